This design comes from an exercise in tuning for small area on the open sky130 flow, not from production work.
Where RTL was checked, it was by simulation tests only, not by an equivalence proof against the original.
The runs stand in the order in which they began. Some may have run side by side, so a run need not build on the results above it, and the first need not be the original design.
The series may have gaps, and a smaller design here may also do less where the tests do not look.
For runs 2, 3, 5 and 10, only the layout was checked, not whether the RTL still works.
The flow treats the clock pin as an ideal source, which a real chip does not have.
Power figures rest on the tool's default switching activity, not on a simulated workload.

[flow/run.sh]
#!/bin/bash
# synth_recipe.tcl (not shown) runs the flow's synth.tcl, then flattens the netlist and writes it again
# the make line also repeats each setting of config.mk as NAME=value (left out here)
make -C /OpenROAD-flow-scripts/flow DESIGN_CONFIG=/design/flow/config.mk WORK_HOME=/design/flow/orfs CLKGATE_MAP_FILE= SYNTH_SCRIPT=/design/flow/synth_recipe.tcl finish
[flow/config.mk]
export PLATFORM = sky130hd
export DESIGN_NAME = seq_mac_unit
export DESIGN_NICKNAME = seq_mac_unit
export VERILOG_FILES = /design/flow/design.v
export SDC_FILE = /design/flow/constraint.sdc
export NUM_CORES = 4
export LEC_CHECK = 0
export CAP_MARGIN = 20
export CORE_MARGIN = 2
export CORE_UTILIZATION = 40
export SLEW_MARGIN = 20
[flow/constraint.sdc]
create_clock -name core_clock -period 10.0 [get_ports {clk_i}]
set_input_delay 2.0000 -clock core_clock [delete_from_list [all_inputs] [get_ports {clk_i}]]
set_output_delay 2.0000 -clock core_clock [all_outputs]
set_load 0.01 [all_outputs]
[flow/design.v]
module seq_mac_unit #(
    parameter int N                  = 41,
    parameter int CLK_DIV_MULTIPLIER = 50
) (
    input  logic           clk_i,
    input  logic           rst_i,
    input  logic           MUL_Start_STRB_i,
    input  logic [2*N-1:0] a_i,
    input  logic [2*N-1:0] b_i,
    input  logic [2*N-1:0] acc_i,
    output logic           MUL_Done_STRB_o,
    output logic [2*N-1:0] out_o,
    output logic           busy_o
);
    localparam int W  = 2 * N;
    localparam int SW = $clog2(N + 1);
    localparam int DW = (CLK_DIV_MULTIPLIER > 1) ? $clog2(CLK_DIV_MULTIPLIER) : 1;
    localparam logic [N-1:0]  N_ONE     = N'(1);
    localparam logic [W-1:0]  W_ONE     = W'(1);
    localparam logic [SW-1:0] STEP_ONE  = SW'(1);
    localparam logic [SW-1:0] LAST_STEP = SW'(N - 1);
    localparam logic [DW-1:0] DIV_ONE   = DW'(1);
    localparam logic [DW-1:0] DIV_LAST  = DW'(CLK_DIV_MULTIPLIER - 1);
    typedef enum logic [1:0] {
        IDLE   = 2'd0,
        RUN    = 2'd1,
        FINISH = 2'd2
    } state_t;
    function automatic logic [N-1:0] magnitude(input logic [N-1:0] v);
        if (v[N-1]) begin
            magnitude = ~v + N_ONE;
        end else begin
            magnitude = v;
        end
    endfunction
    state_t        state_q,  state_d;
    logic [W-1:0]  mcand_q,  mcand_d;
    logic [N-1:0]  mplier_q, mplier_d;
    logic [W-1:0]  prod_q,   prod_d;
    logic [W-1:0]  acc_q,    acc_d;
    logic          sign_q,   sign_d;
    logic [SW-1:0] step_q,   step_d;
    logic [DW-1:0] div_q,    div_d;
    logic [W-1:0]  out_q,    out_d;
    logic          done_q,   done_d;
    logic          busy_q,   busy_d;
    logic [N-1:0]  a_n_s;
    logic [N-1:0]  b_n_s;
    logic          unused_upper_s;
    assign a_n_s = a_i[N-1:0];
    assign b_n_s = b_i[N-1:0];
    assign unused_upper_s = ^{a_i[W-1:N], b_i[W-1:N]};
    always_comb begin
        state_d  = state_q;
        mcand_d  = mcand_q;
        mplier_d = mplier_q;
        prod_d   = prod_q;
        acc_d    = acc_q;
        sign_d   = sign_q;
        step_d   = step_q;
        div_d    = div_q;
        out_d    = out_q;
        done_d   = 1'b0;
        busy_d   = busy_q;
        case (state_q)
            IDLE: begin
                if (MUL_Start_STRB_i) begin
                    state_d  = RUN;
                    mcand_d  = {{N{1'b0}}, magnitude(a_n_s)};
                    mplier_d = magnitude(b_n_s);
                    sign_d   = a_n_s[N-1] ^ b_n_s[N-1];
                    acc_d    = acc_i;
                    prod_d   = {W{1'b0}};
                    step_d   = {SW{1'b0}};
                    div_d    = {DW{1'b0}};
                    busy_d   = 1'b1;
                end else begin
                    state_d  = IDLE;
                end
            end
            RUN: begin
                if (div_q == DIV_LAST) begin
                    div_d = {DW{1'b0}};
                    if (mplier_q[0]) begin
                        prod_d = prod_q + mcand_q;
                    end else begin
                        prod_d = prod_q;
                    end
                    mcand_d  = {mcand_q[W-2:0], 1'b0};
                    mplier_d = {1'b0, mplier_q[N-1:1]};
                    step_d   = step_q + STEP_ONE;
                    if (step_q == LAST_STEP) begin
                        state_d = FINISH;
                    end else begin
                        state_d = RUN;
                    end
                end else begin
                    div_d = div_q + DIV_ONE;
                end
            end
            FINISH: begin
                out_d   = acc_q + (sign_q ? (~prod_q + W_ONE) : prod_q);
                done_d  = 1'b1;
                busy_d  = 1'b0;
                state_d = IDLE;
            end
            default: begin
                state_d = IDLE;
                busy_d  = 1'b0;
            end
        endcase
    end
    always_ff @(posedge clk_i or posedge rst_i) begin
        if (rst_i) begin
            state_q  <= IDLE;
            mcand_q  <= {W{1'b0}};
            mplier_q <= {N{1'b0}};
            prod_q   <= {W{1'b0}};
            acc_q    <= {W{1'b0}};
            sign_q   <= 1'b0;
            step_q   <= {SW{1'b0}};
            div_q    <= {DW{1'b0}};
            out_q    <= {W{1'b0}};
            done_q   <= 1'b0;
            busy_q   <= 1'b0;
        end else begin
            state_q  <= state_d;
            mcand_q  <= mcand_d;
            mplier_q <= mplier_d;
            prod_q   <= prod_d;
            acc_q    <= acc_d;
            sign_q   <= sign_d;
            step_q   <= step_d;
            div_q    <= div_d;
            out_q    <= out_d;
            done_q   <= done_d;
            busy_q   <= busy_d;
        end
    end
    assign out_o           = out_q;
    assign MUL_Done_STRB_o = done_q;
    assign busy_o          = busy_q;
endmodule
==> flow_summary_export.csv, run 1 <==
group,metric,value,unit
status,status,"complete, no violations",
layout,design_area,32500,um^2
clocking,cts_hold_buf,0,
clocking,cts_root_buffer,"clkbuf_16",
global_routing,grt_pass1_vias,23300,
clocking,clkSinkCount,386,
critical_path,r2r_end,"out_q[80]$_DFFE_PP0P_",
critical_path,startpoint_type,"register",
timing,tightest_slew,1.14,ns
timing,period_share,70.8,%
critical_path,worstSetupStartpoint,"prod_q[14]$_DFFE_PP0P_",
critical_path,r2r-start,"prod_q[14]$_DFFE_PP0P_",
timing,setup_viol,0,
critical_path,crit_required,10.52,ns
power_and_ir_drop,power_density,167,nW/um^2
detailed_routing,via_per_inst,5.52,
clocking,h-tree-depth,2,
timing,finalHoldViolations,0,
synthesis,synth_edf_count,0,
detailed_routing,ant_nets,0,
power_and_ir_drop,p_leak,15.2,nW
clocking,clockBufferDepth,3,
layout,fin_nets,3989,
layout,multi_input_area,17300,um^2
detailed_routing,route.vias.total,25100,
timing,fin_ws,2.92,ns
detailed_routing,dr.pass1.iters,5,
timing,relSlewSlack,23.9,%
synthesis,synth_async_sr_flop_share,100,%
flow_run,cap_violations,0,
placed_design,placed_area,31000,um^2
timing,period_needed,7.08,ns
critical_path,cp_max_fo,6,
clocking,cts_setup_buffers,0,
floorplan,die_w,268,um
floorplan,dieArea,71700,um^2
placed_design,dp_cells,4448,
timing,setup_tns,0,ns
floorplan,die_y,268,um
detailed_routing,drtIter0Drc,1554,
global_routing,antenna_found_initial,15,
global_routing,grt_use_total,22.1,%
clocking,clk_pin_slew_worst_paths,0.06,ns
clocking,cts_tree,"built",
global_routing,grt_max_degree,145,
synthesis,synth.mux.area_fraction,0.144,%
floorplan,num_rows,96,
timing,maxSlewViolCount,0,
timing,rsz0062_at_grt,"false",
synthesis,synth.avg_cell_area,8.08,um^2
placed_design,pre_cts_slack,2.95,ns
hold_path,hold_path.class,"register to register",
critical_path,r2r_slack,2.92,ns
timing,whs,0.475,ns
synthesis,synth_compound_area_share,24.9,%
critical_path,crit_type,"register to register",
critical_path,reg2reg_depth,19,
power_and_ir_drop,peakVddDrop,0.000103,V
global_routing,grt.overflow.total,0,
synthesis,ys.flop_type,"dfrtp_1",
synthesis,ys_seq_elements,386,
synthesis,synth_comb_area_leader,"compound AO/OA/AOI/OAI gates",
global_routing,grt_first_pass_wirelength,128000,um
floorplan,initial_core_util,40.5,%
detailed_routing,drc_errors,0,
synthesis,syn-num-nets,3866,
layout,syn2layout_area_growth,16.9,%
layout,fin_cells,4537,
floorplan,io_pins,333,
synthesis,synthesis.area,27800,um^2
detailed_routing,drt-total-wl,80000,um
critical_path,cp-endpoint,"out_q[80]$_DFFE_PP0P_",
floorplan,core,68700,um^2
timing,fin_skew,0.0328,ns
synthesis,synthXorXnorAreaFrac,9.48,%
layout,drive_gt1_share,3.81,%
timing,max_freq,0.141,GHz
critical_path,crit_path_end_kind,"register",
clocking,tritoncts.num_buffers,45,
placed_design,portBuffers,250,
synthesis,ys_seq_area_share,34.7,%
synthesis,netlist-cell-type-count,69,
placed_design,hpwlAfterDp,60200,um
critical_path,crit_arrival,7.61,ns
placed_design,gp_congestion,0.926,
synthesis,syn_inst,3441,
synthesis,synthSimpleGateAreaFrac,19.4,%
synthesis,synth_fa_ha_area_share,7.97,%
layout,num-fill-cells,6765,
clocking,clock_latency,0.59,ns
detailed_routing,routedWlPerCell,17.6,um
layout,seq_area,9660,um^2
synthesis,synth.yosys.warnings,1,
clocking,cts_resized,0,
[where the power goes]
group          internal (W)  switching, W  total, W
clock               0.00102      0.000682   0.00171
combinational      0.000738       0.00111   0.00185
sequential          0.00167      0.000203   0.00188
[worst min path at each step]
stage                     slack [ns]                        to  cells after the start                     start
after floorplan                 0.45  mplier_q[40]$_DFFE_PP0P_                      2  mplier_q[40]$_DFFE_PP0P_
after global placement          0.46   mplier_q[7]$_DFFE_PP0P_                      1   mplier_q[7]$_DFFE_PP0P_
after detailed placement        0.47   mplier_q[7]$_DFFE_PP0P_                      1   mplier_q[7]$_DFFE_PP0P_
after CTS                       0.48   mplier_q[7]$_DFFE_PP0P_                      1   mplier_q[7]$_DFFE_PP0P_
after global routing            0.50  mplier_q[32]$_DFFE_PP0P_                      2  mplier_q[32]$_DFFE_PP0P_
final                           0.47     out_q[53]$_DFFE_PP0P_                      2     out_q[53]$_DFFE_PP0P_
[layout make-up]
cell class	count	area share [%]
multi-input cells	2804	53.1
flip-flops and latches	386	29.7
repair buffers	272	8.24
clock buffers	62	3.94
well taps	931	3.58
clock inverters	19	0.708
inverters	55	0.646
diodes	8	0.0616
[critical path, cell delays in order (launching register included)]
cell and delay (ns):
dfrtp_1 0.45, or4_1 0.58, or3_1 0.36, or3_1 0.35, or3_1 0.36, or2_2 0.30
nor2_1 0.33, nand4_1 0.43, or2_2 0.48, nand2_1 0.10, xnor2_1 0.25, ha_1 0.39
and2_1 0.23, a221oi_1 0.31, o21ai_0 0.23, a221oi_1 0.31, a21boi_0 0.59, o21ai_0 0.26
or4b_2 0.64, nand3_1 0.10
[cells in the final DEF (no fill, tap or decap), types with 12 or more instances in the layout]
cell             instances
nand2b_1                15
xnor2_1                193
nor4_1                  13
nor3_1                  48
o31ai_1                 65
o21a_1                  24
a21oi_1                264
dfrtp_1                385
a31oi_1                 21
or4_1                   25
xor2_1                 108
or2_2                   18
o21ai_0                372
nand2_1                621
buf_4                   21
o21bai_1                41
a211oi_1                20
a221oi_1                15
or3_1                   21
and2_1                  12
o41ai_1                 28
ha_1                   174
nand4_1                 61
a22o_1                  42
o211ai_1                17
nand3_1                114
clkbuf_16               47
and3_1                  23
nor2_1                 205
inv_1                   53
a21o_1                 123
clkdlybuf4s50_1        250
[sequential cells by signal, indices dropped and copies added, names as in the netlist]
register  count
prod_q       82
busy_q        1
out_q        82
mplier_q     41
div_q         6
step_q        6
mcand_q      82
state_q       2
acc_q        82
sign_q        1
done_q        1
[cells by family after synthesis]
logic type | count (synthesis)
AOI/OAI and AO/OA | 1110
xor gates and xnor gates | 301
adders and majority gates | 176
buffers and inverters | 251
DFF | 386
muxes | 4
and+or+nand+nor | 1213
[Yosys cell counts (42+ instances only)]
cell type | count | area share [%]
xnor2_1 | 193 | 6.1
dfrtp_1 | 386 | 35
a22o_1 | 42 | 1.3
nor2_1 | 206 | 2.8
nand3_1 | 114 | 2.1
xor2_1 | 108 | 3.4
o21ai_0 | 372 | 6.7
o31ai_1 | 65 | 1.8
ha_1 | 174 | 7.8
nand2_1 | 624 | 8.4
clkbuf_1 | 175 | 2.4
a21oi_1 | 265 | 4.8
nor3_1 | 48 | 0.86
inv_1 | 54 | 0.73
a21o_1 | 123 | 3.3
nand4_1 | 61 | 1.4
[through the flow]
step | total power [W] | util (%)
floorplan | 0.00320 | -
global placement | 0.00372 | 45.1
detailed placement | 0.00372 | 45.1
CTS | 0.00545 | 47.3
global route | 0.00578 | 47.3
finish | 0.00543 | 47.3
[metal layers]
metal | vias up | GRT usage [%] | share of wire (%)
li1 | 12600 | - | -
met1 | 11700 | 33.4 | 50
met2 | 602 | 32.6 | 42
met3 | 97 | 3.82 | 6.0
met4 | 16 | 4.65 | 1.8
met5 | - | 0 | 0.13
==> run 2: changes to the inputs <==
==> flow/design.v (replaced) <==
module seq_mac_unit #(
    parameter int N                  = 41,
    parameter int CLK_DIV_MULTIPLIER = 50
) (
    input  logic           clk_i,
    input  logic           rst_i,
    input  logic           MUL_Start_STRB_i,
    input  logic [2*N-1:0] a_i,
    input  logic [2*N-1:0] b_i,
    input  logic [2*N-1:0] acc_i,
    output logic           MUL_Done_STRB_o,
    output logic [2*N-1:0] out_o,
    output logic           busy_o
);
    localparam int W = 2 * N;
    localparam int LAT = N * CLK_DIV_MULTIPLIER + 1;
    localparam int P   = N + 1;            
    localparam logic [5:0] P_LAST   = 6'(P - 1);
    localparam logic [5:0] P_SIGN   = 6'(N - 1);
    localparam logic [5:0] S_SUB    = 6'(N - 1);    
    localparam logic [5:0] S_FINAL  = 6'(N);        
    localparam logic [5:0] S_DONE   = 6'((LAT - 1) / P);
    localparam logic [5:0] P_DONE   = 6'((LAT - 1) % P);
    logic          busy_q, done_q;
    logic [5:0]    p_q, s_q;
    logic          c_q;
    logic [N-1:0]  h_q, l_q;
    logic [N:0]    a_q;        
    logic [N-1:0]  ah_q;       
    logic accept, last, p_last, p_sign, in_mul, in_fin, sub;
    logic h0, x, sum, maj, s41;
    logic unused_upper_s;
    assign unused_upper_s = ^{a_i[W-1:N], b_i[W-1:N]};
    assign accept = MUL_Start_STRB_i & ~busy_q;
    assign p_last = (p_q == P_LAST);
    assign p_sign = (p_q == P_SIGN);
    assign last   = (s_q == S_DONE) & (p_q == P_DONE);
    assign in_mul = (s_q < S_FINAL);
    assign in_fin = (s_q == S_FINAL) & ~p_last;
    assign sub    = (s_q == S_SUB);
    assign h0  = h_q[0];
    assign x   = in_mul ? ((l_q[0] & a_q[0]) ^ sub) : ah_q[0];
    assign sum = h0 ^ x ^ c_q;
    assign maj = (h0 & x) | (c_q & (h0 ^ x));
    assign s41 = h0 ^ x ^ maj;      
    always_ff @(posedge clk_i or posedge rst_i) begin
        if (rst_i) begin
            busy_q <= 1'b0;
            done_q <= 1'b0;
        end else begin
            busy_q <= accept | (busy_q & ~last);
            done_q <= busy_q & last;
        end
    end
    always_ff @(posedge clk_i) begin
        if (!busy_q) begin
            p_q <= 6'd0;
            s_q <= 6'd0;
        end else if (p_last) begin
            p_q <= 6'd0;
            s_q <= s_q + 6'd1;
        end else begin
            p_q <= p_q + 6'd1;
        end
    end
    always_ff @(posedge clk_i) begin
        if (!busy_q) begin
            a_q  <= {acc_i[N-1], a_i[N-1:0]};
            ah_q <= acc_i[W-1:N];
        end else begin
            a_q  <= {a_q[0], a_q[N:1]};
            ah_q <= {ah_q[0], ah_q[N-1:1]};
        end
    end
    always_ff @(posedge clk_i) begin
        if (!busy_q) begin
            c_q <= 1'b0;
        end else if (p_last) begin
            c_q <= (s_q == S_SUB - 6'd1) | (sub & a_q[0]);
        end else if (p_sign & in_mul) begin
            c_q <= s41;
        end else begin
            c_q <= maj;
        end
    end
    logic sel_ld, sel_step, sel_rot, sel_hold;
    logic [N-1:0] h_d, l_d;
    assign sel_ld   = accept;
    assign sel_step = busy_q & in_mul & p_last;
    assign sel_rot  = busy_q & (in_mul | in_fin) & ~p_last;
    assign sel_hold = ~(sel_ld | sel_step | sel_rot);
    assign h_d = ({N{sel_ld}}   & acc_i[N-1:0])
               | ({N{sel_step}} & {c_q, h_q[N-1:1]})
               | ({N{sel_rot}}  & {sum, h_q[N-1:1]})
               | ({N{sel_hold}} & h_q);
    assign l_d = ({N{sel_ld}}   & b_i[N-1:0])
               | ({N{sel_step}} & {h_q[0], l_q[N-1:1]})
               | ({N{~(sel_ld | sel_step)}} & l_q);
    always_ff @(posedge clk_i) begin
        h_q <= h_d;
        l_q <= l_d;
    end
    assign out_o           = {h_q, l_q};
    assign MUL_Done_STRB_o = done_q;
    assign busy_o          = busy_q;
endmodule
==> flow_summary_export.csv, run 2 <==
group,metric,value,unit
status,status,"complete, no violations",
detailed_routing,wl_met1,6850,um
critical_path,startpoint_type,"input port",
synthesis,synth.yosys.warnings,1,
global_routing,antenna_found_initial,0,
detailed_routing,ant_nets,0,
global_routing,grt.overflow.total,0,
clocking,cts_setup_buffers,0,
synthesis,synthesis.area,6690,um^2
clocking,cts_hold_buf,0,
flow_run,cap_violations,0,
layout,fin_nets,1088,
critical_path,crit_type,"input port to register",
timing,setup_viol,0,
critical_path,r2r_end,"h_q[40]$_DFF_P_",
power_and_ir_drop,power_switching,0.000756,W
power_and_ir_drop,swShare,29.5,%
timing,relSlewSlack,36.3,%
timing,max_freq,0.257,GHz
synthesis,ys.flop_type,"dfxtp_1",
detailed_routing,drt-total-wl,15800,um
detailed_routing,route.met3.wl,1250,um
synthesis,synthTopCellsByCount,"178 x dfxtp_1, 91 x nand2_1, 83 x mux2_2",
timing,rsz0062_at_grt,"false",
critical_path,reg2reg_depth,8,
synthesis,synth_top_area_share,53.2,%
critical_path,worstSetupStartpoint,"MUL_Start_STRB_i",
power_and_ir_drop,pwr-share-comb,31.6,%
global_routing,grt_first_pass_wirelength,25600,um
layout,diodes,0,
layout,syn2layout_area_growth,47.6,%
critical_path,r2r-start,"s_q[0]$_SDFFE_PN0N_",
detailed_routing,dr.pass1.iters,4,
floorplan,core,16500,um^2
global_routing,grt_use_total,17.9,%
timing,fin_skew,0.00967,ns
detailed_routing,drtIter0Drc,167,
critical_path,crit_path_end_kind,"register",
critical_path,cp-endpoint,"h_q[40]$_DFF_P_",
detailed_routing,drc_errors,0,
critical_path,cp_max_fo,84,
layout,top_register,"a_q",
power_and_ir_drop,power_density,260,nW/um^2
clocking,clk_pin_slew_worst_paths,0.07,ns
detailed_routing,via_per_inst,4.84,
power_and_ir_drop,clock_power_share,25.2,%
power_and_ir_drop,peakVddDrop,0.000138,V
synthesis,ys_top_cells_by_area,"dfxtp_1 53%, mux2_2 14%, a22o_1 5.2%",
clocking,cts_resized,0,
global_routing,grt_pass1_vias,5029,
clocking,clkSinkCount,180,
placed_design,portBuffers,250,
floorplan,num_rows,47,
critical_path,crit_arrival,4.19,ns
global_routing,grt_max_degree,93,
detailed_routing,topRoutingLayerUsed,"met4",
synthesis,ys_seq_elements,180,
layout,layout.cells.most_common,"clkdlybuf4s50_1",
power_and_ir_drop,p_leak,4.33,nW
synthesis,synth_area_leader_cell,"dfxtp_1",
power_and_ir_drop,power_frac_seq,43.1,%
synthesis,netlist-cell-type-count,41,
floorplan,die_w,133,um
clocking,tritoncts.num_buffers,17,
synthesis,synth_edf_count,0,
timing,period_needed,3.89,ns
synthesis,synth_most_common_cell,"dfxtp_1",
floorplan,io_pins,333,
power_and_ir_drop,p_int,0.00181,W
timing,tightest_slew,0.955,ns
detailed_routing,routedWlPerCell,14.9,um
layout,layout_common_cells,"250 x clkdlybuf4s50_1, 178 x dfxtp_1, 91 x nand2_1",
critical_path,r2r_slack,7.26,ns
layout,post-route-util,60.0,%
clocking,clockBufferDepth,2,
floorplan,die_y,133,um
clocking,cts_root_buffer,"clkbuf_16",
hold_path,hold_path.class,"register to register",
clocking,clock_latency,0.43,ns
detailed_routing,dr_wl_met2,7530,um
placed_design,hpwlAfterDp,11000,um
floorplan,initial_core_util,40.6,%
timing,period_share,38.9,%
layout,largest_reg_flops,42,
clocking,cts_tree,"built",
floorplan,dieArea,17800,um^2
timing,setup_tns,0,ns
synthesis,synth_async_sr_flop_share,1.11,%
synthesis,syn_inst,594,
synthesis,ys_seq_area_share,54.0,%
clocking,h-tree-depth,4,
synthesis,synth.avg_cell_area,11.3,um^2
timing,maxSlewViolCount,0,
placed_design,gp_congestion,0.787,
critical_path,crit_required,10.30,ns
synthesis,syn-num-nets,853,
timing,finalHoldViolations,0,
layout,drive_gt1_share,15.3,%
detailed_routing,route.vias.total,5137,
[run 2: worst min path at each step]
stage                                start               end  slack, ns  depth (start not counted)
after floorplan            a_q[34]$_DFF_P_   a_q[33]$_DFF_P_       0.43                          1
after global placement    ah_q[20]$_DFF_P_  ah_q[19]$_DFF_P_       0.43                          1
after detailed placement   a_q[38]$_DFF_P_   a_q[37]$_DFF_P_       0.44                          1
after CTS                   a_q[9]$_DFF_P_    a_q[8]$_DFF_P_       0.46                          1
after global routing      ah_q[37]$_DFF_P_  ah_q[36]$_DFF_P_       0.47                          1
final                       a_q[9]$_DFF_P_    a_q[8]$_DFF_P_       0.45                          1
[run 2: worst max-delay path: stages]
cell and delay, ns:
clkdlybuf4s50_1 0.49, nor2b_4 0.14, buf_4 0.71, nor2_4 0.38, a221o_1 0.39
[run 2: layout make-up]
cell class                      count  area (um^2)
Tap cell                          220          275
Fill cell                        1411         6590
Clock buffer                       18          429
Clock inverter                     14          141
Multi-Input combinational cell    368         2830
Inverter                            7         26.3
Sequential cell                   180         3620
Timing Repair Buffer              255         2560
[run 2: metrics by stage]
stage                     std cells  hold WS [ns]  instance area (um^2)  total power [W]  worst slack (ns)
after global routing           1062         0.468                  9880          0.00273              6.01
after global placement         1029         0.435                  9280          0.00192              5.78
final                          1062         0.453                  9880          0.00257              6.11
after detailed placement       1029         0.440                  9280          0.00194              5.73
after floorplan                 594         0.433                  6690          0.00149              6.84
after CTS                      1061         0.458                  9850          0.00260              5.63
[run 2: routing by layer]
| layer | track usage, % | up-vias |
|---|---|---|
| met5 | 0 | - |
| met4 | 6.21 | 0 |
| met3 | 6.58 | 16 |
| met2 | 29.2 | 167 |
| met1 | 21.7 | 2389 |
| li1 | - | 2565 |
[run 2: cell families (layout without fill, tap and decap cells)]
kind of cell | after synthesis | count (layout) | share of synthesized area [%]
flip-flops | 180 | 180 | 54.0
AO/OA/AOI/OAI | 133 | 133 | 15.7
AND/OR/NAND/NOR | 131 | 131 | 8.92
multiplexers | 84 | 84 | 14.1
buffers and inverters | 46 | 294 | 3.85
adder cells (fa/ha/maj) | 10 | 10 | 2.09
XOR/XNOR | 10 | 10 | 1.31
[run 2: power by group through the flow]
stage	Combinational (W)	Clock, W	Sequential (W)
after floorplan	0.000327	0	0.00116
after global placement	0.000807	0	0.00111
after detailed placement	0.000817	0	0.00112
after CTS	0.000822	0.000667	0.00111
after global routing	0.000883	0.000703	0.00114
final	0.000812	0.000647	0.00111
==> run 3: changes to the inputs <==
==> flow/flow/run.sh (new file) <==
#!/bin/bash
# Standard ORFS layout (standard.sh, standard synthesis unchanged) with
# two changes of cell choice: the port buffers are the smallest buffer, and
# the clock tree uses small clock buffers without dummy loads.
set -euo pipefail
export BUFFER_PORTS_ARGS="-buffer_cell sky130_fd_sc_hd__buf_1"
export CTS_ARGS="-sink_clustering_enable -repair_clock_nets -dont_use_dummy_load -buf_list sky130_fd_sc_hd__clkbuf_8 -root_buf sky130_fd_sc_hd__clkbuf_8"
bash standard.sh > standard.log 2>&1
==> flow/standard.sh (new file) <==
#!/bin/bash
# synth_recipe.tcl (not shown) runs the flow's synth.tcl, then flattens the netlist and writes it again
# the make line also repeats each setting of config.mk as NAME=value (left out here)
make -C /OpenROAD-flow-scripts/flow DESIGN_CONFIG=/design/flow/config.mk WORK_HOME=/design/flow/orfs CLKGATE_MAP_FILE= SYNTH_SCRIPT=/design/flow/synth_recipe.tcl "${@:-finish}"
removed: flow/run.sh
==> flow_summary_export.csv, run 3 <==
group,metric,value,unit
timing,max_freq,0.259,GHz
detailed_routing,ant_nets,0,
layout,syn2layout_area_growth,18.9,%
global_routing,grt_max_degree,87,
timing,fin_ws,6.14,ns
synthesis,ys_seq_elements,180,
timing,setup_viol,0,
placed_design,gp_congestion,0.779,
floorplan,dieArea,17800,um^2
synthesis,ys_seq_area_share,54.0,%
floorplan,num_rows,47,
layout,num-fill-cells,1649,
synthesis,synth_top_area_share,53.2,%
timing,relSlewSlack,29.9,%
timing,setup_tns,0,ns
placed_design,hpwlAfterDp,9720,um
synthesis,synthesis.area,6690,um^2
synthesis,ys.flop_type,"dfxtp_1",
layout,drive_gt1_share,13.9,%
timing,period_share,38.6,%
clocking,cts_hold_buf,0,
clocking,cts_resized,0,
synthesis,synth_most_common_cell,"dfxtp_1",
detailed_routing,via_per_inst,4.79,
clocking,cts_setup_buffers,0,
detailed_routing,drtIter0Drc,219,
status,status,"complete, no violations",
global_routing,grt_pass1_vias,4800,
detailed_routing,drt-total-wl,14300,um
placed_design,dp_cells,1030,
power_and_ir_drop,power_density,256,nW/um^2
placed_design,pre_cts_slack,5.73,ns
clocking,clockBufferDepth,2,
clocking,clkSinkCount,180,
layout,fin_cells,1047,
placed_design,portBuffers,250,
critical_path,crit_type,"input port to register",
synthesis,netlist-cell-type-count,41,
timing,maxSlewViolCount,0,
synthesis,synthTopCellsByCount,"178 x dfxtp_1, 91 x nand2_1, 83 x mux2_2",
floorplan,core,16500,um^2
clocking,clk_pin_slew_worst_paths,0.08,ns
power_and_ir_drop,power,0.00204,W
clocking,cts_tree,"built",
hold_path,hold_path.class,"register to register",
synthesis,synth.yosys.warnings,1,
synthesis,synth_async_sr_flop_share,1.11,%
floorplan,die_w,133,um
layout,largest_reg_flops,42,
critical_path,cp_max_fo,43,
global_routing,antenna_found_initial,0,
layout,diodes,0,
power_and_ir_drop,p_leak,3.50,nW
layout,top_register,"a_q",
global_routing,grt.overflow.total,0,
layout,layout_common_cells,"250 x buf_1, 178 x dfxtp_1, 91 x nand2_1",
detailed_routing,route.vias.total,5017,
timing,finalHoldViolations,0,
flow_run,cap_violations,0,
timing,fin_skew,0.0371,ns
global_routing,grt_first_pass_wirelength,22700,um
clocking,h-tree-depth,4,
timing,rsz0062_at_grt,"false",
detailed_routing,drc_errors,0,
synthesis,syn-num-nets,853,
layout,post-route-util,48.3,%
detailed_routing,routedWlPerCell,13.6,um
clocking,cts_root_buffer,"clkbuf_8",
layout,fin_nets,1088,
synthesis,ys_top_cells_by_area,"dfxtp_1 53%, mux2_2 14%, a22o_1 5.2%",
detailed_routing,dr.pass1.iters,5,
layout,layout.cells.most_common,"buf_1",
clocking,tritoncts.num_buffers,17,
synthesis,syn_inst,594,
floorplan,initial_core_util,40.6,%
power_and_ir_drop,peakVddDrop,0.0000991,V
synthesis,synth.avg_cell_area,11.3,um^2
floorplan,die_y,133,um
floorplan,io_pins,333,
clocking,clock_latency,0.43,ns
synthesis,synth_area_leader_cell,"dfxtp_1",
critical_path,startpoint_type,"input port",
timing,tightest_slew,1.05,ns
timing,period_needed,3.86,ns
global_routing,grt_use_total,15.7,%
critical_path,crit_path_end_kind,"register",
synthesis,synth_edf_count,0,
critical_path,crit_arrival,4.15,ns
critical_path,crit_required,10.29,ns
## run 3: critical path, stage by stage
cell and delay [ns]:
buf_1 0.10, nor2b_4 0.79, buf_4 0.57, nor2_4 0.29, a221o_1 0.35
## run 3: through the flow
step	hold slack, ns	instance area, um^2
final	0.448	7960
after detailed placement	0.439	7730
after global placement	0.437	7730
after global routing	0.454	7960
after floorplan	0.433	6690
after CTS	0.453	7960
## run 3: final timing paths
path                                     start                to  slack, ns  depth (start not counted)
hold reg to reg                a_q[40]$_DFF_P_   a_q[39]$_DFF_P_       0.45                          1
max in group asynchronous                rst_i  busy_q$_DFF_PP0_       8.51                          2
setup / recovery              MUL_Start_STRB_i   h_q[40]$_DFF_P_       6.14                          5
min in group asynchronous                rst_i  busy_q$_DFF_PP0_       1.37                          2
hold / removal                 a_q[40]$_DFF_P_   a_q[39]$_DFF_P_       0.45                          1
setup reg to reg           s_q[0]$_SDFFE_PN0N_   h_q[40]$_DFF_P_       7.23                          8
## run 3: kinds of logic (layout without fill, tap and decap cells)
kind of cell               Yosys count  in the layout  share of synthesized area [%]
AOI/OAI and AO/OA                  133            133                           15.7
xor gates and xnor gates            10             10                           1.31
adders and majority gates           10             10                           2.09
buffers and inverters               46            279                           3.85
DFF                                180            180                           54.0
muxes                               84             84                           14.1
and+or+nand+nor                    131            131                           8.92
## run 3: final cells by class
cell class | count | area (um^2) | area share [%]
inverters | 7 | 26.3 | 0.330
clock buffers | 17 | 234 | 2.94
repair buffers | 255 | 976 | 12.3
multi-input cells | 368 | 2830 | 35.6
well taps | 220 | 275 | 3.46
flip-flops and latches | 180 | 3620 | 45.4
## run 3: power by group
| part | switching, W | internal (W) |
|---|---|---|
| sequential | 0.000159 | 0.000947 |
| clock | 0.000214 | 0.000151 |
| combinational | 0.000292 | 0.000280 |
## run 3: per-layer routing
metal / GRT usage, % / part of all wire (%)
met5: 0 / 0
met4: 4.67 / 1.1
met3: 6.85 / 8.7
met2: 24.3 / 45
met1: 19.9 / 45
==> run 4: changes to the inputs <==
==> flow/design.v (replaced) <==
module seq_mac_unit #(
    parameter int N                  = 41,
    parameter int CLK_DIV_MULTIPLIER = 50
) (
    input  logic           clk_i,
    input  logic           rst_i,
    input  logic           MUL_Start_STRB_i,
    input  logic [2*N-1:0] a_i,
    input  logic [2*N-1:0] b_i,
    input  logic [2*N-1:0] acc_i,
    output logic           MUL_Done_STRB_o,
    output logic [2*N-1:0] out_o,
    output logic           busy_o
);
    localparam int W    = 2 * N;
    localparam int LAT  = N * CLK_DIV_MULTIPLIER + 1;  
    localparam int P    = N + 1;                       
    localparam int WORK = N * P + N;                   
    localparam int WAIT = LAT - WORK;                  
    localparam int P0   = (P - (WAIT % P)) % P;        
    localparam int NPL  = (WAIT + P0) / P;             
    localparam logic [5:0] P_INIT = 6'(P0);
    localparam logic [5:0] S_INIT = 6'(64 - NPL);
    localparam logic [5:0] P_LAST = 6'(P - 1);
    localparam logic [5:0] P_SIGN = 6'(N - 1);
    localparam logic [5:0] S_SUB  = 6'(N - 1);         
    localparam logic [5:0] S_FIN  = 6'(N);             
    localparam int AR = WAIT % P;
    localparam int HR = (WAIT + N * P) % N;
    logic          busy_q, done_q;
    logic [5:0]    p_q, s_q;
    logic          c_q;
    logic [N-1:0]  h_q, l_q;
    logic [N:0]    a_q;        
    logic [N-1:0]  ah_q;       
    logic [N:0]    a_ld;
    logic [N-1:0]  ah_ld;
    logic last, p_last, p_sign, in_mul, in_fin, sub, pol;
    logic a0, ah0, h0, x, sum, maj, s41;
    logic unused_upper_s;
    assign unused_upper_s = ^{a_i[W-1:N], b_i[W-1:N]};
    assign p_last = (p_q == P_LAST);
    assign p_sign = (p_q == P_SIGN);
    assign in_mul = (s_q < S_FIN);
    assign in_fin = (s_q == S_FIN);
    assign sub    = (s_q == S_SUB);
    assign last   = in_fin & p_sign;
    assign pol    = ~p_q[0];    
    assign a0  = a_q[0] ^ pol;
    assign ah0 = ah_q[0] ^ pol;
    assign h0  = h_q[0];
    assign x   = in_mul ? ((l_q[0] & a0) ^ sub) : ah0;
    assign sum = h0 ^ x ^ c_q;
    assign maj = (h0 & x) | (c_q & (h0 ^ x));
    assign s41 = h0 ^ x ^ maj;      
    always_ff @(posedge clk_i or posedge rst_i) begin
        if (rst_i) begin
            busy_q <= 1'b0;
            done_q <= 1'b0;
        end else begin
            busy_q <= (MUL_Start_STRB_i & ~busy_q) | (busy_q & ~last);
            done_q <= busy_q & last;
        end
    end
    always_ff @(posedge clk_i) begin
        if (!busy_q) begin
            p_q <= P_INIT;
            s_q <= S_INIT;
        end else if (p_last) begin
            p_q <= 6'd0;
            s_q <= s_q + 6'd1;
        end else begin
            p_q <= p_q + 6'd1;
        end
    end
    for (genvar i = 0; i <= N; i++) begin : g_a_ld
        if (((i + P - AR) % P) == N) begin : g_acc40
            assign a_ld[i] = acc_i[N-1];
        end else begin : g_a
            assign a_ld[i] = a_i[(i + P - AR) % P];
        end
    end
    for (genvar i = 0; i < N; i++) begin : g_ah_ld
        assign ah_ld[i] = acc_i[N + ((i + N - HR) % N)];
    end
    logic [N:0]   a_d;
    logic [N-1:0] ah_d;
    for (genvar i = 0; i <= N; i++) begin : g_a
        smac_ring u_r (.sel(busy_q), .a(a_q[(i + 1) % (N + 1)]), .b(a_ld[i]), .y(a_d[i]));
    end
    for (genvar i = 0; i < N; i++) begin : g_ah
        smac_ring u_r (.sel(busy_q), .a(ah_q[(i + 1) % N]), .b(ah_ld[i]), .y(ah_d[i]));
    end
    always_ff @(posedge clk_i) begin
        a_q  <= a_d;
        ah_q <= ah_d;
    end
    always_ff @(posedge clk_i) begin
        if (p_last) begin
            c_q <= (s_q == S_SUB - 6'd1) | (sub & a0);
        end else if (p_sign & in_mul) begin
            c_q <= s41;
        end else begin
            c_q <= maj;
        end
    end
    logic sel_ld, sel_step, sel_sh, sel_hold, sel_lhold, h_top;
    logic [N-1:0] h_d, l_d, h_nx, l_nx;
    assign sel_ld    = MUL_Start_STRB_i & ~busy_q;
    assign sel_step  = busy_q & in_mul & p_last;
    assign sel_sh    = busy_q & (in_mul | in_fin);
    assign sel_hold  = ~(sel_ld | sel_sh);
    assign sel_lhold = ~(sel_ld | sel_step);
    assign h_top     = p_last ? c_q : sum;
    assign h_nx      = {h_top, h_q[N-1:1]};
    assign l_nx      = {h_q[0], l_q[N-1:1]};
    for (genvar i = 0; i < N; i++) begin : g_hl
        smac_sel3 u_h (.ld(sel_ld), .sh(sel_sh), .hd(sel_hold),
                       .a(acc_i[i]), .b(h_nx[i]), .c(h_q[i]), .y(h_d[i]));
        smac_sel3 u_l (.ld(sel_ld), .sh(sel_step), .hd(sel_lhold),
                       .a(b_i[i]), .b(l_nx[i]), .c(l_q[i]), .y(l_d[i]));
    end
    always_ff @(posedge clk_i) begin
        h_q <= h_d;
        l_q <= l_d;
    end
    assign out_o           = {h_q, l_q};
    assign MUL_Done_STRB_o = done_q;
    assign busy_o          = busy_q;
endmodule
module smac_ring (
    input  logic sel,
    input  logic a,
    input  logic b,
    output logic y
);
    assign y = ~(sel ? a : b);
endmodule
module smac_sel3 (
    input  logic ld,
    input  logic sh,
    input  logic hd,
    input  logic a,
    input  logic b,
    input  logic c,
    output logic y
);
    assign y = (ld & a) | (sh & b) | (hd & c);
endmodule
--- a/flow/config.mk
+++ b/flow/config.mk
@@ -10,2 +10,4 @@
 export CORE_UTILIZATION = 40
 export SLEW_MARGIN = 20
+export SYNTH_HIERARCHICAL = 1
+export SYNTH_MINIMUM_KEEP_SIZE = 0
==> flow_summary_export.csv, run 4 <==
group,metric,value,unit
critical_path,r2r_slack,7.22,ns
layout,largest_reg_flops,42,
critical_path,crit_family,"flip-flops",
floorplan,num_rows,45,
detailed_routing,drtIter0Drc,492,
layout,drive_gt1_share,4.20,%
synthesis,synth_area_leader_cell,"dfxtp_1",
clocking,cts_tree,"built",
floorplan,dieArea,16400,um^2
placed_design,hpwlAfterDp,10400,um
floorplan,io_pins,333,
detailed_routing,drc_errors,0,
timing,relSlewSlack,36.0,%
synthesis,ys_seq_area_share,58.7,%
power_and_ir_drop,peakVddDrop,0.000124,V
flow_run,cap_violations,0,
clocking,cts_hold_buf,0,
timing,setup_viol,0,
synthesis,synth_async_sr_flop_share,1.11,%
synthesis,syn_inst,515,
critical_path,crit_type,"register to output pin",
layout,layout.cells.most_common,"buf_1",
clocking,clk_pin_slew_worst_paths,0.09,ns
synthesis,syn-num-nets,773,
timing,rsz0062_at_grt,"false",
placed_design,gp_congestion,0.807,
layout,top_register,"a_q",
timing,finalHoldViolations,0,
floorplan,die_w,128,um
global_routing,grt_max_degree,85,
critical_path,cp_max_fo,38,
detailed_routing,drt-total-wl,14500,um
critical_path,r2r-start,"s_q[0]$_SDFFE_PN1P_",
synthesis,synth.yosys.warnings,7,
synthesis,synthesis.area,6150,um^2
clocking,clkSinkCount,180,
clocking,h-tree-depth,4,
detailed_routing,via_per_inst,5.22,
floorplan,core,15100,um^2
synthesis,ys.flop_type,"dfxtp_1",
power_and_ir_drop,p_leak,3.82,nW
detailed_routing,dr.pass1.iters,6,
layout,fin_cells,973,
global_routing,antenna_found_initial,0,
placed_design,pre_cts_slack,6.13,ns
critical_path,crit_arrival,1.47,ns
layout,layout_common_cells,"250 x buf_1, 178 x dfxtp_1, 90 x inv_1",
clocking,clockBufferDepth,2,
synthesis,synth_most_common_cell,"dfxtp_1",
critical_path,critPathBufInv,1,
global_routing,grt_use_total,17.8,%
synthesis,ys_seq_elements,180,
clocking,cts_root_buffer,"clkbuf_8",
clocking,clock_latency,0.44,ns
power_and_ir_drop,power,0.00179,W
synthesis,netlist-cell-type-count,31,
global_routing,grt_first_pass_wirelength,23400,um
layout,fin_nets,1045,
critical_path,crit_slowest_cell,"dfrtp_4",
critical_path,reg2reg_depth,11,
critical_path,cpPeakStageDelay,0.77,ns
critical_path,startpoint_type,"register",
timing,setup_tns,0,ns
timing,fin_ws,6.53,ns
critical_path,path_depth,1,
clocking,cts_setup_buffers,0,
layout,syn2layout_area_growth,24.1,%
timing,tightest_slew,0.960,ns
critical_path,r2r_end,"h_q[4]$_DFF_P_",
status,status,"complete, no violations",
floorplan,die_y,128,um
detailed_routing,routedWlPerCell,14.9,um
critical_path,crit_chain,"buf_1",
synthesis,synthTopCellsByCount,"178 x dfxtp_1, 90 x inv_1, 83 x mux2i_1",
detailed_routing,ant_nets,0,
critical_path,worstSetupStartpoint,"busy_q$_DFF_PP0_",
critical_path,crit_path_end_kind,"output pin",
placed_design,dp_cells,955,
floorplan,initial_core_util,40.8,%
synthesis,ys_top_cells_by_area,"dfxtp_1 58%, mux2i_1 14%, a222oi_1 13%",
placed_design,portBuffers,250,
clocking,tritoncts.num_buffers,17,
hold_path,hold_path.class,"register to register",
timing,period_needed,3.47,ns
detailed_routing,route.vias.total,5075,
synthesis,synth_top_area_share,57.9,%
timing,max_freq,0.289,GHz
critical_path,crit_required,8.00,ns
synthesis,synth_edf_count,0,
layout,post-route-util,50.6,%
synthesis,synth.avg_cell_area,11.9,um^2
power_and_ir_drop,power_density,234,nW/um^2
timing,period_share,34.7,%
global_routing,grt.overflow.total,0,
clocking,cts_resized,0,
timing,maxSlewViolCount,0,
layout,diodes,0,
critical_path,cp-endpoint,"busy_o",
global_routing,grt_pass1_vias,5020,
timing,fin_skew,0.0318,ns
[run 4: changes by cell type in the layout (fill, tap and decap cells not counted), sizes merged, moves of 41 or more]
cell,change
inv,+83
mux2i,+82
mux2,-82
a222oi,+82
a22oi,-41
nand2,-73
[run 4: worst min path at each step]
stage / cells past startpoint / end / from
3_3_place_gp: 1 / ah_q[9]$_DFF_P_ / ah_q[10]$_DFF_P_
3_5_place_dp: 1 / a_q[29]$_DFF_P_ / a_q[30]$_DFF_P_
4_1_cts: 1 / ah_q[39]$_DFF_P_ / ah_q[40]$_DFF_P_
5_1_grt: 1 / ah_q[39]$_DFF_P_ / ah_q[40]$_DFF_P_
2_1_floorplan: 1 / a_q[0]$_DFF_P_ / a_q[1]$_DFF_P_
6_report: 1 / ah_q[39]$_DFF_P_ / ah_q[40]$_DFF_P_
[run 4: where the power goes]
part | internal (W) | switching, W | total, W
clock | 0.000150 | 0.000208 | 0.000359
combinational | 0.000196 | 0.000220 | 0.000416
sequential | 0.000893 | 0.000121 | 0.00101
[run 4: modules after synthesis, one instance, submodules excluded]
module        flip-flops and latches  times used  cell area, um^2
smac_ring                          0          83             10.0
smac_sel3                          0          82             13.8
seq_mac_unit                     180           1             4190
[run 4: cells by family after synthesis]
family | synth area share, %
compound gates | 14.5
simple gates | 3.56
xor+xnor | 1.57
buf+inv | 5.80
fa+ha+maj | 2.07
flops | 58.7
mux | 13.7
[run 4: area by class of cell]
type,count,area (um^2)
Fill cell,1431,7450
Sequential cell,180,3620
Multi-Input combinational cell,242,2210
Timing Repair Buffer,256,1000
Inverter,90,338
Tap cell,188,235
Clock buffer,17,234
[run 4: per-layer routing]
layer	routed length (um)	vias to the layer above	global-route usage [%]
met5	0	-	0
met3	879	46	4.55
met1	5870	2395	21.5
li1	-	2446	-
met4	617	0	9.44
met2	7090	188	29.3
[run 4: stage by stage]
stage               area (um^2)  hold slack, ns
floorplan                  6150           0.391
global placement           7370           0.392
detailed placement         7370           0.397
CTS                        7610           0.389
global route               7640           0.415
finish                     7640           0.394
==> run 5: changes to the inputs <==
--- a/flow/design.v
+++ b/flow/design.v
@@ -36,13 +36,14 @@
     logic [N:0]    a_ld;
     logic [N-1:0]  ah_ld;
-    logic last, p_last, p_sign, in_mul, in_fin, sub, pol;
+    logic last, p_last, p_sign, in_mul, in_fin, sub, pre, pol;
     logic a0, ah0, h0, x, sum, maj, s41;
     logic unused_upper_s;
     assign unused_upper_s = ^{a_i[W-1:N], b_i[W-1:N]};
-    assign p_last = (p_q == P_LAST);
-    assign p_sign = (p_q == P_SIGN);
-    assign in_mul = (s_q < S_FIN);
-    assign in_fin = (s_q == S_FIN);
-    assign sub    = (s_q == S_SUB);
+    assign p_last = p_q[5] & p_q[3] & p_q[0];                  
+    assign p_sign = p_q[5] & p_q[3] & ~p_q[0];                 
+    assign in_mul = ~s_q[5] | (~s_q[4] & ~(s_q[3] & s_q[0]));  
+    assign in_fin = s_q[5] & ~s_q[4] & s_q[3] & s_q[0];        
+    assign sub    = s_q[5] & ~s_q[4] & s_q[3] & ~s_q[0];       
+    assign pre    = s_q[5] & ~s_q[3] & s_q[2] & s_q[1] & s_q[0];  
     assign last   = in_fin & p_sign;
     assign pol    = ~p_q[0];    
@@ -98,5 +99,5 @@
     always_ff @(posedge clk_i) begin
         if (p_last) begin
-            c_q <= (s_q == S_SUB - 6'd1) | (sub & a0);
+            c_q <= pre | (sub & a0);
         end else if (p_sign & in_mul) begin
             c_q <= s41;
@@ -109,5 +110,5 @@
     assign sel_ld    = MUL_Start_STRB_i & ~busy_q;
     assign sel_step  = busy_q & in_mul & p_last;
-    assign sel_sh    = busy_q & (in_mul | in_fin);
+    assign sel_sh    = busy_q & ~(s_q[5] & s_q[4]);    
     assign sel_hold  = ~(sel_ld | sel_sh);
     assign sel_lhold = ~(sel_ld | sel_step);
==> flow/flow/run.sh (replaced) <==
#!/bin/bash
# Standard ORFS layout (standard.sh, standard synthesis unchanged) with
# changes of cell choice only: the port buffers are the smallest buffer, the
# clock tree is built from clkbuf_8 without dummy loads, and after CTS each
# clock buffer is downsized where the flip-flop clock slew stays low.
set -euo pipefail
export BUFFER_PORTS_ARGS="-buffer_cell sky130_fd_sc_hd__buf_1"
export CTS_ARGS="-sink_clustering_enable -repair_clock_nets -dont_use_dummy_load -buf_list sky130_fd_sc_hd__clkbuf_8 -root_buf sky130_fd_sc_hd__clkbuf_8"
export POST_CTS_TCL="$PWD/flow/downsize.tcl"
bash standard.sh > standard.log 2>&1
==> flow/flow/downsize.tcl (new file) <==
# Downsize clock buffers to clkbuf_4 (then clkbuf_2) where the flip-flop clock
# pins they drive keep a slew under the limit (placement parasitics).
proc ctsd_worst_clk_slew {} {
  set worst 0
  foreach pin [get_pins -hierarchical */CLK] {
    set s [get_property $pin slew_max]
    if {$s > $worst} {set worst $s}
  }
  return $worst
}
set ctsd_limit 0.110
estimate_parasitics -placement
foreach size {4 2} {
  foreach inst [get_cells *] {
    set m [get_property $inst ref_name]
    if {![string match "sky130_fd_sc_hd__clkbuf_*" $m]} continue
    set cur [string range $m [expr [string last _ $m]+1] end]
    if {$cur <= $size} continue
    replace_cell $inst sky130_fd_sc_hd__clkbuf_$size
    estimate_parasitics -placement
    if {[ctsd_worst_clk_slew] > $ctsd_limit} {
      replace_cell $inst $m
      estimate_parasitics -placement
    } else {
      puts "CTSD [get_property $inst name] $m -> clkbuf_$size"
    }
  }
}
puts "CTSD worst clock slew [ctsd_worst_clk_slew]"
detailed_placement
check_placement
--- a/flow/config.mk
+++ b/flow/config.mk
@@ -6,8 +6,8 @@
 export NUM_CORES = 4
 export LEC_CHECK = 0
-export CAP_MARGIN = 20
+export CAP_MARGIN = 0
 export CORE_MARGIN = 2
 export CORE_UTILIZATION = 40
-export SLEW_MARGIN = 20
+export SLEW_MARGIN = 0
 export SYNTH_HIERARCHICAL = 1
 export SYNTH_MINIMUM_KEEP_SIZE = 0
==> flow_summary_export.csv, run 5 <==
group,metric,value,unit
layout,layout.cells.most_common,"buf_1",
critical_path,startpoint_type,"input port",
flow_run,cap_violations,0,
timing,setup_viol,0,
clocking,clkSinkCount,180,
timing,fin_ws,6.44,ns
synthesis,synth_async_sr_flop_share,1.11,%
critical_path,r2r-start,"busy_q$_DFF_PP0_",
synthesis,synthesis.area,6130,um^2
detailed_routing,ant_nets,0,
global_routing,grt_max_degree,70,
synthesis,netlist-cell-type-count,37,
floorplan,num_rows,45,
clocking,clk_pin_slew_worst_paths,0.09,ns
global_routing,grt_first_pass_wirelength,22500,um
critical_path,worstSetupStartpoint,"MUL_Start_STRB_i",
timing,tightest_slew,1.15,ns
synthesis,synth_most_common_cell,"dfxtp_1",
floorplan,die_y,128,um
detailed_routing,drt-total-wl,14600,um
layout,fin_nets,1033,
synthesis,ys_seq_area_share,59.0,%
global_routing,antenna_found_initial,0,
synthesis,synth.yosys.warnings,7,
detailed_routing,dr.pass1.iters,9,
timing,period_needed,3.56,ns
timing,whs,0.398,ns
synthesis,syn-num-nets,766,
synthesis,synth_top_area_share,58.2,%
detailed_routing,drtIter0Drc,587,
timing,setup_tns,0,ns
global_routing,grt.overflow.total,0,
clocking,clock_latency,0.56,ns
timing,period_share,35.6,%
timing,max_freq,0.281,GHz
synthesis,synth.avg_cell_area,11.9,um^2
timing,finalHoldViolations,0,
floorplan,dieArea,16300,um^2
synthesis,ys_top_cells_by_area,"dfxtp_1 58%, mux2i_1 14%, a222oi_1 13%",
power_and_ir_drop,peakVddDrop,0.000103,V
status,status,"complete, no violations",
floorplan,io_pins,333,
synthesis,synth_edf_count,0,
placed_design,gp_congestion,0.803,
critical_path,cp_max_fo,69,
placed_design,pre_cts_slack,5.90,ns
timing,maxSlewViolCount,0,
critical_path,crit_path_end_kind,"register",
power_and_ir_drop,p_leak,3.73,nW
detailed_routing,drc_errors,0,
synthesis,ys_seq_elements,180,
layout,seq_area,3620,um^2
synthesis,ys.flop_type,"dfxtp_1",
layout,syn2layout_area_growth,23.0,%
hold_path,hold_start,"a_q[29]$_DFF_P_",
clocking,cts_tree,"built",
layout,top_register,"a_q",
critical_path,crit_type,"input port to register",
layout,post-route-util,49.9,%
synthesis,synthTopCellsByCount,"178 x dfxtp_1, 86 x inv_1, 83 x mux2i_1",
hold_path,hold_path.class,"register to register",
timing,fin_skew,0.0270,ns
floorplan,initial_core_util,40.6,%
layout,largest_reg_flops,42,
synthesis,syn_inst,513,
placed_design,hpwlAfterDp,10500,um
layout,num-fill-cells,1438,
detailed_routing,via_per_inst,5.24,
critical_path,crit_arrival,3.99,ns
detailed_routing,route.vias.total,5063,
global_routing,grt_use_total,17.5,%
layout,diodes,0,
synthesis,synth_area_leader_cell,"dfxtp_1",
layout,multi_input_area,2180,um^2
timing,rsz0062_at_grt,"false",
critical_path,crit_required,10.43,ns
floorplan,core,15100,um^2
floorplan,die_w,128,um
layout,drive_gt1_share,4.11,%
timing,relSlewSlack,23.2,%
layout,layout_common_cells,"250 x buf_1, 178 x dfxtp_1, 86 x inv_1",
placed_design,portBuffers,250,
power_and_ir_drop,power_density,235,nW/um^2
global_routing,grt_pass1_vias,4655,
detailed_routing,routedWlPerCell,15.1,um
run 5: cell count changes in the layout (fill, tap and decap cells not counted), moves of 4 or more:
cell and change:
nand3_1 +5, o21ai_0 +4, clkbuf_8 -5, clkbuf_4 +5
nor2_1 -7, inv_1 -4, nand2_1 -5, ha_1 -5
xor2_1 -4
run 5: metal layers:
layer,part of all wire [%],vias up,global-route usage [%]
met3,11,31,7.80
met1,42,2295,21.1
met2,45,265,27.4
met4,2.1,0,7.11
met5,0,-,0
li1,-,2472,-
run 5: power breakdown:
group	internal, W	switching, W	total (W)	leakage, nW
clock	0.000128	0.000210	0.000338	0.109
sequential	0.000897	0.000131	0.00103	1.52
combinational	0.000191	0.000217	0.000407	2.10
run 5: kinds of logic after synthesis:
| group | synth area share [%] |
|---|---|
| XOR/XNOR | 0.858 |
| buffers and inverters | 5.84 |
| adder cells (fa/ha/maj) | 1.06 |
| flip-flops | 59.0 |
| AND/OR/NAND/NOR | 4.33 |
| AO/OA/AOI/OAI | 15.4 |
| multiplexers | 13.6 |
run 5: worst max-delay path: stages:
cell and delay (ns):
buf_1 0.10, nor2b_4 0.41, buf_4 0.64, nor2_2 0.07
buf_4 0.28, a222oi_1 0.39, inv_1 0.07
run 5: final cells by class:
class | count | share of cell area [%]
Timing Repair Buffer | 255 | 13.0
Multi-Input combinational cell | 240 | 28.9
Sequential cell | 180 | 48.0
Clock buffer | 17 | 2.69
Inverter | 86 | 4.29
Tap cell | 188 | 3.12
run 5: path summary, 6_finish.rpt:
path | slack, ns | cells past startpoint | to
setup / recovery | 6.44 | 7 | l_q[33]$_DFF_P_
hold / removal | 0.40 | 1 | a_q[28]$_DFF_P_
setup reg to reg | 6.66 | 7 | l_q[33]$_DFF_P_
hold reg to reg | 0.40 | 1 | a_q[28]$_DFF_P_
max in group asynchronous | 8.61 | 2 | busy_q$_DFF_PP0_
min in group asynchronous | 1.24 | 2 | done_q$_DFF_PP0_
run 5: per-module statistics from Yosys (local to each module, per instance):
module,copies in the design,flops+latches,cells
smac_sel3,82,0,2
smac_ring,83,0,1
seq_mac_unit,1,180,266
run 5: stage by stage:
step	std cells	instance area, um^2	power [W]
floorplan	513	6130	0.00128
finish	966	7530	0.00177
global placement	949	7330	0.00144
global route	966	7530	0.00190
detailed placement	949	7330	0.00146
==> run 6: changes to the inputs <==
--- a/flow/design.v
+++ b/flow/design.v
@@ -18,16 +18,13 @@
     localparam int WORK = N * P + N;                   
     localparam int WAIT = LAT - WORK;                  
-    localparam int P0   = (P - (WAIT % P)) % P;        
-    localparam int NPL  = (WAIT + P0) / P;             
-    localparam logic [5:0] P_INIT = 6'(P0);
+    localparam int NPL  = (WAIT + P - 1) / P;          
     localparam logic [5:0] S_INIT = 6'(64 - NPL);
-    localparam logic [5:0] P_LAST = 6'(P - 1);
-    localparam logic [5:0] P_SIGN = 6'(N - 1);
-    localparam logic [5:0] S_SUB  = 6'(N - 1);         
-    localparam logic [5:0] S_FIN  = 6'(N);             
     localparam int AR = WAIT % P;
     localparam int HR = (WAIT + N * P) % N;
     logic          busy_q, done_q;
-    logic [5:0]    p_q, s_q;
+    logic          t2_q;
+    logic [1:0]    q3_q;
+    logic [2:0]    q7_q;
+    logic [5:0]    s_q;
     logic          c_q;
     logic [N-1:0]  h_q, l_q;
@@ -40,6 +37,6 @@
     logic unused_upper_s;
     assign unused_upper_s = ^{a_i[W-1:N], b_i[W-1:N]};
-    assign p_last = p_q[5] & p_q[3] & p_q[0];                  
-    assign p_sign = p_q[5] & p_q[3] & ~p_q[0];                 
+    assign p_last = t2_q & ~q3_q[0] & (q7_q == 3'b001);                
+    assign p_sign = ~t2_q & q3_q[1] & q3_q[0] & (q7_q == 3'b100);      
     assign in_mul = ~s_q[5] | (~s_q[4] & ~(s_q[3] & s_q[0]));  
     assign in_fin = s_q[5] & ~s_q[4] & s_q[3] & s_q[0];        
@@ -47,5 +44,5 @@
     assign pre    = s_q[5] & ~s_q[3] & s_q[2] & s_q[1] & s_q[0];  
     assign last   = in_fin & p_sign;
-    assign pol    = ~p_q[0];    
+    assign pol    = ~t2_q;    
     assign a0  = a_q[0] ^ pol;
     assign ah0 = ah_q[0] ^ pol;
@@ -66,11 +63,13 @@
     always_ff @(posedge clk_i) begin
         if (!busy_q) begin
-            p_q <= P_INIT;
-            s_q <= S_INIT;
-        end else if (p_last) begin
-            p_q <= 6'd0;
-            s_q <= s_q + 6'd1;
+            t2_q <= 1'b0;
+            q3_q <= 2'b01;
+            q7_q <= 3'b001;
+            s_q  <= S_INIT;
         end else begin
-            p_q <= p_q + 6'd1;
+            t2_q <= ~t2_q;
+            q3_q <= {q3_q[0], q3_q[1] ^ q3_q[0]};
+            q7_q <= {q7_q[1:0], q7_q[2] ^ q7_q[1]};
+            s_q  <= s_q + {5'd0, p_last};
         end
     end
==> flow_summary_export.csv, run 6 <==
group,metric,value,unit
timing,finalHoldViolations,0,
synthesis,ys_seq_area_share,60.1,%
global_routing,antenna_found_initial,0,
timing,setup_viol,0,
critical_path,crit_arrival,1.72,ns
global_routing,grt_first_pass_wirelength,21700,um
synthesis,syn_inst,488,
synthesis,synthXorXnorAreaFrac,1.17,%
timing,setup_tns,0,ns
critical_path,r2r-start,"busy_q$_DFF_PP0_",
floorplan,initial_core_util,41.2,%
synthesis,synth_compound_area_share,14.3,%
timing,period_needed,3.72,ns
synthesis,synth_async_sr_flop_share,1.11,%
placed_design,hpwlAfterDp,9960,um
synthesis,synth_top_area_share,59.3,%
layout,fin_nets,1014,
hold_path,hold_start,"a_q[10]$_DFF_P_",
hold_path,min_to,"a_q[9]$_DFF_P_",
power_and_ir_drop,peakVddDrop,0.000161,V
global_routing,grt.overflow.total,0,
timing,rsz0062_at_grt,"false",
synthesis,ys_top_cells_by_area,"dfxtp_1 59%, mux2i_1 14%, a222oi_1 14%",
synthesis,netlist-cell-type-count,29,
timing,fin_skew,0.0485,ns
detailed_routing,drtIter0Drc,491,
layout,num-fill-cells,1382,
detailed_routing,route.vias.total,4847,
synthesis,synth.mux.area_fraction,14.5,%
timing,maxSlewViolCount,0,
critical_path,r2r_end,"l_q[17]$_DFF_P_",
synthesis,synth.yosys.warnings,7,
detailed_routing,drt-total-wl,13900,um
timing,tightest_slew,0.842,ns
timing,fin_ws,6.28,ns
synthesis,synthSimpleGateAreaFrac,3.25,%
synthesis,ys.flop_type,"dfxtp_1",
clocking,clock_latency,0.58,ns
critical_path,reg2reg_depth,8,
synthesis,synth_area_leader_cell,"dfxtp_1",
floorplan,io_pins,333,
critical_path,crit_path_end_kind,"output pin",
placed_design,portBuffers,250,
critical_path,worstSetupStartpoint,"busy_q$_DFF_PP0_",
layout,syn2layout_area_growth,23.7,%
placed_design,pre_cts_slack,5.91,ns
floorplan,core,14600,um^2
critical_path,startpoint_type,"register",
global_routing,grt_use_total,16.7,%
power_and_ir_drop,p_leak,3.72,nW
synthesis,ys_seq_elements,180,
floorplan,dieArea,16000,um^2
critical_path,critPathBufInv,1,
layout,diodes,0,
critical_path,crit_required,8.00,ns
critical_path,crit_chain,"buf_1",
synthesis,synth_comb_area_leader,"multiplexers",
detailed_routing,drc_errors,0,
layout,seq_area,3620,um^2
placed_design,gp_congestion,0.783,
layout,layout.cells.most_common,"buf_1",
synthesis,synth_fa_ha_area_share,1.08,%
timing,period_share,37.2,%
timing,relSlewSlack,43.8,%
detailed_routing,routedWlPerCell,14.7,um
clocking,clkSinkCount,180,
layout,largest_reg_flops,42,
critical_path,crit_slowest_cell,"dfrtp_4",
synthesis,synthesis.area,6010,um^2
critical_path,crit_type,"register to output pin",
hold_path,worstHoldPathCells,1,
synthesis,synthTopCellsByCount,"178 x dfxtp_1, 85 x inv_1, 85 x mux2i_1",
synthesis,synth_most_common_cell,"dfxtp_1",
synthesis,synth_edf_count,0,
layout,layout_common_cells,"250 x buf_1, 178 x dfxtp_1, 85 x inv_1, 85 x mux2i_1, 82 x a222oi_1",
global_routing,grt_max_degree,85,
critical_path,cp_max_fo,53,
flow_run,cap_violations,0,
synthesis,syn-num-nets,741,
hold_path,hold_path.class,"register to register",
layout,top_register,"a_q",
power_and_ir_drop,power_density,239,nW/um^2
detailed_routing,dr.pass1.iters,8,
timing,max_freq,0.269,GHz
clocking,clk_pin_slew_worst_paths,0.09,ns
floorplan,num_rows,44,
critical_path,r2r_slack,6.90,ns
layout,multi_input_area,2090,um^2
global_routing,grt_pass1_vias,4638,
floorplan,die_w,127,um
critical_path,cpPeakStageDelay,0.93,ns
detailed_routing,ant_nets,0,
synthesis,synth.avg_cell_area,12.3,um^2
layout,drive_gt1_share,4.48,%
clocking,cts_tree,"built",
critical_path,crit_family,"flip-flops",
status,status,"complete, no violations",
detailed_routing,via_per_inst,5.14,
floorplan,die_y,127,um
run 6: Yosys stat by module, one instance, submodules excluded:
| module | flops+latches | cell area [um^2] | copies in the design | cells |
|---|---|---|---|---|
| smac_ring | 0 | 10.0 | 83 | 1 |
| smac_sel3 | 0 | 13.8 | 82 | 2 |
| seq_mac_unit | 180 | 4050 | 1 | 241 |
run 6: power by group:
part,leakage (nW),internal (W),total [W],switching [W]
clock network,0.106,0.000122,0.000328,0.000206
logic,2.10,0.000207,0.000448,0.000242
registers,1.52,0.000889,0.00100,0.000113
total,3.72,0.00122,0.00178,0.000561
run 6: kinds of logic (layout without fill, tap and decap cells):
family,count (synthesis),after routing
adder cells (fa/ha/maj),4,4
AO/OA/AOI/OAI,87,87
buffers and inverters,87,358
multiplexers,87,87
AND/OR/NAND/NOR,35,35
XOR/XNOR,8,8
flip-flops,180,180
run 6: through the flow:
step	instance area (um^2)	utilization, %	hold WS, ns	total power [W]	std cells
3_5_place_dp	7240	49.6	0.399	0.00147	926
6_report	7430	50.9	0.396	0.00178	943
3_3_place_gp	7240	49.6	0.393	0.00145	926
5_1_grt	7430	50.9	0.412	0.00190	943
2_1_floorplan	6010	-	0.391	0.00129	488
run 6: how the worst max path moves through the flow:
| stage | slack (ns) | cells after the start | end |
|---|---|---|---|
| 2_1_floorplan | 2.14 | 5 | l_q[0]$_DFF_P_ |
| 3_3_place_gp | 5.99 | 7 | h_q[12]$_DFF_P_ |
| 3_5_place_dp | 5.91 | 7 | h_q[12]$_DFF_P_ |
| 5_1_grt | 6.13 | 1 | busy_o |
| 6_report | 6.28 | 1 | busy_o |
run 6: cell type report:
type,instances,area share (%)
multi-input cells,221,28.1
well taps,184,3.10
repair buffers,256,13.2
flip-flops and latches,180,48.7
clock buffers,17,2.61
inverters,85,4.29
run 6: worst register-to-register path: stages, from the launching register on:
cell and delay [ns]:
dfrtp_4 0.93, a21boi_4 0.28, buf_4 0.41, and3_1 0.23, buf_4 0.38, nor2_2 0.05, buf_4 0.28, a222oi_1 0.38
inv_1 0.06
run 6: routing by layer:
metal,up-vias,track usage (%),wire (um),part of all wire [%]
li1,2367,-,-,-
met1,2253,18.5,5550,40
met2,202,28.5,6720,48
met3,25,6.58,1280,9.2
met4,0,6.72,316,2.3
met5,-,0,0,0
==> run 7: changes to the inputs <==
--- a/flow/flow/downsize.tcl
+++ b/flow/flow/downsize.tcl
@@ -9,5 +9,5 @@
   return $worst
 }
-set ctsd_limit 0.110
+set ctsd_limit 0.120
 estimate_parasitics -placement
 foreach size {4 2} {
--- a/flow/config.mk
+++ b/flow/config.mk
@@ -8,5 +8,6 @@
 export CAP_MARGIN = 0
 export CORE_MARGIN = 2
-export CORE_UTILIZATION = 40
+export CORE_UTILIZATION = 55
+export PLACE_DENSITY = 0.68
 export SLEW_MARGIN = 0
 export SYNTH_HIERARCHICAL = 1
==> flow_summary_export.csv, run 7 <==
group,metric,value,unit
status,status,"complete, no violations",
critical_path,r2r-start,"busy_q$_DFF_PP0_",
detailed_routing,drtIter0Drc,622,
floorplan,initial_core_util,55.9,%
detailed_routing,dr.pass1.iters,8,
hold_path,min_to,"ah_q[5]$_DFF_P_",
detailed_routing,route.vias.total,4887,
power_and_ir_drop,swShare,31.7,%
hold_path,hold_path.class,"register to register",
synthesis,synth.avg_cell_area,12.3,um^2
layout,largest_reg_flops,42,
layout,multi_input_area,2090,um^2
global_routing,grt_pass1_vias,4458,
critical_path,r2r_end,"l_q[29]$_DFF_P_",
floorplan,dieArea,11800,um^2
hold_path,worstHoldPathCells,1,
timing,setup_viol,0,
placed_design,portBuffers,250,
timing,relSlewSlack,24.9,%
critical_path,crit_required,10.42,ns
synthesis,netlist-cell-type-count,29,
floorplan,io_pins,333,
critical_path,reg2reg_depth,7,
critical_path,critPathBufInv,4,
flow_run,cap_violations,0,
power_and_ir_drop,power_switching,0.000557,W
synthesis,synth.mux.area_fraction,14.5,%
power_and_ir_drop,clock_power_share,17.7,%
synthesis,synthesis.area,6010,um^2
clocking,clock_latency,0.56,ns
synthesis,ys.flop_type,"dfxtp_1",
placed_design,gp_congestion,0.789,
detailed_routing,ant_nets,0,
synthesis,synthTopCellsByCount,"178 x dfxtp_1, 85 x inv_1, 85 x mux2i_1",
timing,tightest_slew,1.12,ns
timing,max_freq,0.260,GHz
global_routing,grt_first_pass_wirelength,20700,um
synthesis,syn_inst,488,
synthesis,synth.yosys.warnings,7,
layout,layout.cells.most_common,"buf_1",
timing,rsz0062_at_grt,"false",
layout,seq_area,3620,um^2
global_routing,antenna_found_initial,1,
placed_design,pre_cts_slack,5.62,ns
power_and_ir_drop,power_density,239,nW/um^2
critical_path,crit_slowest_cell,"buf_4",
power_and_ir_drop,peakVddDrop,0.000167,V
critical_path,crit_chain,"buf_1 -> nor2b_4 -> buf_4 -> nor2_2 -> buf_4 -> a222oi_1 -> inv_1",
timing,period_share,38.5,%
timing,setup_tns,0,ns
layout,layout_common_cells,"250 x buf_1, 178 x dfxtp_1, 85 x inv_1, 85 x mux2i_1, 82 x a222oi_1",
synthesis,synthSimpleGateAreaFrac,3.25,%
power_and_ir_drop,pwr-share-comb,25.3,%
timing,maxSlewViolCount,0,
layout,syn2layout_area_growth,22.3,%
critical_path,cp_common_cell,"buf_4",
floorplan,die_w,109,um
power_and_ir_drop,p_int,0.00120,W
detailed_routing,routedWlPerCell,15.1,um
synthesis,synth_edf_count,0,
power_and_ir_drop,power,0.00176,W
synthesis,synth_area_leader_cell,"dfxtp_1",
detailed_routing,drc_errors,0,
synthesis,ys_seq_area_share,60.1,%
floorplan,num_rows,38,
timing,fin_ws,6.15,ns
global_routing,grt.overflow.total,0,
synthesis,synth_async_sr_flop_share,1.11,%
layout,fin_nets,1013,
synthesis,synth_top_area_share,59.3,%
critical_path,cpPeakStageDelay,0.63,ns
timing,fin_skew,0.0354,ns
synthesis,synth_comb_area_leader,"multiplexers",
synthesis,synth_most_common_cell,"dfxtp_1",
detailed_routing,via_per_inst,5.44,
critical_path,crit_path_end_kind,"register",
critical_path,crit_type,"input port to register",
critical_path,r2r_slack,6.55,ns
hold_path,hold_start,"ah_q[6]$_DFF_P_",
synthesis,synth_compound_area_share,14.3,%
synthesis,synth_fa_ha_area_share,1.08,%
critical_path,crit_arrival,4.27,ns
global_routing,grt_use_total,22.7,%
critical_path,startpoint_type,"input port",
detailed_routing,drt-total-wl,13600,um
layout,top_register,"a_q",
clocking,clkSinkCount,180,
timing,finalHoldViolations,0,
power_and_ir_drop,p_leak,3.71,nW
clocking,clk_pin_slew_worst_paths,0.11,ns
synthesis,synthXorXnorAreaFrac,1.17,%
synthesis,ys_top_cells_by_area,"dfxtp_1 59%, mux2i_1 14%, a222oi_1 14%",
critical_path,crit_family,"buffers and inverters",
floorplan,core,10700,um^2
global_routing,grt_max_degree,74,
critical_path,cp_max_fo,66,
timing,period_needed,3.85,ns
placed_design,hpwlAfterDp,9600,um
power_and_ir_drop,power_frac_seq,57.0,%
synthesis,ys_seq_elements,180,
layout,num-fill-cells,902,
floorplan,die_y,109,um
synthesis,syn-num-nets,741,
clocking,cts_tree,"built",
layout,drive_gt1_share,4.35,%
==> run 7: logic make-up (layout without fill, tap and decap cells) <==
family	Yosys count	after routing
flip-flops	180	180
AO/OA/AOI/OAI	87	87
other	0	1
multiplexers	87	87
AND/OR/NAND/NOR	35	35
XOR/XNOR	8	8
adder cells (fa/ha/maj)	4	4
buffers and inverters	87	357
==> run 7: worst max path at each step <==
stage                startpoint              end  slack (ns)  depth (start not counted)
2_1_floorplan  busy_q$_DFF_PP0_   l_q[0]$_DFF_P_        2.14                          5
5_1_grt        MUL_Start_STRB_i  l_q[29]$_DFF_P_        6.03                          7
3_5_place_dp   MUL_Start_STRB_i  l_q[29]$_DFF_P_        5.62                          7
3_3_place_gp   MUL_Start_STRB_i  l_q[28]$_DFF_P_        5.71                          7
6_report       MUL_Start_STRB_i  l_q[29]$_DFF_P_        6.15                          7
==> run 7: layer usage <==
metal | part of all wire [%] | up-vias | track usage [%]
met2 | 51 | 186 | 37.4
met1 | 39 | 2309 | 27.1
met3 | 8.0 | 25 | 7.59
met5 | 0 | - | 0
met4 | 2.2 | 0 | 9.98
li1 | - | 2367 | -
==> run 7: power groups by stage <==
stage          Combinational (W)  Sequential [W]  Clock (W)
5_1_grt                 0.000502         0.00102   0.000352
2_1_floorplan           0.000252         0.00104          0
3_3_place_gp            0.000431         0.00101          0
3_5_place_dp            0.000448         0.00102          0
6_report                0.000445         0.00100   0.000311
==> run 7: worst register-to-register path: stages (launching register included) <==
cell and delay, ns:
dfrtp_4 0.72, a21boi_4 0.96, and3_1 0.28, buf_4 0.39, nor2_2 0.27, buf_4 0.30
a222oi_1 0.36, inv_1 0.07
==> run 7: area by class of cell <==
class	count	area share [%]
inverter	85	4.34
antenna	1	0.0340
tap	140	2.38
timing repair buffer	255	13.3
sequential	180	49.2
clock buffer	17	2.33
multi-input combinational	221	28.4
==> run 7: stage by stage <==
| step | hold slack, ns | instances | utilization (%) | cell area, um^2 |
|---|---|---|---|---|
| finish | 0.372 | 899 | 68.4 | 7350 |
| global route | 0.368 | 899 | 68.4 | 7350 |
| detailed placement | 0.400 | 881 | 66.8 | 7180 |
| global placement | 0.392 | 881 | 66.8 | 7180 |
| floorplan | 0.391 | 488 | - | 6010 |
==> run 7: Yosys stat by module (local to each module, per instance) <==
| module | cells | times used | area (um^2) |
|---|---|---|---|
| seq_mac_unit | 241 | 1 | 4050 |
| smac_sel3 | 2 | 82 | 13.8 |
| smac_ring | 1 | 83 | 10.0 |
==> run 8: changes to the inputs <==
--- a/flow/config.mk
+++ b/flow/config.mk
@@ -6,4 +6,5 @@
 export NUM_CORES = 4
 export LEC_CHECK = 0
+export ABC_CLOCK_PERIOD_IN_PS = 10000
 export CAP_MARGIN = 0
 export CORE_MARGIN = 2
==> flow_summary_export.csv, run 8 <==
group,metric,value,unit
status,status,"complete, no violations",
timing,finalHoldViolations,0,
clocking,clock_latency,0.56,ns
synthesis,ys_seq_area_share,60.1,%
power_and_ir_drop,power_density,239,nW/um^2
timing,period_share,38.5,%
critical_path,crit_type,"input port to register",
timing,relSlewSlack,24.9,%
clocking,clkSinkCount,180,
synthesis,synth.yosys.warnings,7,
placed_design,gp_congestion,0.789,
layout,design_area,7350,um^2
layout,num-fill-cells,902,
detailed_routing,via_per_inst,5.44,
timing,tightest_slew,1.12,ns
timing,setup_tns,0,ns
clocking,cts_tree,"built",
synthesis,synthesis.area,6010,um^2
floorplan,dieArea,11800,um^2
synthesis,synth_most_common_cell,"dfxtp_1",
synthesis,ys.flop_type,"dfxtp_1",
critical_path,crit_path_end_kind,"register",
detailed_routing,routedWlPerCell,15.1,um
clocking,clk_pin_slew_worst_paths,0.11,ns
layout,drive_gt1_share,4.35,%
layout,fin_nets,1013,
detailed_routing,route.vias.total,4887,
global_routing,grt_max_degree,74,
floorplan,die_y,109,um
floorplan,io_pins,333,
synthesis,synthTopCellsByCount,"178 x dfxtp_1, 85 x inv_1, 85 x mux2i_1",
synthesis,ys_seq_elements,180,
timing,maxSlewViolCount,0,
hold_path,hold_start,"ah_q[6]$_DFF_P_",
global_routing,grt.overflow.total,0,
timing,max_freq,0.260,GHz
global_routing,grt_pass1_vias,4458,
layout,largest_reg_flops,42,
placed_design,portBuffers,250,
layout,layout.cells.most_common,"buf_1",
critical_path,worstSetupStartpoint,"MUL_Start_STRB_i",
synthesis,synth_area_leader_cell,"dfxtp_1",
critical_path,crit_required,10.42,ns
synthesis,synth.avg_cell_area,12.3,um^2
critical_path,cp_max_fo,66,
detailed_routing,drt-total-wl,13600,um
placed_design,placed_area,7180,um^2
critical_path,crit_arrival,4.27,ns
critical_path,startpoint_type,"input port",
layout,syn2layout_area_growth,22.3,%
placed_design,dp_cells,881,
detailed_routing,drc_errors,0,
flow_run,cap_violations,0,
timing,period_needed,3.85,ns
layout,top_register,"a_q",
synthesis,synth_async_sr_flop_share,1.11,%
synthesis,synth_edf_count,0,
critical_path,r2r-start,"busy_q$_DFF_PP0_",
detailed_routing,ant_nets,0,
power_and_ir_drop,peakVddDrop,0.000167,V
global_routing,antenna_found_initial,1,
layout,fin_cells,899,
detailed_routing,dr.pass1.iters,8,
timing,rsz0062_at_grt,"false",
detailed_routing,drtIter0Drc,622,
hold_path,hold_path.class,"register to register",
synthesis,syn_inst,488,
floorplan,die_w,109,um
placed_design,pre_cts_slack,5.62,ns
floorplan,core,10700,um^2
timing,fin_ws,6.15,ns
floorplan,num_rows,38,
placed_design,hpwlAfterDp,9600,um
global_routing,grt_use_total,22.7,%
timing,fin_skew,0.0354,ns
global_routing,grt_first_pass_wirelength,20700,um
synthesis,netlist-cell-type-count,29,
synthesis,synth_top_area_share,59.3,%
floorplan,initial_core_util,55.9,%
synthesis,syn-num-nets,741,
layout,layout_common_cells,"250 x buf_1, 178 x dfxtp_1, 85 x inv_1, 85 x mux2i_1, 82 x a222oi_1",
timing,setup_viol,0,
synthesis,ys_top_cells_by_area,"dfxtp_1 59%, mux2i_1 14%, a222oi_1 14%",
power_and_ir_drop,p_leak,3.71,nW
==> run 8: cell counts in the layout (fill, tap and decap cells not counted) <==
Identical to the previous run, type by type.
==> run 8: layer usage <==
layer	up-vias	global-route usage, %	part of all wire, %
met5	-	0	0
met4	0	9.98	2.2
met3	25	7.59	8.0
met2	186	37.4	51
met1	2309	27.1	39
li1	2367	-	-
==> run 8: per-module statistics from Yosys (local to each module, per instance) <==
| module | cell area [um^2] | flops+latches |
|---|---|---|
| smac_sel3 | 13.8 | 0 |
| seq_mac_unit | 4050 | 180 |
| smac_ring | 10.0 | 0 |
==> run 8: metrics by stage <==
step,power [W],utilization [%],hold WS [ns]
after global placement,0.00144,66.8,0.392
after detailed placement,0.00146,66.8,0.400
final,0.00176,68.4,0.372
after floorplan,0.00129,-,0.391
after global routing,0.00188,68.4,0.368
==> run 8: logic make-up after synthesis <==
| kind of cell | synth area share, % |
|---|---|
| muxes | 14.5 |
| xor gates and xnor gates | 1.17 |
| buffers and inverters | 5.50 |
| AOI/OAI and AO/OA | 14.3 |
| and+or+nand+nor | 3.25 |
| adders and majority gates | 1.08 |
| DFF | 60.1 |
==> run 8: path summary, 6_finish.rpt <==
kind / endpoint / slack (ns) / cells after the start
worst max-delay path: l_q[29]$_DFF_P_ / 6.15 / 7
worst min-delay path: ah_q[5]$_DFF_P_ / 0.37 / 1
worst max register to register: l_q[29]$_DFF_P_ / 6.55 / 7
worst min register to register: ah_q[5]$_DFF_P_ / 0.37 / 1
max in group asynchronous: busy_q$_DFF_PP0_ / 8.60 / 2
min in group asynchronous: busy_q$_DFF_PP0_ / 1.28 / 2
==> run 8: where the power goes <==
part | switching, W | leakage, nW | internal, W | total [W]
combinational | 0.000240 | 2.09 | 0.000205 | 0.000445
clock | 0.000204 | 0.0963 | 0.000107 | 0.000311
sequential | 0.000113 | 1.52 | 0.000889 | 0.00100
==> run 8: final cells by class <==
class                           count  area, um^2  area share, %
Inverter                           85         319           4.34
Multi-Input combinational cell    221        2090           28.4
Timing Repair Buffer              255         976           13.3
Antenna cell                        1        2.50         0.0340
Tap cell                          140         175           2.38
Clock buffer                       17         171           2.33
Sequential cell                   180        3620           49.2
==> run 8: worst max-delay path, cell delays in order <==
cell	delay (ns)
buf_1	0.11
nor2b_4	0.45
buf_4	0.63
nor2_2	0.32
buf_4	0.30
a222oi_1	0.36
inv_1	0.07
==> run 9: changes to the inputs <==
--- a/flow/flow/downsize.tcl
+++ b/flow/flow/downsize.tcl
@@ -9,5 +9,5 @@
   return $worst
 }
-set ctsd_limit 0.120
+set ctsd_limit 0.124
 estimate_parasitics -placement
 foreach size {4 2} {
--- a/flow/config.mk
+++ b/flow/config.mk
@@ -6,5 +6,4 @@
 export NUM_CORES = 4
 export LEC_CHECK = 0
-export ABC_CLOCK_PERIOD_IN_PS = 10000
 export CAP_MARGIN = 0
 export CORE_MARGIN = 2
==> flow_summary_export.csv, run 9 <==
group,metric,value,unit
global_routing,grt_use_total,22.7,%
critical_path,r2r-start,"busy_q$_DFF_PP0_",
synthesis,synth.avg_cell_area,12.3,um^2
layout,syn2layout_area_growth,22.0,%
placed_design,pre_cts_slack,5.62,ns
timing,rsz0062_at_grt,"false",
critical_path,crit_chain,"buf_1 -> nor2b_4 -> buf_4 -> nor2_2 -> buf_4 -> a222oi_1 -> inv_1",
global_routing,grt_first_pass_wirelength,20700,um
synthesis,synthTopCellsByCount,"178 x dfxtp_1, 85 x inv_1, 85 x mux2i_1",
critical_path,crit_required,10.43,ns
power_and_ir_drop,power_density,238,nW/um^2
synthesis,synth_top_area_share,59.3,%
power_and_ir_drop,p_leak,3.70,nW
critical_path,crit_slowest_cell,"buf_4",
status,status,"complete, no violations",
critical_path,worstSetupStartpoint,"MUL_Start_STRB_i",
clocking,clkSinkCount,180,
layout,layout_common_cells,"250 x buf_1, 178 x dfxtp_1, 85 x inv_1, 85 x mux2i_1, 82 x a222oi_1",
power_and_ir_drop,peakVddDrop,0.000164,V
timing,maxSlewViolCount,0,
critical_path,startpoint_type,"input port",
detailed_routing,drc_errors,0,
synthesis,synth_edf_count,0,
layout,drive_gt1_share,4.35,%
critical_path,cp-endpoint,"l_q[22]$_DFF_P_",
placed_design,hpwlAfterDp,9600,um
critical_path,critPathBufInv,4,
floorplan,num_rows,38,
timing,setup_tns,0,ns
timing,tightest_slew,1.12,ns
floorplan,initial_core_util,55.9,%
layout,layout.cells.most_common,"buf_1",
critical_path,r2r_slack,6.56,ns
detailed_routing,dr.pass1.iters,10,
synthesis,synthesis.area,6010,um^2
synthesis,syn-num-nets,741,
critical_path,r2r_end,"l_q[22]$_DFF_P_",
timing,max_freq,0.259,GHz
clocking,cts_tree,"built",
critical_path,cp_common_cell,"buf_4",
critical_path,crit_family,"buffers and inverters",
critical_path,cpPeakStageDelay,0.62,ns
synthesis,ys_seq_area_share,60.1,%
detailed_routing,drtIter0Drc,624,
layout,num-fill-cells,906,
floorplan,die_w,109,um
layout,fin_nets,1013,
global_routing,grt_pass1_vias,4459,
floorplan,dieArea,11800,um^2
clocking,clk_pin_slew_worst_paths,0.12,ns
synthesis,synth_async_sr_flop_share,1.11,%
timing,relSlewSlack,25.3,%
global_routing,grt_max_degree,74,
critical_path,crit_arrival,4.30,ns
timing,period_share,38.7,%
critical_path,crit_path_end_kind,"register",
detailed_routing,drt-total-wl,13600,um
synthesis,ys_seq_elements,180,
global_routing,antenna_found_initial,1,
hold_path,hold_path.class,"register to register",
floorplan,io_pins,333,
timing,period_needed,3.87,ns
layout,largest_reg_flops,42,
global_routing,grt.overflow.total,0,
layout,top_register,"a_q",
detailed_routing,via_per_inst,5.43,
flow_run,cap_violations,0,
detailed_routing,routedWlPerCell,15.1,um
timing,fin_skew,0.0437,ns
placed_design,portBuffers,250,
critical_path,cp_max_fo,66,
floorplan,die_y,109,um
critical_path,reg2reg_depth,7,
synthesis,synth_most_common_cell,"dfxtp_1",
synthesis,ys_top_cells_by_area,"dfxtp_1 59%, mux2i_1 14%, a222oi_1 14%",
detailed_routing,ant_nets,0,
synthesis,netlist-cell-type-count,29,
synthesis,ys.flop_type,"dfxtp_1",
placed_design,gp_congestion,0.789,
timing,finalHoldViolations,0,
floorplan,core,10700,um^2
critical_path,path_depth,7,
synthesis,syn_inst,488,
detailed_routing,route.vias.total,4885,
timing,setup_viol,0,
timing,fin_ws,6.13,ns
synthesis,synth_area_leader_cell,"dfxtp_1",
clocking,clock_latency,0.56,ns
synthesis,synth.yosys.warnings,7,
hold_path,worstHoldPathCells,1,
critical_path,crit_type,"input port to register",
[run 9: cell counts after synthesis]
No cell type changed its count.
[run 9: how the worst min path moves through the flow]
stage	slack (ns)	start	endpoint
2_1_floorplan	0.39	a_q[1]$_DFF_P_	a_q[0]$_DFF_P_
3_3_place_gp	0.39	ah_q[17]$_DFF_P_	ah_q[16]$_DFF_P_
3_5_place_dp	0.40	ah_q[20]$_DFF_P_	ah_q[19]$_DFF_P_
5_1_grt	0.36	ah_q[24]$_DFF_P_	ah_q[23]$_DFF_P_
6_report	0.36	ah_q[24]$_DFF_P_	ah_q[23]$_DFF_P_
[run 9: cell families after synthesis]
logic type / share of synthesized area, %
flops: 60.1
compound gates: 14.3
buf+inv: 5.50
mux: 14.5
simple gates: 3.25
xor+xnor: 1.17
fa+ha+maj: 1.08
[run 9: layer usage]
| metal | vias to the layer above | part of all wire [%] | global-route usage [%] |
|---|---|---|---|
| met4 | 0 | 2.0 | 9.98 |
| met2 | 192 | 51 | 37.4 |
| met5 | - | 0 | 0 |
| met3 | 21 | 7.9 | 7.59 |
| met1 | 2302 | 40 | 27.1 |
| li1 | 2370 | - | - |
[run 9: modules after synthesis (local to each module, per instance)]
module | cells | copies in the design
smac_sel3 | 2 | 82
smac_ring | 1 | 83
seq_mac_unit | 241 | 1
[run 9: layout make-up]
type	count	area [um^2]	area share (%)
repair buffers	255	976	13.3
inverters	85	319	4.35
diodes	1	2.50	0.0341
clock buffers	17	153	2.08
multi-input cells	221	2090	28.5
well taps	140	175	2.39
flip-flops and latches	180	3620	49.3
[run 9: power by group]
part | internal [W] | switching, W
logic | 0.000205 | 0.000241
clock network | 0.0000946 | 0.000202
registers | 0.000889 | 0.000113
total | 0.00119 | 0.000556
[run 9: per-stage QoR]
stage / area [um^2] / total power (W) / hold WS [ns] / utilization, % / std cells
floorplan: 6010 / 0.00129 / 0.391 / - / 488
global placement: 7180 / 0.00144 / 0.392 / 66.8 / 881
detailed placement: 7180 / 0.00146 / 0.400 / 66.8 / 881
global route: 7330 / 0.00186 / 0.365 / 68.2 / 899
finish: 7330 / 0.00174 / 0.361 / 68.2 / 899
==> run 10: changes to the inputs <==
--- a/flow/design.v
+++ b/flow/design.v
@@ -107,9 +107,11 @@
     logic sel_ld, sel_step, sel_sh, sel_hold, sel_lhold, h_top;
     logic [N-1:0] h_d, l_d, h_nx, l_nx;
-    assign sel_ld    = MUL_Start_STRB_i & ~busy_q;
-    assign sel_step  = busy_q & in_mul & p_last;
-    assign sel_sh    = busy_q & ~(s_q[5] & s_q[4]);    
-    assign sel_hold  = ~(sel_ld | sel_sh);
-    assign sel_lhold = ~(sel_ld | sel_step);
+    logic sel_lld;
+    smac_sel u_hsel (.start(MUL_Start_STRB_i), .busy(busy_q),
+                     .shift(~(s_q[5] & s_q[4])),    
+                     .ld(sel_ld), .sh(sel_sh), .hd(sel_hold));
+    smac_sel u_lsel (.start(MUL_Start_STRB_i), .busy(busy_q),
+                     .shift(in_mul & p_last),       
+                     .ld(sel_lld), .sh(sel_step), .hd(sel_lhold));
     assign h_top     = p_last ? c_q : sum;
     assign h_nx      = {h_top, h_q[N-1:1]};
@@ -118,5 +120,5 @@
         smac_sel3 u_h (.ld(sel_ld), .sh(sel_sh), .hd(sel_hold),
                        .a(acc_i[i]), .b(h_nx[i]), .c(h_q[i]), .y(h_d[i]));
-        smac_sel3 u_l (.ld(sel_ld), .sh(sel_step), .hd(sel_lhold),
+        smac_sel3 u_l (.ld(sel_lld), .sh(sel_step), .hd(sel_lhold),
                        .a(b_i[i]), .b(l_nx[i]), .c(l_q[i]), .y(l_d[i]));
     end
@@ -148,2 +150,14 @@
     assign y = (ld & a) | (sh & b) | (hd & c);
 endmodule
+module smac_sel (
+    input  logic start,
+    input  logic busy,
+    input  logic shift,
+    output logic ld,
+    output logic sh,
+    output logic hd
+);
+    assign ld = start & ~busy;
+    assign sh = busy & shift;
+    assign hd = ~(ld | sh);
+endmodule
--- a/flow/flow/downsize.tcl
+++ b/flow/flow/downsize.tcl
@@ -9,5 +9,5 @@
   return $worst
 }
-set ctsd_limit 0.124
+set ctsd_limit 0.120
 estimate_parasitics -placement
 foreach size {4 2} {
==> flow_summary_export.csv, run 10 <==
group,metric,value,unit
status,status,"complete, no violations",
hold_path,hold_path.class,"register to register",
timing,setup_viol,0,
layout,design_area,7360,um^2
timing,relSlewSlack,18.8,%
placed_design,placed_area,7190,um^2
placed_design,gp_congestion,0.813,
synthesis,synth_top_area_share,59.0,%
critical_path,r2r-start,"busy_q$_DFF_PP0_",
global_routing,grt.overflow.total,0,
clocking,clk_pin_slew_worst_paths,0.11,ns
timing,max_freq,0.276,GHz
detailed_routing,routedWlPerCell,15.5,um
layout,drive_gt1_share,4.07,%
timing,whs,0.374,ns
global_routing,grt_use_total,23.1,%
detailed_routing,dr.pass1.iters,6,
clocking,clock_latency,0.56,ns
global_routing,grt_first_pass_wirelength,20900,um
critical_path,crit_type,"register to output pin",
critical_path,crit_required,8.00,ns
critical_path,crit_path_end_kind,"output pin",
power_and_ir_drop,peakVddDrop,0.000149,V
floorplan,die_w,109,um
detailed_routing,drt-total-wl,14000,um
synthesis,synthTopCellsByCount,"178 x dfxtp_1, 87 x inv_1, 85 x mux2i_1",
synthesis,synthesis.area,6040,um^2
placed_design,dp_cells,884,
placed_design,portBuffers,250,
synthesis,synth.yosys.warnings,7,
layout,fin_cells,901,
flow_run,cap_violations,0,
timing,period_needed,3.63,ns
timing,fin_skew,0.0332,ns
critical_path,reg2reg_depth,3,
timing,finalHoldViolations,0,
synthesis,synth.avg_cell_area,12.2,um^2
synthesis,syn-num-nets,746,
synthesis,ys_seq_elements,180,
layout,layout.cells.most_common,"buf_1",
layout,syn2layout_area_growth,21.9,%
timing,setup_tns,0,ns
detailed_routing,drtIter0Drc,679,
synthesis,synth_area_leader_cell,"dfxtp_1",
clocking,cts_tree,"built",
critical_path,r2r_end,"h_q[4]$_DFF_P_",
critical_path,cp_max_fo,38,
timing,maxSlewViolCount,0,
synthesis,synth_async_sr_flop_share,1.11,%
layout,largest_reg_flops,42,
critical_path,crit_slowest_cell,"dfrtp_4",
timing,fin_ws,6.37,ns
global_routing,grt_pass1_vias,4438,
layout,diodes,0,
synthesis,syn_inst,493,
layout,top_register,"a_q",
power_and_ir_drop,p_leak,3.73,nW
synthesis,synth_edf_count,0,
placed_design,hpwlAfterDp,10000,um
floorplan,die_y,109,um
critical_path,crit_arrival,1.63,ns
hold_path,worstHoldPathCells,1,
timing,tightest_slew,1.19,ns
layout,layout_common_cells,"250 x buf_1, 178 x dfxtp_1, 87 x inv_1",
critical_path,critPathBufInv,1,
layout,fin_nets,1016,
global_routing,grt_max_degree,68,
floorplan,io_pins,333,
synthesis,ys_seq_area_share,59.9,%
power_and_ir_drop,power_density,242,nW/um^2
detailed_routing,via_per_inst,5.49,
detailed_routing,drc_errors,0,
floorplan,initial_core_util,55.9,%
global_routing,antenna_found_initial,0,
synthesis,ys_top_cells_by_area,"dfxtp_1 59%, mux2i_1 14%, a222oi_1 14%",
critical_path,crit_chain,"buf_1",
hold_path,min_to,"ah_q[16]$_DFF_P_",
floorplan,core,10800,um^2
floorplan,num_rows,38,
critical_path,cpPeakStageDelay,0.83,ns
timing,period_share,36.3,%
critical_path,crit_family,"flip-flops",
critical_path,startpoint_type,"register",
floorplan,dieArea,11800,um^2
detailed_routing,route.vias.total,4949,
critical_path,r2r_slack,7.68,ns
timing,rsz0062_at_grt,"false",
synthesis,netlist-cell-type-count,34,
synthesis,synth_most_common_cell,"dfxtp_1",
placed_design,pre_cts_slack,6.44,ns
synthesis,ys.flop_type,"dfxtp_1",
clocking,clkSinkCount,180,
detailed_routing,ant_nets,0,
hold_path,hold_start,"ah_q[17]$_DFF_P_",
-- run 10: changes by cell type after synthesis, sizes merged, moves of 2 or more --
| cell | before | now |
|---|---|---|
| mux2 | 2 | 0 |
| and2b | 0 | 2 |
| inv | 85 | 87 |
| and2 | 6 | 8 |
| a21oi | 0 | 2 |
| nor4b | 0 | 2 |
| nor2 | 5 | 3 |
-- run 10: report_power, final --
group / internal [W] / switching [W] / leakage, nW
registers: 0.000896 / 0.000120 / 1.52
clock network: 0.000103 / 0.000199 / 0.0937
logic: 0.000209 / 0.000258 / 2.12
-- run 10: worst max-delay path by stage --
stage,start,end,slack [ns],depth (start not counted)
final,busy_q$_DFF_PP0_,busy_o,6.37,1
after global routing,busy_q$_DFF_PP0_,busy_o,6.24,1
after detailed placement,MUL_Start_STRB_i,l_q[18]$_DFF_P_,6.44,4
after global placement,MUL_Start_STRB_i,h_q[1]$_DFF_P_,6.52,4
after floorplan,busy_q$_DFF_PP0_,h_q[0]$_DFF_P_,4.66,3
-- run 10: layer usage --
metal | share of wire, % | GRT usage (%) | up-vias
li1 | - | - | 2388
met1 | 40 | 26.7 | 2317
met2 | 48 | 37.8 | 216
met3 | 8.5 | 9.03 | 28
met4 | 3.2 | 10.5 | 0
met5 | 0 | 0 | -
-- run 10: cell type report --
| class | count | area, um^2 |
|---|---|---|
| repair buffers | 253 | 961 |
| flip-flops and latches | 180 | 3620 |
| fillers | 902 | 3430 |
| inverters | 87 | 327 |
| well taps | 140 | 175 |
| multi-input cells | 224 | 2110 |
| clock buffers | 17 | 165 |
-- run 10: cells by family after synthesis --
family | Yosys count | share of synthesized area (%)
flops | 180 | 59.9
compound gates | 90 | 14.6
buf+inv | 89 | 5.60
mux | 85 | 14.1
simple gates | 37 | 3.65
xor+xnor | 8 | 1.16
fa+ha+maj | 4 | 1.08
-- run 10: stage by stage --
| stage | util [%] | total power, W |
|---|---|---|
| finish | 68.2 | 0.00178 |
| global route | 68.2 | 0.00191 |
| detailed placement | 66.7 | 0.00150 |
| global placement | 66.7 | 0.00147 |
| floorplan | - | 0.00131 |
-- run 10: per-module statistics from Yosys (local to each module, per instance) --
| module | cells inside | flops+latches | area (um^2) | copies in the design |
|---|---|---|---|---|
| smac_ring | 1 | 0 | 10.0 | 83 |
| smac_sel3 | 2 | 0 | 13.8 | 82 |
| smac_sel | 3 | 0 | 23.8 | 2 |
| seq_mac_unit | 240 | 180 | 4030 | 1 |
==> run 11: changes to the inputs <==
--- a/flow/design.v
+++ b/flow/design.v
@@ -107,11 +107,9 @@
     logic sel_ld, sel_step, sel_sh, sel_hold, sel_lhold, h_top;
     logic [N-1:0] h_d, l_d, h_nx, l_nx;
-    logic sel_lld;
-    smac_sel u_hsel (.start(MUL_Start_STRB_i), .busy(busy_q),
-                     .shift(~(s_q[5] & s_q[4])),    
-                     .ld(sel_ld), .sh(sel_sh), .hd(sel_hold));
-    smac_sel u_lsel (.start(MUL_Start_STRB_i), .busy(busy_q),
-                     .shift(in_mul & p_last),       
-                     .ld(sel_lld), .sh(sel_step), .hd(sel_lhold));
+    assign sel_ld    = MUL_Start_STRB_i & ~busy_q;
+    assign sel_step  = busy_q & in_mul & p_last;
+    assign sel_sh    = busy_q & ~(s_q[5] & s_q[4]);    
+    assign sel_hold  = ~(sel_ld | sel_sh);
+    assign sel_lhold = ~(sel_ld | sel_step);
     assign h_top     = p_last ? c_q : sum;
     assign h_nx      = {h_top, h_q[N-1:1]};
@@ -120,5 +118,5 @@
         smac_sel3 u_h (.ld(sel_ld), .sh(sel_sh), .hd(sel_hold),
                        .a(acc_i[i]), .b(h_nx[i]), .c(h_q[i]), .y(h_d[i]));
-        smac_sel3 u_l (.ld(sel_lld), .sh(sel_step), .hd(sel_lhold),
+        smac_sel3 u_l (.ld(sel_ld), .sh(sel_step), .hd(sel_lhold),
                        .a(b_i[i]), .b(l_nx[i]), .c(l_q[i]), .y(l_d[i]));
     end
@@ -150,14 +148,2 @@
     assign y = (ld & a) | (sh & b) | (hd & c);
 endmodule
-module smac_sel (
-    input  logic start,
-    input  logic busy,
-    input  logic shift,
-    output logic ld,
-    output logic sh,
-    output logic hd
-);
-    assign ld = start & ~busy;
-    assign sh = busy & shift;
-    assign hd = ~(ld | sh);
-endmodule
--- a/flow/config.mk
+++ b/flow/config.mk
@@ -9,5 +9,5 @@
 export CORE_MARGIN = 2
 export CORE_UTILIZATION = 55
-export PLACE_DENSITY = 0.68
+export PLACE_DENSITY = 0.8
 export SLEW_MARGIN = 0
 export SYNTH_HIERARCHICAL = 1
==> flow_summary_export.csv, run 11 <==
group,metric,value,unit
status,status,"complete, no violations",
floorplan,io_pins,333,
synthesis,synth_top_area_share,59.3,%
synthesis,synth.yosys.warnings,7,
timing,finalHoldViolations,0,
synthesis,synthesis.area,6010,um^2
critical_path,crit_chain,"buf_4 -> a21boi_4 -> and3_1 -> buf_4 -> nor2_2 -> buf_4 -> a222oi_1 -> inv_1",
critical_path,startpoint_type,"register",
layout,layout.cells.most_common,"buf_1",
synthesis,netlist-cell-type-count,29,
critical_path,cpPeakStageDelay,1.02,ns
synthesis,ys.flop_type,"dfxtp_1",
critical_path,r2r_end,"l_q[9]$_DFF_P_",
placed_design,placed_area,7180,um^2
critical_path,cp_max_fo,53,
critical_path,crit_required,10.42,ns
synthesis,synth_edf_count,0,
detailed_routing,drtIter0Drc,581,
critical_path,crit_path_end_kind,"register",
critical_path,r2r_slack,5.62,ns
synthesis,ys_top_cells_by_area,"dfxtp_1 59%, mux2i_1 14%, a222oi_1 14%",
detailed_routing,via_per_inst,5.52,
placed_design,dp_cells,881,
critical_path,crit_slowest_cell,"a21boi_4",
power_and_ir_drop,power_density,238,nW/um^2
layout,largest_reg_flops,42,
timing,rsz0062_at_grt,"false",
timing,tightest_slew,1.16,ns
timing,setup_tns,0,ns
layout,num-fill-cells,864,
detailed_routing,drc_errors,0,
hold_path,hold_path.class,"register to register",
layout,drive_gt1_share,4.35,%
global_routing,grt_first_pass_wirelength,20300,um
clocking,clk_pin_slew_worst_paths,0.11,ns
synthesis,synth_async_sr_flop_share,1.11,%
critical_path,cp_common_cell,"buf_4",
power_and_ir_drop,peakVddDrop,0.000166,V
floorplan,die_y,109,um
critical_path,r2r-start,"busy_q$_DFF_PP0_",
clocking,clock_latency,0.54,ns
layout,layout_common_cells,"250 x buf_1, 178 x dfxtp_1, 85 x inv_1, 85 x mux2i_1, 82 x a222oi_1",
floorplan,num_rows,38,
detailed_routing,drt-total-wl,13700,um
global_routing,grt_pass1_vias,4545,
synthesis,synthTopCellsByCount,"178 x dfxtp_1, 85 x inv_1, 85 x mux2i_1",
synthesis,synth_area_leader_cell,"dfxtp_1",
critical_path,crit_arrival,4.80,ns
global_routing,grt.overflow.total,0,
flow_run,cap_violations,0,
synthesis,ys_seq_area_share,60.1,%
floorplan,initial_core_util,55.9,%
timing,whs,0.377,ns
layout,fin_cells,898,
critical_path,crit_type,"register to register",
layout,diodes,0,
synthesis,syn_inst,488,
hold_path,min_to,"a_q[31]$_DFF_P_",
floorplan,dieArea,11800,um^2
global_routing,grt_max_degree,85,
floorplan,core,10700,um^2
timing,maxSlewViolCount,0,
detailed_routing,route.vias.total,4954,
critical_path,reg2reg_depth,8,
timing,setup_viol,0,
detailed_routing,ant_nets,0,
synthesis,ys_seq_elements,180,
placed_design,portBuffers,250,
power_and_ir_drop,power,0.00175,W
placed_design,gp_congestion,0.809,
placed_design,hpwlAfterDp,9740,um
critical_path,crit_family,"buffers and inverters",
layout,top_register,"a_q",
layout,syn2layout_area_growth,22.1,%
layout,fin_nets,1013,
synthesis,synth_most_common_cell,"dfxtp_1",
hold_path,worstHoldPathCells,1,
timing,max_freq,0.228,GHz
global_routing,antenna_found_initial,0,
timing,period_share,43.8,%
timing,period_needed,4.38,ns
synthesis,synth.avg_cell_area,12.3,um^2
synthesis,syn-num-nets,741,
clocking,clkSinkCount,180,
power_and_ir_drop,p_leak,3.70,nW
detailed_routing,dr.pass1.iters,8,
layout,design_area,7330,um^2
timing,fin_skew,0.0348,ns
critical_path,critPathBufInv,4,
hold_path,hold_start,"a_q[32]$_DFF_P_",
global_routing,grt_use_total,22.3,%
timing,relSlewSlack,22.2,%
floorplan,die_w,109,um
detailed_routing,routedWlPerCell,15.2,um
clocking,cts_tree,"built",
==> run 11: worst reg2reg max path, stage by stage, from the launching register on <==
cell and delay (ns):
dfrtp_4 0.98, buf_4 0.70, a21boi_4 1.03, and3_1 0.30, buf_4 0.38, nor2_2 0.09, buf_4 0.28, a222oi_1 0.41
inv_1 0.09
==> run 11: logic make-up (layout without fill, tap and decap cells) <==
kind of cell | Yosys count | in the layout | share of synthesized area, %
DFF | 180 | 180 | 60.1
AOI/OAI and AO/OA | 87 | 87 | 14.3
muxes | 87 | 87 | 14.5
buffers and inverters | 87 | 357 | 5.50
and+or+nand+nor | 35 | 35 | 3.25
xor gates and xnor gates | 8 | 8 | 1.17
adders and majority gates | 4 | 4 | 1.08
==> run 11: worst max-delay path by stage <==
stage                                 from              end  depth (start not counted)
after floorplan           busy_q$_DFF_PP0_   l_q[0]$_DFF_P_                          5
after global routing      busy_q$_DFF_PP0_  l_q[14]$_DFF_P_                          8
final                     busy_q$_DFF_PP0_   l_q[9]$_DFF_P_                          8
after detailed placement  busy_q$_DFF_PP0_   l_q[9]$_DFF_P_                          8
after global placement    busy_q$_DFF_PP0_   l_q[9]$_DFF_P_                          8
==> run 11: stage by stage <==
step	worst slack (ns)	utilization, %
2_1_floorplan	2.14	-
3_3_place_gp	5.88	66.8
3_5_place_dp	5.67	66.8
5_1_grt	5.29	68.3
6_report	5.62	68.3
==> run 11: cell type report <==
class	instances	area [um^2]	area share, %
clock buffer	17	159	2.17
inverter	85	319	4.35
multi-input combinational	221	2090	28.5
sequential	180	3620	49.3
tap	140	175	2.39
timing repair buffer	255	976	13.3
==> run 11: power by group <==
group          leakage, nW  total [W]  switching (W)  internal (W)
clock               0.0912   0.000296       0.000197     0.0000988
combinational         2.09   0.000445       0.000240      0.000205
sequential            1.52    0.00101       0.000119      0.000889
total                 3.70    0.00175       0.000556       0.00119
==> run 11: modules after synthesis (local to each module, per instance) <==
module,cell area [um^2],times used,cells inside,flip-flops and latches
seq_mac_unit,4050,1,241,180
smac_sel3,13.8,82,2,0
smac_ring,10.0,83,1,0
==> run 11: routing by layer <==
| metal | vias to the layer above | wire length, um | global-route usage (%) |
|---|---|---|---|
| met1 | 2298 | 5250 | 24.7 |
| met5 | - | 0 | 0 |
| met3 | 36 | 1080 | 6.57 |
| met4 | 0 | 422 | 11.3 |
| met2 | 247 | 6920 | 38.7 |
| li1 | 2373 | - | - |
==> run 12: changes to the inputs <==
--- a/flow/design.v
+++ b/flow/design.v
@@ -86,9 +86,13 @@
     logic [N:0]   a_d;
     logic [N-1:0] ah_d;
+    logic idle;
+    assign idle = ~busy_q;
     for (genvar i = 0; i <= N; i++) begin : g_a
-        smac_ring u_r (.sel(busy_q), .a(a_q[(i + 1) % (N + 1)]), .b(a_ld[i]), .y(a_d[i]));
+        smac_ring u_r (.sel(busy_q), .sel_n(idle), .a(a_q[(i + 1) % (N + 1)]), .b(a_ld[i]),
+                       .y(a_d[i]));
     end
     for (genvar i = 0; i < N; i++) begin : g_ah
-        smac_ring u_r (.sel(busy_q), .a(ah_q[(i + 1) % N]), .b(ah_ld[i]), .y(ah_d[i]));
+        smac_ring u_r (.sel(busy_q), .sel_n(idle), .a(ah_q[(i + 1) % N]), .b(ah_ld[i]),
+                       .y(ah_d[i]));
     end
     always_ff @(posedge clk_i) begin
@@ -131,9 +135,10 @@
 module smac_ring (
     input  logic sel,
+    input  logic sel_n,
     input  logic a,
     input  logic b,
     output logic y
 );
-    assign y = ~(sel ? a : b);
+    assign y = ~((sel | b) & (sel_n | a));
 endmodule
 module smac_sel3 (
--- a/flow/config.mk
+++ b/flow/config.mk
@@ -9,5 +9,5 @@
 export CORE_MARGIN = 2
 export CORE_UTILIZATION = 55
-export PLACE_DENSITY = 0.8
+export PLACE_DENSITY = 0.68
 export SLEW_MARGIN = 0
 export SYNTH_HIERARCHICAL = 1
==> flow_summary_export.csv, run 12 <==
group,metric,value,unit
floorplan,io_pins,333,
timing,period_needed,4.20,ns
detailed_routing,via_per_inst,5.71,
synthesis,syn-num-nets,742,
layout,top_register,"a_q",
timing,setup_tns,0,ns
detailed_routing,drtIter0Drc,728,
power_and_ir_drop,clock_power_share,15.3,%
synthesis,ys_top_cells_by_area,"dfxtp_1 63%, a222oi_1 14%, o22ai_1 9.2%",
synthesis,synthTopCellsByCount,"178 x dfxtp_1, 86 x inv_1, 84 x o22ai_1",
timing,period_share,42.0,%
synthesis,ys_seq_area_share,63.5,%
critical_path,startpoint_type,"register",
detailed_routing,route.vias.total,5119,
global_routing,grt_max_degree,86,
timing,tightest_slew,1.09,ns
floorplan,num_rows,37,
detailed_routing,drc_errors,0,
layout,layout_common_cells,"250 x buf_1, 178 x dfxtp_1, 85 x inv_1",
layout,fin_nets,1015,
synthesis,synthesis.area,5690,um^2
placed_design,portBuffers,250,
timing,maxSlewViolCount,0,
flow_run,cap_violations,0,
timing,rsz0062_at_grt,"false",
critical_path,crit_required,8.00,ns
floorplan,initial_core_util,55.9,%
status,status,"complete, no violations",
critical_path,crit_family,"buffers and inverters",
critical_path,crit_path_end_kind,"output pin",
hold_path,min_to,"ah_q[28]$_DFF_P_",
timing,setup_viol,0,
power_and_ir_drop,p_leak,2.99,nW
layout,drive_gt1_share,4.61,%
timing,max_freq,0.238,GHz
timing,whs,0.396,ns
synthesis,synth_top_area_share,62.6,%
clocking,clkSinkCount,180,
synthesis,ys_seq_elements,180,
synthesis,synth.avg_cell_area,11.6,um^2
placed_design,hpwlAfterDp,9980,um
synthesis,synth_edf_count,0,
global_routing,grt_use_total,25.5,%
power_and_ir_drop,swShare,32.7,%
global_routing,grt_pass1_vias,4688,
power_and_ir_drop,power_switching,0.000668,W
global_routing,grt.overflow.total,0,
layout,largest_reg_flops,42,
critical_path,crit_type,"register to output pin",
floorplan,die_y,106,um
layout,syn2layout_area_growth,23.7,%
hold_path,worstHoldPathCells,1,
detailed_routing,dr.pass1.iters,7,
synthesis,synth_area_leader_cell,"dfxtp_1",
hold_path,hold_start,"ah_q[29]$_DFF_P_",
detailed_routing,routedWlPerCell,16.0,um
clocking,cts_tree,"built",
floorplan,die_w,106,um
critical_path,reg2reg_depth,8,
placed_design,pre_cts_slack,6.02,ns
critical_path,critPathBufInv,2,
synthesis,syn_inst,489,
critical_path,r2r_slack,6.65,ns
synthesis,netlist-cell-type-count,29,
layout,layout.cells.most_common,"buf_1",
power_and_ir_drop,power_density,290,nW/um^2
critical_path,crit_arrival,2.20,ns
synthesis,ys.flop_type,"dfxtp_1",
timing,fin_ws,5.80,ns
hold_path,hold_path.class,"register to register",
power_and_ir_drop,power_frac_seq,57.1,%
timing,relSlewSlack,27.3,%
critical_path,cp_max_fo,61,
power_and_ir_drop,pwr-share-comb,27.5,%
critical_path,crit_chain,"buf_4 -> buf_1",
critical_path,cpPeakStageDelay,0.80,ns
global_routing,grt_first_pass_wirelength,22500,um
clocking,clock_latency,0.58,ns
synthesis,synth_most_common_cell,"dfxtp_1",
clocking,clk_pin_slew_worst_paths,0.11,ns
critical_path,r2r_end,"l_q[4]$_DFF_P_",
floorplan,core,10200,um^2
power_and_ir_drop,p_int,0.00138,W
placed_design,gp_congestion,0.807,
detailed_routing,ant_nets,0,
critical_path,crit_slowest_cell,"dfrtp_2",
synthesis,synth_async_sr_flop_share,1.11,%
detailed_routing,drt-total-wl,14300,um
floorplan,dieArea,11200,um^2
critical_path,r2r-start,"busy_q$_DFF_PP0_",
timing,finalHoldViolations,0,
global_routing,antenna_found_initial,1,
power_and_ir_drop,peakVddDrop,0.000172,V
timing,fin_skew,0.0355,ns
synthesis,synth.yosys.warnings,7,
run 12: cell types whose count changed after synthesis, sizes merged:
cell    before  now
mux2i       85    2
a21oi        0    1
a21boi       1    0
o22ai        1   84
nor2b        4    3
xnor2        4    5
nor2         5    7
xor2         4    3
and2         6    5
inv         85   86
run 12: routing by layer:
metal	track usage, %	wire length (um)	vias up	share of wire [%]
li1	-	-	2459	-
met1	31.4	5690	2419	40
met2	41.2	7170	212	50
met3	7.98	1090	29	7.6
met4	11.6	385	0	2.7
met5	0	0	-	0
run 12: cells by family after synthesis:
group / synth area share (%)
adder cells (fa/ha/maj): 1.14
multiplexers: 0.747
flip-flops: 63.5
buffers and inverters: 5.87
AND/OR/NAND/NOR: 3.34
AO/OA/AOI/OAI: 24.2
XOR/XNOR: 1.23
run 12: cell type report:
| class | count | area [um^2] |
|---|---|---|
| sequential | 180 | 3610 |
| tap | 136 | 170 |
| timing repair buffer | 256 | 983 |
| multi-input combinational | 221 | 1770 |
| clock buffer | 17 | 178 |
| antenna | 1 | 2.50 |
| inverter | 86 | 323 |
| fill | 840 | 3140 |
run 12: power groups by stage:
stage	registers (W)	clock network [W]	logic, W
global route	0.00120	0.000351	0.000631
floorplan	0.00121	0	0.000315
detailed placement	0.00118	0	0.000567
global placement	0.00117	0	0.000547
finish	0.00117	0.000314	0.000563
run 12: worst max path at each step:
| stage | from | to | depth (start not counted) |
|---|---|---|---|
| after floorplan | busy_q$_DFF_PP0_ | l_q[0]$_DFF_P_ | 6 |
| after global placement | MUL_Start_STRB_i | h_q[5]$_DFF_P_ | 7 |
| after detailed placement | MUL_Start_STRB_i | h_q[15]$_DFF_P_ | 7 |
| after global routing | busy_q$_DFF_PP0_ | busy_o | 2 |
| final | busy_q$_DFF_PP0_ | busy_o | 2 |
run 12: Yosys stat by module (local to each module, per instance):
module	cells	flops+latches	cell area, um^2
smac_ring	1	0	6.26
smac_sel3	2	0	13.8
seq_mac_unit	242	180	4050
run 12: stage by stage:
stage	instance area (um^2)	std cells	power (W)	utilization [%]
after detailed placement	6860	879	0.00175	67.4
final	7040	897	0.00204	69.1
after floorplan	5690	489	0.00152	-
after global routing	7040	897	0.00218	69.1
after global placement	6860	879	0.00171	67.4
==> run 13: changes to the inputs <==
--- a/flow/config.mk
+++ b/flow/config.mk
@@ -9,5 +9,5 @@
 export CORE_MARGIN = 2
 export CORE_UTILIZATION = 55
-export PLACE_DENSITY = 0.68
+export PLACE_DENSITY = 0.8
 export SLEW_MARGIN = 0
 export SYNTH_HIERARCHICAL = 1
==> flow_summary_export.csv, run 13 <==
group,metric,value,unit
global_routing,grt_pass1_vias,4901,
critical_path,cp_max_fo,86,
critical_path,r2r_end,"l_q[15]$_DFF_P_",
detailed_routing,drc_errors,0,
synthesis,synth_async_sr_flop_share,1.11,%
global_routing,met1_usage,31.5,%
synthesis,synthTopCellsByCount,"178 x dfxtp_1, 86 x inv_1, 84 x o22ai_1",
hold_path,min_to,"a_q[32]$_DFF_P_",
timing,fin_skew,0.0384,ns
layout,top_register,"a_q",
hold_path,hold_path.class,"register to register",
global_routing,grt_max_degree,96,
power_and_ir_drop,swShare,33.7,%
timing,tightest_slew,1.09,ns
floorplan,die_w,106,um
detailed_routing,dr.pass1.iters,9,
layout,multi_input_area,1770,um^2
synthesis,ys_seq_area_share,63.5,%
timing,period_needed,3.39,ns
layout,syn2layout_area_growth,23.2,%
detailed_routing,drt-total-wl,15100,um
timing,period_share,33.9,%
global_routing,grt.met3_usage,8.23,%
synthesis,synth_area_leader_cell,"dfxtp_1",
synthesis,ys.flop_type,"dfxtp_1",
layout,diodes,0,
power_and_ir_drop,peakVddDrop,0.000162,V
layout,seq_area,3610,um^2
synthesis,netlist-cell-type-count,29,
layout,drive_gt1_share,4.61,%
synthesis,syn-num-nets,742,
clocking,cts_tree,"built",
power_and_ir_drop,power_frac_seq,57.3,%
floorplan,initial_core_util,55.9,%
critical_path,crit_arrival,3.82,ns
floorplan,die_y,106,um
synthesis,synth.yosys.warnings,7,
power_and_ir_drop,p_leak,2.98,nW
power_and_ir_drop,clock_power_share,14.3,%
global_routing,busiest_layer,"met2",
global_routing,grt.overflow.total,0,
placed_design,hpwlAfterDp,10200,um
synthesis,ys_seq_elements,180,
layout,num-fill-cells,804,
detailed_routing,drtIter0Drc,790,
power_and_ir_drop,pwr-share-comb,28.4,%
critical_path,crit_path_end_kind,"register",
floorplan,io_pins,333,
flow_run,cap_violations,0,
detailed_routing,routedWlPerCell,16.8,um
critical_path,r2r-start,"busy_q$_DFF_PP0_",
synthesis,synth_edf_count,0,
layout,layout_common_cells,"250 x buf_1, 178 x dfxtp_1, 85 x inv_1",
clocking,clk_pin_slew_worst_paths,0.11,ns
floorplan,core,10200,um^2
global_routing,grt_first_pass_wirelength,23400,um
clocking,clkSinkCount,180,
power_and_ir_drop,power_density,293,nW/um^2
synthesis,synthesis.area,5690,um^2
timing,setup_viol,0,
hold_path,hold_start,"a_q[33]$_DFF_P_",
layout,largest_reg_flops,42,
timing,maxSlewViolCount,0,
synthesis,synth_most_common_cell,"dfxtp_1",
placed_design,gp_congestion,0.806,
timing,finalHoldViolations,0,
critical_path,reg2reg_depth,9,
power_and_ir_drop,power_switching,0.000691,W
global_routing,grt_use_total,26.4,%
synthesis,synth_top_area_share,62.6,%
synthesis,synth.avg_cell_area,11.6,um^2
hold_path,worstHoldPathCells,1,
status,status,"complete, no violations",
global_routing,antenna_found_initial,0,
global_routing,groute.layer.met2.usage,43.1,%
clocking,clock_latency,0.55,ns
layout,fin_nets,1015,
critical_path,r2r_slack,6.61,ns
critical_path,crit_required,10.43,ns
timing,relSlewSlack,27.0,%
synthesis,syn_inst,489,
power_and_ir_drop,power,0.00205,W
floorplan,num_rows,37,
detailed_routing,route.vias.total,5237,
critical_path,startpoint_type,"register",
detailed_routing,ant_nets,0,
layout,layout.cells.most_common,"buf_1",
detailed_routing,via_per_inst,5.84,
timing,setup_tns,0,ns
power_and_ir_drop,p_int,0.00136,W
placed_design,portBuffers,250,
floorplan,dieArea,11200,um^2
critical_path,crit_type,"register to register",
synthesis,ys_top_cells_by_area,"dfxtp_1 63%, a222oi_1 14%, o22ai_1 9.2%",
timing,rsz0062_at_grt,"false",
timing,max_freq,0.295,GHz
[run 13: cell counts after synthesis]
No cell type changed its count.
[run 13: per-layer routing]
| metal | routed length (um) | part of all wire (%) |
|---|---|---|
| met5 | 0 | 0 |
| met4 | 532 | 3.5 |
| met3 | 1340 | 8.9 |
| met2 | 7320 | 49 |
| met1 | 5870 | 39 |
[run 13: logic make-up after synthesis]
group	Yosys count	share of synthesized area [%]
AOI/OAI and AO/OA	170	24.2
xor gates and xnor gates	8	1.23
buffers and inverters	88	5.87
adders and majority gates	4	1.14
muxes	4	0.747
DFF	180	63.5
and+or+nand+nor	35	3.34
[run 13: final cells by class]
| class | instances | share of cell area [%] |
|---|---|---|
| Clock buffer | 17 | 2.18 |
| Inverter | 86 | 4.60 |
| Multi-Input combinational cell | 221 | 25.2 |
| Sequential cell | 180 | 51.5 |
| Tap cell | 136 | 2.43 |
| Timing Repair Buffer | 256 | 14.0 |
[run 13: worst max path at each step]
| stage | cells after the start | from | endpoint |
|---|---|---|---|
| 2_1_floorplan | 6 | busy_q$_DFF_PP0_ | l_q[0]$_DFF_P_ |
| 3_3_place_gp | 7 | MUL_Start_STRB_i | l_q[31]$_DFF_P_ |
| 3_5_place_dp | 7 | MUL_Start_STRB_i | h_q[6]$_DFF_P_ |
| 5_1_grt | 9 | busy_q$_DFF_PP0_ | l_q[11]$_DFF_P_ |
| 6_report | 9 | busy_q$_DFF_PP0_ | l_q[15]$_DFF_P_ |
[run 13: worst max-delay path, cell delays in order (launching register included)]
cell	delay (ns)
dfrtp_2	0.45
inv_2	0.04
buf_4	0.37
a21oi_4	0.93
and3_1	0.29
buf_4	0.39
nor2_2	0.04
buf_4	0.28
a222oi_1	0.39
inv_1	0.08
[run 13: per-module statistics from Yosys (local to each module, per instance)]
module,cells,copies in the design,area [um^2]
smac_sel3,2,82,13.8
seq_mac_unit,242,1,4050
smac_ring,1,83,6.26
[run 13: power by group through the flow]
| stage | clock, W | sequential [W] | combinational, W |
|---|---|---|---|
| floorplan | 0 | 0.00121 | 0.000315 |
| finish | 0.000293 | 0.00118 | 0.000583 |
| detailed placement | 0 | 0.00118 | 0.000583 |
| global placement | 0 | 0.00117 | 0.000556 |
| global route | 0.000331 | 0.00120 | 0.000649 |
[run 13: through the flow]
| stage | util, % | setup WS, ns | cell area, um^2 | hold slack, ns | instances |
|---|---|---|---|---|---|
| floorplan | - | 2.49 | 5690 | 0.402 | 489 |
| global placement | 67.4 | 6.20 | 6860 | 0.406 | 879 |
| detailed placement | 67.4 | 6.14 | 6860 | 0.408 | 879 |
| global route | 68.9 | 6.34 | 7010 | 0.402 | 896 |
| finish | 68.9 | 6.61 | 7010 | 0.392 | 896 |
==> run 14: changes to the inputs <==
--- a/flow/config.mk
+++ b/flow/config.mk
@@ -9,5 +9,5 @@
 export CORE_MARGIN = 2
 export CORE_UTILIZATION = 55
-export PLACE_DENSITY = 0.8
+export PLACE_DENSITY = 0.86
 export SLEW_MARGIN = 0
 export SYNTH_HIERARCHICAL = 1
==> flow_summary_export.csv, run 14 <==
group,metric,value,unit
synthesis,syn_inst,489,
timing,rsz0062_at_grt,"false",
critical_path,cp_common_cell,"buf_4",
critical_path,crit_type,"input port to register",
synthesis,synth_area_leader_cell,"dfxtp_1",
critical_path,crit_required,10.38,ns
timing,setup_viol,0,
critical_path,worstSetupStartpoint,"MUL_Start_STRB_i",
detailed_routing,drtIter0Drc,955,
clocking,clock_latency,0.53,ns
floorplan,dieArea,11200,um^2
critical_path,reg2reg_depth,7,
layout,diodes,0,
floorplan,initial_core_util,55.9,%
timing,max_freq,0.291,GHz
critical_path,r2r-start,"busy_q$_DFF_PP0_",
synthesis,synth.avg_cell_area,11.6,um^2
critical_path,crit_slowest_cell,"buf_4",
synthesis,synthesis.area,5690,um^2
timing,fin_skew,0.0327,ns
detailed_routing,routedWlPerCell,17.2,um
timing,fin_ws,6.56,ns
clocking,clk_pin_slew_worst_paths,0.11,ns
timing,maxSlewViolCount,0,
hold_path,hold_start,"a_q[5]$_DFF_P_",
layout,fin_nets,1016,
timing,finalHoldViolations,0,
global_routing,grt.met3_usage,10.5,%
layout,top_register,"a_q",
critical_path,critPathBufInv,4,
placed_design,portBuffers,250,
placed_design,hpwlAfterDp,10600,um
timing,period_share,34.4,%
synthesis,synth_edf_count,0,
floorplan,core,10200,um^2
detailed_routing,drt-total-wl,15400,um
timing,relSlewSlack,43.0,%
critical_path,startpoint_type,"input port",
global_routing,grt_first_pass_wirelength,23500,um
synthesis,ys_top_cells_by_area,"dfxtp_1 63%, a222oi_1 14%, o22ai_1 9.2%",
placed_design,pre_cts_slack,6.13,ns
global_routing,antenna_found_initial,0,
flow_run,cap_violations,0,
floorplan,die_w,106,um
critical_path,crit_arrival,3.82,ns
global_routing,busiest_layer,"met2",
synthesis,netlist-cell-type-count,29,
timing,setup_tns,0,ns
critical_path,crit_family,"buffers and inverters",
synthesis,synthTopCellsByCount,"178 x dfxtp_1, 86 x inv_1, 84 x o22ai_1",
placed_design,gp_congestion,0.787,
detailed_routing,via_per_inst,5.87,
global_routing,groute.layer.met2.usage,45.6,%
global_routing,grt_pass1_vias,4914,
power_and_ir_drop,p_leak,2.99,nW
critical_path,cpPeakStageDelay,0.62,ns
layout,layout.cells.most_common,"buf_1",
layout,layout_common_cells,"250 x buf_1, 178 x dfxtp_1, 85 x inv_1",
synthesis,synth.yosys.warnings,7,
critical_path,cp_max_fo,84,
global_routing,met1_usage,30.2,%
layout,drive_gt1_share,4.73,%
synthesis,synth_top_area_share,62.6,%
synthesis,synth_most_common_cell,"dfxtp_1",
global_routing,grt.overflow.total,0,
layout,syn2layout_area_growth,23.5,%
critical_path,r2r_end,"h_q[32]$_DFF_P_",
layout,largest_reg_flops,42,
synthesis,ys_seq_area_share,63.5,%
detailed_routing,drc_errors,0,
detailed_routing,ant_nets,0,
detailed_routing,route.vias.total,5264,
status,status,"complete, no violations",
hold_path,worstHoldPathCells,1,
clocking,clkSinkCount,180,
timing,tightest_slew,0.854,ns
critical_path,crit_path_end_kind,"register",
critical_path,path_depth,7,
timing,period_needed,3.44,ns
power_and_ir_drop,peakVddDrop,0.000169,V
power_and_ir_drop,power_density,294,nW/um^2
synthesis,ys_seq_elements,180,
timing,whs,0.408,ns
global_routing,grt_use_total,26.8,%
floorplan,die_y,106,um
clocking,cts_tree,"built",
floorplan,num_rows,37,
critical_path,crit_chain,"buf_1 -> nor2b_4 -> buf_4 -> nor2_2 -> buf_4 -> a222oi_1 -> inv_1",
hold_path,hold_path.class,"register to register",
critical_path,r2r_slack,7.12,ns
synthesis,synth_async_sr_flop_share,1.11,%
detailed_routing,dr.pass1.iters,9,
hold_path,min_to,"a_q[4]$_DFF_P_",
synthesis,syn-num-nets,742,
synthesis,ys.flop_type,"dfxtp_1",
global_routing,grt_max_degree,91,
floorplan,io_pins,333,
-- run 14: changes by cell type in the layout (fill, tap and decap cells not counted) --
cell	before	now
buf_4	6	7
clkbuf_4	13	11
clkbuf_8	4	6
-- run 14: how the worst max path moves through the flow --
| stage | to |
|---|---|
| global placement | l_q[10]$_DFF_P_ |
| global route | h_q[27]$_DFF_P_ |
| finish | h_q[32]$_DFF_P_ |
| detailed placement | l_q[2]$_DFF_P_ |
| floorplan | l_q[0]$_DFF_P_ |
-- run 14: modules after synthesis (local to each module, per instance) --
| module | cells inside | copies in the design | flops+latches |
|---|---|---|---|
| seq_mac_unit | 242 | 1 | 180 |
| smac_ring | 1 | 83 | 0 |
| smac_sel3 | 2 | 82 | 0 |
-- run 14: final cells by class --
class,count,area [um^2]
sequential,180,3610
clock buffer,17,165
fill,793,3150
tap,136,170
multi-input combinational,221,1770
inverter,86,323
timing repair buffer,257,991
-- run 14: kinds of logic after synthesis --
| family | count (synthesis) | share of synthesized area [%] |
|---|---|---|
| flip-flops | 180 | 63.5 |
| AO/OA/AOI/OAI | 170 | 24.2 |
| buffers and inverters | 88 | 5.87 |
| AND/OR/NAND/NOR | 35 | 3.34 |
| XOR/XNOR | 8 | 1.23 |
| multiplexers | 4 | 0.747 |
| adder cells (fa/ha/maj) | 4 | 1.14 |
-- run 14: worst reg2reg max path: stages, from the launching register on --
cell and delay (ns):
dfrtp_2 0.50, buf_4 0.38, nor2b_4 0.25, buf_4 0.62, nor2_2 0.18, buf_4 0.29
a222oi_1 0.42, inv_1 0.09
-- run 14: through the flow --
| step | std cells | util [%] | power (W) | instance area, um^2 |
|---|---|---|---|---|
| final | 897 | 69.1 | 0.00207 | 7030 |
| after floorplan | 489 | - | 0.00152 | 5690 |
| after global routing | 897 | 69.1 | 0.00220 | 7030 |
| after global placement | 880 | 67.4 | 0.00173 | 6870 |
| after detailed placement | 880 | 67.4 | 0.00177 | 6870 |
-- run 14: routing by layer --
metal | routed length, um | part of all wire [%]
met5 | 0 | 0
met1 | 5950 | 39
met3 | 1520 | 9.9
met4 | 332 | 2.2
met2 | 7590 | 49
-- run 14: report_power, final --
group	leakage (nW)	total [W]	internal, W	switching, W
Sequential	1.52	0.00118	0.000997	0.000180
Clock	0.0937	0.000305	0.000103	0.000202
Combinational	1.37	0.000588	0.000270	0.000317
Total	2.99	0.00207	0.00137	0.000699
==> run 15: changes to the inputs <==
--- a/flow/config.mk
+++ b/flow/config.mk
@@ -8,6 +8,6 @@
 export CAP_MARGIN = 0
 export CORE_MARGIN = 2
-export CORE_UTILIZATION = 55
-export PLACE_DENSITY = 0.86
+export CORE_UTILIZATION = 60
+export PLACE_DENSITY = 0.8
 export SLEW_MARGIN = 0
 export SYNTH_HIERARCHICAL = 1
==> flow_summary_export.csv, run 15 <==
group,metric,value,unit
layout,largest_reg_flops,42,
flow_run,cap_violations,0,
synthesis,synthesis.area,5690,um^2
critical_path,startpoint_type,"input port",
power_and_ir_drop,power,0.00205,W
synthesis,syn-num-nets,742,
power_and_ir_drop,swShare,33.3,%
layout,diodes,0,
power_and_ir_drop,power_density,292,nW/um^2
critical_path,cp_max_fo,84,
layout,seq_area,3610,um^2
placed_design,pre_cts_slack,5.84,ns
power_and_ir_drop,clock_power_share,14.7,%
global_routing,antenna_found_initial,0,
global_routing,grt.overflow.total,0,
layout,design_area,7010,um^2
timing,period_share,36.2,%
floorplan,io_pins,333,
placed_design,placed_area,6850,um^2
power_and_ir_drop,pwr-share-comb,28.4,%
synthesis,ys_seq_area_share,63.5,%
timing,finalHoldViolations,0,
critical_path,crit_path_end_kind,"register",
clocking,clk_pin_slew_worst_paths,0.11,ns
layout,multi_input_area,1770,um^2
timing,max_freq,0.276,GHz
layout,syn2layout_area_growth,23.2,%
power_and_ir_drop,peakVddDrop,0.000156,V
synthesis,synth_area_leader_cell,"dfxtp_1",
synthesis,synth.yosys.warnings,7,
synthesis,synth.avg_cell_area,11.6,um^2
synthesis,synth_top_area_share,62.6,%
power_and_ir_drop,p_leak,2.98,nW
floorplan,die_y,101,um
hold_path,hold_path.class,"register to register",
layout,layout.cells.most_common,"buf_1",
timing,relSlewSlack,28.6,%
layout,layout_common_cells,"250 x buf_1, 178 x dfxtp_1, 85 x inv_1",
hold_path,worstHoldPathCells,1,
floorplan,core,9240,um^2
power_and_ir_drop,power_frac_seq,57.0,%
detailed_routing,route.vias.total,5172,
synthesis,ys_seq_elements,180,
synthesis,netlist-cell-type-count,29,
detailed_routing,drt-total-wl,14700,um
critical_path,critPathBufInv,4,
detailed_routing,via_per_inst,5.82,
critical_path,crit_required,10.51,ns
critical_path,crit_chain,"buf_1 -> nor2b_4 -> buf_4 -> nor2_2 -> buf_4 -> a222oi_1 -> inv_1",
synthesis,synth_most_common_cell,"dfxtp_1",
timing,rsz0062_at_grt,"false",
placed_design,gp_congestion,0.801,
detailed_routing,drtIter0Drc,547,
timing,period_needed,3.62,ns
detailed_routing,routedWlPerCell,16.5,um
synthesis,synthTopCellsByCount,"178 x dfxtp_1, 86 x inv_1, 84 x o22ai_1",
floorplan,initial_core_util,61.6,%
timing,fin_ws,6.38,ns
detailed_routing,dr.pass1.iters,10,
global_routing,grt_max_degree,97,
layout,top_register,"a_q",
critical_path,reg2reg_depth,8,
global_routing,grt_use_total,27.2,%
synthesis,synth_async_sr_flop_share,1.11,%
global_routing,grt_first_pass_wirelength,22100,um
clocking,clock_latency,0.65,ns
clocking,cts_tree,"built",
timing,tightest_slew,1.07,ns
floorplan,die_w,101,um
floorplan,num_rows,35,
synthesis,ys_top_cells_by_area,"dfxtp_1 63%, a222oi_1 14%, o22ai_1 9.2%",
critical_path,path_depth,7,
timing,setup_tns,0,ns
power_and_ir_drop,power_switching,0.000682,W
critical_path,cpPeakStageDelay,0.64,ns
timing,fin_skew,0.0294,ns
floorplan,dieArea,10300,um^2
synthesis,ys.flop_type,"dfxtp_1",
layout,num-fill-cells,703,
detailed_routing,drc_errors,0,
placed_design,hpwlAfterDp,10100,um
layout,fin_cells,889,
placed_design,portBuffers,250,
placed_design,dp_cells,872,
layout,drive_gt1_share,4.61,%
critical_path,crit_family,"buffers and inverters",
status,status,"complete, no violations",
layout,fin_nets,1015,
critical_path,cp_common_cell,"buf_4",
power_and_ir_drop,p_int,0.00137,W
synthesis,syn_inst,489,
critical_path,crit_slowest_cell,"buf_4",
synthesis,synth_edf_count,0,
clocking,clkSinkCount,180,
global_routing,grt_pass1_vias,4757,
critical_path,crit_type,"input port to register",
timing,maxSlewViolCount,0,
critical_path,crit_arrival,4.13,ns
timing,setup_viol,0,
detailed_routing,ant_nets,0,
-- run 15: cell counts after synthesis --
Identical to the previous run, type by type.
-- run 15: area by class of cell --
class                   count  area share (%)
clock buffers              17            2.32
inverters                  86            4.60
multi-input cells         221            25.2
flip-flops and latches    180            51.5
well taps                 129            2.30
repair buffers            256            14.0
-- run 15: kinds of logic (layout without fill, tap and decap cells) --
kind of cell               Yosys count  after routing  share of synthesized area, %
muxes                                4              4                         0.747
adders and majority gates            4              4                          1.14
AOI/OAI and AO/OA                  170            170                          24.2
xor gates and xnor gates             8              8                          1.23
DFF                                180            180                          63.5
buffers and inverters               88            359                          5.87
and+or+nand+nor                     35             35                          3.34
-- run 15: layer usage --
metal / track usage (%) / routed length, um
met5: 0 / 0
met4: 11.5 / 393
met1: 31.5 / 5510
met2: 46.4 / 7490
met3: 8.97 / 1280
-- run 15: power by group through the flow --
stage | logic [W] | registers [W] | clock network, W
2_1_floorplan | 0.000315 | 0.00121 | 0
3_3_place_gp | 0.000553 | 0.00116 | 0
3_5_place_dp | 0.000579 | 0.00118 | 0
5_1_grt | 0.000650 | 0.00120 | 0.000333
6_report | 0.000581 | 0.00117 | 0.000301
-- run 15: per-module statistics from Yosys, one instance, submodules excluded --
module	copies in the design	flip-flops and latches	cell area, um^2	cells inside
smac_ring	83	0	6.26	1
seq_mac_unit	1	180	4050	242
smac_sel3	82	0	13.8	2
-- run 15: per-stage QoR --
step	utilization [%]	hold WS, ns
2_1_floorplan	-	0.402
3_3_place_gp	74.2	0.405
3_5_place_dp	74.2	0.407
5_1_grt	75.9	0.414
6_report	75.9	0.397
-- run 15: final timing paths --
check                                 start                to  slack (ns)
min reg2reg                ah_q[18]$_DFF_P_  ah_q[17]$_DFF_P_        0.40
max reg2reg                busy_q$_DFF_PP0_   l_q[16]$_DFF_P_        6.83
min in group asynchronous             rst_i  done_q$_DFF_PP0_        1.16
max                        MUL_Start_STRB_i   l_q[16]$_DFF_P_        6.38
max in group asynchronous             rst_i  busy_q$_DFF_PP0_        8.72
min                        ah_q[18]$_DFF_P_  ah_q[17]$_DFF_P_        0.40

## afterwards: timing with drivers on the ports
In the flow no input, the clock included, has a driving cell. The finished layouts below were timed again as built, in two steps. Step 1: set_driving_cell puts a clkbuf_16 on clk_i and a buf_2 on each other input, an assumption about the parent block. Step 2 moves the port delays by t, midway between the first and last clock arrival at a register: inputs arrive t later, outputs are due t later. That takes back most of the time a late clock gives input paths. Three values: ideal ports, drivers, drivers and shift; two values: the first two.
run | shift t [ns] | setup slack, ns | worst setup path at the end
run 1 | 0.641 | 2.917 / 2.917 / 2.917 | register to register
run 2 | 0.462 | 6.113 / 6.120 / 5.659 | input to register
run 3 | 0.454 | 6.138 / 6.140 / 5.687 | input to register
run 4 | 0.464 | 6.535 / 6.499 / 6.084 | input to register
run 5 | 0.587 | 6.436 / 6.450 / 5.864 | input to register
run 6 | 0.585 | 6.280 / 6.247 / 5.839 | input to register
run 7 | 0.583 | 6.152 / 6.167 / 5.584 | input to register
run 8 | 0.583 | 6.152 / 6.167 / 5.584 | input to register
run 9 | 0.575 | 6.134 / 6.149 / 5.574 | input to register
run 10 | 0.583 | 6.371 / 6.337 / 6.382 | input to register
run 11 | 0.553 | 5.616 / 5.616 / 5.616 | register to register
run 12 | 0.589 | 5.798 / 5.765 / 5.967 | input to register
run 13 | 0.560 | 6.614 / 6.614 / 6.081 | input to register
run 14 | 0.547 | 6.563 / 6.562 / 6.015 | input to register
run 15 | 0.671 | 6.376 / 6.382 / 5.710 | input to register
After both steps every run listed still meets setup and hold. The setup slack of run 15, which loses most, moves by +0.006 ns with the drivers and by -0.666 ns with both steps.
